Context: an optimization exercise on an open-source flow, tuned for small area, a short achievable clock period and few clock cycles per item. The choices shown serve that exercise and are no tape-out recipe. In this exercise RTL edits were held to simulation tests only and were not proved equivalent to the original. Order is by start time. A run may have started before the one above it ended, and the first run may already hold edits. The series may have gaps, and a smaller design here may also do less where the tests do not look. Power figures rest on the tool's default switching activity, not on a simulated workload.

$ cat design/flow/config.mk
export PLATFORM = sky130hd
export DESIGN_NAME = longest_prefix_match_lookup
export DESIGN_NICKNAME = longest_prefix_match_lookup
export VERILOG_FILES = /design/flow/design.v
export SDC_FILE = /design/flow/constraint.sdc
export NUM_CORES = 4
export LEC_CHECK = 0
export CAP_MARGIN = 20
export CORE_MARGIN = 2
export CORE_UTILIZATION = 40
export SLEW_MARGIN = 20
$ cat design/flow/constraint.sdc
create_clock -name core_clock -period 5.0 [get_ports {clk_i}]
set_input_delay 1.0000 -clock core_clock [delete_from_list [all_inputs] [get_ports {clk_i}]]
set_output_delay 1.0000 -clock core_clock [all_outputs]
set_load 0.01 [all_outputs]
$ cat design/flow/design.v
package lpm_pkg;
  localparam logic CMD_LOOKUP = 1'b0;
  localparam logic CMD_WRITE  = 1'b1;
  typedef struct packed {
    logic        cmd;
    logic [3:0]  entry_index;
    logic        entry_valid;
    logic [31:0] entry_prefix;
    logic [31:0] entry_mask;
    logic [31:0] entry_gateway;
    logic [3:0]  entry_port;
    logic [31:0] lookup_addr;
  } in_item_t;
  typedef struct packed {
    logic        hit;
    logic [3:0]  match_index;
    logic [31:0] match_mask;
    logic [31:0] match_gateway;
    logic [3:0]  match_port;
  } out_item_t;
  typedef struct packed {
    logic      valid;
    in_item_t  item;
    out_item_t best;
  } lpm_flow_t;
endpackage
module lpm_cell (
  input  logic        clk_i,
  input  logic        rst_ni,
  input  logic        wr_i,
  input  logic        wr_valid_i,
  input  logic [31:0] wr_prefix_i,
  input  logic [31:0] wr_mask_i,
  input  logic [31:0] wr_gw_i,
  input  logic [3:0]  wr_port_i,
  input  logic [31:0] addr_i,
  output logic        match_o,
  output logic [31:0] mask_o,
  output logic [31:0] gw_o,
  output logic [3:0]  port_o
);
  logic        valid_q;
  logic [31:0] pm_q;
  always_ff @(posedge clk_i or negedge rst_ni) begin
    if (!rst_ni) begin
      valid_q <= 1'b0;
    end else if (wr_i) begin
      valid_q <= wr_valid_i;
    end
  end
  always_ff @(posedge clk_i) begin
    if (wr_i) begin
      pm_q   <= wr_prefix_i & wr_mask_i;
      mask_o <= wr_mask_i;
      gw_o   <= wr_gw_i;
      port_o <= wr_port_i;
    end
  end
  assign match_o = valid_q && (((addr_i & mask_o) ^ pm_q) == 32'd0);
endmodule
module longest_prefix_match_lookup #(
  parameter int TABLE_ENTRIES = 16,
  parameter int PORT_COUNT    = 16
) (
  input  logic               clk_i,
  input  logic               rst_ni,
  input  logic               in_valid_i,
  output logic               in_stall_o,
  input  logic [137:0]       in_item_i,
  output logic               out_valid_o,
  input  logic               out_stall_i,
  output logic [72:0]        out_item_o
);
  localparam int N = TABLE_ENTRIES;
  logic         adv;
  logic         s0_v;
  lpm_pkg::in_item_t s0;
  always_ff @(posedge clk_i or negedge rst_ni) begin
    if (!rst_ni) begin
      s0_v <= 1'b0;
    end else if (adv) begin
      s0_v <= in_valid_i;
    end
  end
  always_ff @(posedge clk_i) begin
    if (adv) begin
      s0 <= in_item_i;
    end
  end
  logic        s0_wr;
  logic        s0_lookup;
  logic [N-1:0] wr_slot;
  logic [N-1:0] match;
  logic [31:0] mask [N];
  logic [31:0] gw   [N];
  logic [3:0]  port [N];
  assign s0_wr = adv && s0_v && (s0.cmd == lpm_pkg::CMD_WRITE) &&
      (!s0.entry_valid || (32'(s0.entry_port) < PORT_COUNT));
  assign s0_lookup = s0_v && (s0.cmd == lpm_pkg::CMD_LOOKUP);
  for (genvar g = 0; g < N; g++) begin : g_slot
    assign wr_slot[g] = s0_wr && (32'(s0.entry_index) == g);
    lpm_cell u_cell (
      .clk_i       (clk_i),
      .rst_ni      (rst_ni),
      .wr_i        (wr_slot[g]),
      .wr_valid_i  (s0.entry_valid),
      .wr_prefix_i (s0.entry_prefix),
      .wr_mask_i   (s0.entry_mask),
      .wr_gw_i     (s0.entry_gateway),
      .wr_port_i   (s0.entry_port),
      .addr_i      (s0.lookup_addr),
      .match_o     (match[g]),
      .mask_o      (mask[g]),
      .gw_o        (gw[g]),
      .port_o      (port[g])
    );
  end
  logic [N-1:0] cmp;
  logic         prio_q [N][N];
  for (genvar j = 0; j < N; j++) begin : g_cmp
    assign cmp[j] = (32'(s0.entry_index) < j) ? (s0.entry_mask >= mask[j])
                                              : (s0.entry_mask >  mask[j]);
  end
  for (genvar i = 0; i < N; i++) begin : g_pi
    for (genvar j = i + 1; j < N; j++) begin : g_pj
      always_ff @(posedge clk_i) begin
        if (wr_slot[i]) begin
          prio_q[i][j] <= cmp[j];
        end else if (wr_slot[j]) begin
          prio_q[i][j] <= !cmp[i];
        end
      end
    end
  end
  logic [N-1:0] beats [N];
  for (genvar i = 0; i < N; i++) begin : g_bi
    for (genvar j = 0; j < N; j++) begin : g_bj
      if (i < j) begin : g_lo
        assign beats[i][j] = prio_q[i][j];
      end else if (i > j) begin : g_hi
        assign beats[i][j] = !prio_q[j][i];
      end else begin : g_eq
        assign beats[i][j] = 1'b1;
      end
    end
  end
  logic [N-1:0] win;
  for (genvar i = 0; i < N; i++) begin : g_win
    assign win[i] = s0_lookup && match[i] && ((~match | beats[i]) == '1);
  end
  logic         s1_v;
  logic [N-1:0] s1_win;
  always_ff @(posedge clk_i or negedge rst_ni) begin
    if (!rst_ni) begin
      s1_v <= 1'b0;
    end else if (adv) begin
      s1_v <= s0_v;
    end
  end
  always_ff @(posedge clk_i) begin
    if (adv) begin
      s1_win <= win;
    end
  end
  lpm_pkg::out_item_t res;
  always_comb begin
    res = '0;
    for (int i = 0; i < N; i++) begin
      if (s1_win[i]) begin
        res.match_index   = res.match_index | 4'(i);
        res.match_mask    = res.match_mask | mask[i];
        res.match_gateway = res.match_gateway | gw[i];
        res.match_port    = res.match_port | port[i];
      end
    end
    res.hit = |s1_win;
  end
  logic      out_v_q;
  logic      sk_v_q;
  logic      o_free;
  lpm_pkg::out_item_t out_q;
  lpm_pkg::out_item_t sk_q;
  assign adv    = !sk_v_q;
  assign o_free = !out_v_q || !out_stall_i;
  always_ff @(posedge clk_i or negedge rst_ni) begin
    if (!rst_ni) begin
      out_v_q <= 1'b0;
      sk_v_q  <= 1'b0;
    end else begin
      if (o_free) begin
        out_v_q <= sk_v_q || s1_v;
      end
      sk_v_q <= !o_free && (sk_v_q || s1_v);
    end
  end
  always_ff @(posedge clk_i) begin
    if (o_free) begin
      out_q <= sk_v_q ? sk_q : res;
    end
    if (!sk_v_q) begin
      sk_q <= res;
    end
  end
  assign in_stall_o  = sk_v_q;
  assign out_valid_o = out_v_q;
  assign out_item_o  = out_q;
endmodule
$ cat design/flow/run.sh
#!/bin/bash
# synth_recipe.tcl (not shown) runs the flow's synth.tcl, then flattens the netlist and writes it again
# the make line also repeats each setting of config.mk as NAME=value (left out here)
make -C /OpenROAD-flow-scripts/flow DESIGN_CONFIG=/design/flow/config.mk WORK_HOME=/design/flow/orfs CLKGATE_MAP_FILE= SYNTH_SCRIPT=/design/flow/synth_recipe.tcl finish
==> results_dict.tcl, run 1 <==
set metrics [dict create \
    cts_made_buffers 221 \
    synthCells 6683 \
    synthAdderAreaFrac 0.0698 \
    crit_path_max_fanout 21 \
    max_stage_delay_ps 1020 \
    clock_latency_ps 940 \
    hold_depth 2 \
    cp-startpoint "s0[99]" \
    tightestPinTransition_ps 1340 \
    syn-cell-area_um2 91800 \
    finalWeightedCongestion 1.06 \
    fmax_ghz 0.201 \
    yosysUniqueCellTypes 77 \
    relSlewSlack 0.0995 \
    power_w 0.0541 \
    clk_path_buf_depth 3 \
    cts_hold_buf 0 \
    instances_no_fill 10400 \
    mappedNetlistNets 7337 \
    yosys_warnings 9 \
    p_per_area_nw_per_um2 504 \
    hold_viol 0 \
    slowest_stage "nor3_2" \
    post-cts-setup-buffers 0 \
    fp.dieArea_um2 233000 \
    synth_comb_area_leader "compound AO/OA/AOI/OAI gates" \
    port_buffers 216 \
    num_vias 65300 \
    start_util 0.403 \
    top_layer "met5" \
    fin_ws_ps 27.9 \
    clkPwrFrac 0.322 \
    nNetsFinal 7842 \
    finalSetupViolCount 0 \
    r2r_slack_ps 30 \
    m1WireLength_um 167000 \
    die_y_um 483 \
    ir_drop_v 0.000373 \
    grt_antenna_before_repair 36 \
    detail_route.iter0.violations 10900 \
    rr_startpoint "s0[99]" \
    crit_path_end_kind "flop" \
    status "finished clean" \
    grt_max_degree 71 \
    dpl.hpwl_um 302000 \
    internal_power_w 0.0355 \
    p_switching_w 0.0185 \
    start_kind "flop" \
    comb_power_share 0.255 \
    gr-usage-all-layers 0.357 \
    avgRoutedWirePerCell_um 40.9 \
    syn_avg_cell_area_um2 13.7 \
    vias_per_cell 6.27 \
    fin_crit_sh 0.994 \
    core_area_um2 228000 \
    grt-ovfl-total 0 \
    place_ws_ps 465 \
    fin_worst_skew_ps 70.0 \
    rsz0062_at_grt "false" \
    path_cells "buf_4 -> ha_1 -> nand4_1 -> nor3_2 -> o21ai_0 -> o211ai_1 -> o21ai_1 -> buf_4 -> nor2_1 -> buf_4 -> a21oi_1" \
    p_seq_frac 0.424 \
    async_reset_ff_frac 0.00980 \
    grt_pass1_wl_um 560000 \
    drive_gt1_frac 0.107 \
    grt_pass1_vias 60400 \
    synth-edff-count 1947 \
    min_from "sk_q[30]" \
    yosysSeqAreaShare 0.658 \
    cts_tree "built" \
    p_sw_frac 0.343 \
    synth_compound_area_frac 0.105 \
    routed_wl_um 426000 \
    n_fill_cell 20100 \
    dr.pass1.iters 5 \
    die_x_um 483 \
    leakagePower_nw 40.8 \
    clock-sinks 2040 \
    area_growth_pct 16.9 \
    cts-resized-gates 0 \
    cp_data_required_time_ps 5650 \
    hold_path.class "flop to flop" \
    final_common_cell "edfxtp_1" \
    rows 175 \
    critPathArrivalTime_ps 5620 \
    timing_worst_setup_path_type "flop to flop" \
    wl_met2_um 180000 \
    met3WireLength_um 46800 \
    cap_violations 0 \
    cts-root-buf "clkbuf_16" \
    path_buf_inv 3 \
    drc 0 \
    ys_ff_latch 2040 \
    clkSlewWorstSetupHoldPaths_ps 60 \
    rr_worst_depth 11 \
    yosys.area_share.simple 0.0761 \
    dp.cells 9972 \
    layout_common_cells "edfxtp_1 (1947), nand2_1 (683), inv_1 (586)" \
    slew_viol_final 0 \
    hold_end "sk_q[30]" \
    cpMostUsedCell "buf_4" \
    synthXorXnorAreaFrac 0.0475 \
    synthMuxAreaShare 0.00420 \
    num_io_pins 217 \
    ant_nets 0 \
    cpLargestDelayFamily "simple AND/OR/NAND/NOR gates" \
    period_minus_slack_ps 4970 \
    r2r-end "prio_q[87]" \
    h-tree-depth 4 \
    synth_ff_type "edfxtp_1" \
    utilization 0.471 \
]
Yosys cell counts, drive strengths merged, types with 21 or more instances:
library cell / instances / area share
nand3: 77 / 0.0042
xor2: 131 / 0.013
nor3: 95 / 0.0058
buf: 112 / 0.0086
inv: 605 / 0.025
and2: 38 / 0.0026
a221oi: 155 / 0.015
nand4: 234 / 0.016
a21oi: 269 / 0.015
mux2: 28 / 0.0034
a22oi: 284 / 0.023
edfxtp: 1947 / 0.64
ha: 512 / 0.070
o21ai: 61 / 0.0033
nor2: 60 / 0.0025
a21o: 220 / 0.018
xnor2: 364 / 0.035
clkbuf: 151 / 0.0062
dfxtp: 73 / 0.016
nor2b: 21 / 0.0014
nor4: 118 / 0.0090
nand2: 694 / 0.029
a22o: 156 / 0.015
worst min-delay path: cells and delay by family, from the launching register on:
family          cells  cell delay [ps]
flops               1              290
buf+inv             1               40
compound gates      1               60
sequential cells by signal (all words and copies together), names as in the netlist, 64 cells and up:
signal and cells:
g_slot.u_cell.gw_o 512, g_slot.u_cell.mask_o 512, g_slot.u_cell.pm_q 512, s0 138, prio_q 120, out_q 73
sk_q 73, g_slot.u_cell.port_o 64
per-stage QoR:
stage          TNS (ps)  cell area, um^2  hold WS, ps
2_1_floorplan         0            91800          425
6_report              0           107000          453
4_1_cts               0           107000          443
3_5_place_dp          0            99500          445
5_1_grt               0           107000          468
3_3_place_gp      -1280            99500          439
how the worst max path moves through the flow:
stage / to / slack, ps / cells after the start
global route: prio_q[86] / 50 / 11
global placement: prio_q[156] / -180 / 10
detailed placement: prio_q[90] / 460 / 11
CTS: prio_q[87] / 500 / 11
finish: prio_q[87] / 30 / 11
floorplan: prio_q[87] / 4 / 10
power by group through the flow:
stage                     logic [W]  registers [W]  clock network (W)
after floorplan             0.00637         0.0227                  0
after global placement       0.0133         0.0232                  0
after detailed placement     0.0134         0.0232                  0
after CTS                    0.0134         0.0228             0.0175
after global routing         0.0142         0.0230             0.0182
final                        0.0138         0.0229             0.0174
final cells by class:
cell class / count / area [um^2] / area share
diodes: 17 / 42.5 / 0.000396
clock buffers: 296 / 6030 / 0.0562
clock inverters: 123 / 1670 / 0.0155
inverters: 610 / 2380 / 0.0222
multi-input cells: 3770 / 27900 / 0.260
flip-flops and latches: 2040 / 60400 / 0.563
well taps: 3009 / 3760 / 0.0351
repair buffers: 545 / 5120 / 0.0477
per-layer routing:
metal  vias to the layer above  GRT usage
met4                        22      0.227
met3                       956     0.0833
met1                     33200      0.484
li1                      26300          -
met2                      4782      0.516
met5                         -          0
logic make-up after synthesis:
| kind of cell | Yosys count |
|---|---|
| AND/OR/NAND/NOR | 1412 |
| flip-flops | 2040 |
| adder cells (fa/ha/maj) | 512 |
| multiplexers | 35 |
| buffers and inverters | 873 |
| XOR/XNOR | 495 |
| AO/OA/AOI/OAI | 1316 |
Testbench counts, summed over its fixed seeds: cycles 24,160, items 24,128.
==> run 2, diff against run 1 <==
--- a/design/flow/design.v
+++ b/design/flow/design.v
@@ -60,2 +60,36 @@
 endmodule
+module lpm_cmp (
+  input  logic [31:0] a_i,
+  input  logic [31:0] b_i,
+  input  logic        cin_i,
+  output logic        ge_o
+);
+  logic [31:0] g0, p0;
+  logic [15:0] g1, p1;
+  logic [7:0]  g2, p2;
+  logic [3:0]  g3, p3;
+  logic [1:0]  g4, p4;
+  logic        g5, p5;
+  assign g0 = a_i & ~b_i;
+  assign p0 = a_i | ~b_i;
+  for (genvar k = 0; k < 16; k++) begin : g_l1
+    assign g1[k] = g0[2*k+1] | (p0[2*k+1] & g0[2*k]);
+    assign p1[k] = p0[2*k+1] & p0[2*k];
+  end
+  for (genvar k = 0; k < 8; k++) begin : g_l2
+    assign g2[k] = g1[2*k+1] | (p1[2*k+1] & g1[2*k]);
+    assign p2[k] = p1[2*k+1] & p1[2*k];
+  end
+  for (genvar k = 0; k < 4; k++) begin : g_l3
+    assign g3[k] = g2[2*k+1] | (p2[2*k+1] & g2[2*k]);
+    assign p3[k] = p2[2*k+1] & p2[2*k];
+  end
+  for (genvar k = 0; k < 2; k++) begin : g_l4
+    assign g4[k] = g3[2*k+1] | (p3[2*k+1] & g3[2*k]);
+    assign p4[k] = p3[2*k+1] & p3[2*k];
+  end
+  assign g5 = g4[1] | (p4[1] & g4[0]);
+  assign p5 = p4[1] & p4[0];
+  assign ge_o = g5 | (p5 & cin_i);
+endmodule
 module longest_prefix_match_lookup #(
@@ -74,19 +108,9 @@
   localparam int N = TABLE_ENTRIES;
+  lpm_pkg::in_item_t in;
   logic         adv;
-  logic         s0_v;
-  lpm_pkg::in_item_t s0;
-  always_ff @(posedge clk_i or negedge rst_ni) begin
-    if (!rst_ni) begin
-      s0_v <= 1'b0;
-    end else if (adv) begin
-      s0_v <= in_valid_i;
-    end
-  end
-  always_ff @(posedge clk_i) begin
-    if (adv) begin
-      s0 <= in_item_i;
-    end
-  end
-  logic        s0_wr;
-  logic        s0_lookup;
+  logic         acc;
+  assign in  = in_item_i;
+  assign acc = adv && in_valid_i;
+  logic        in_wr;
+  logic        in_lookup;
   logic [N-1:0] wr_slot;
@@ -96,7 +120,7 @@
   logic [3:0]  port [N];
-  assign s0_wr = adv && s0_v && (s0.cmd == lpm_pkg::CMD_WRITE) &&
-      (!s0.entry_valid || (32'(s0.entry_port) < PORT_COUNT));
-  assign s0_lookup = s0_v && (s0.cmd == lpm_pkg::CMD_LOOKUP);
+  assign in_wr = acc && (in.cmd == lpm_pkg::CMD_WRITE) &&
+      (!in.entry_valid || (32'(in.entry_port) < PORT_COUNT));
+  assign in_lookup = acc && (in.cmd == lpm_pkg::CMD_LOOKUP);
   for (genvar g = 0; g < N; g++) begin : g_slot
-    assign wr_slot[g] = s0_wr && (32'(s0.entry_index) == g);
+    assign wr_slot[g] = in_wr && (32'(in.entry_index) == g);
     lpm_cell u_cell (
@@ -105,8 +129,8 @@
       .wr_i        (wr_slot[g]),
-      .wr_valid_i  (s0.entry_valid),
-      .wr_prefix_i (s0.entry_prefix),
-      .wr_mask_i   (s0.entry_mask),
-      .wr_gw_i     (s0.entry_gateway),
-      .wr_port_i   (s0.entry_port),
-      .addr_i      (s0.lookup_addr),
+      .wr_valid_i  (in.entry_valid),
+      .wr_prefix_i (in.entry_prefix),
+      .wr_mask_i   (in.entry_mask),
+      .wr_gw_i     (in.entry_gateway),
+      .wr_port_i   (in.entry_port),
+      .addr_i      (in.lookup_addr),
       .match_o     (match[g]),
@@ -120,4 +144,8 @@
   for (genvar j = 0; j < N; j++) begin : g_cmp
-    assign cmp[j] = (32'(s0.entry_index) < j) ? (s0.entry_mask >= mask[j])
-                                              : (s0.entry_mask >  mask[j]);
+    lpm_cmp u_cmp (
+      .a_i   (in.entry_mask),
+      .b_i   (mask[j]),
+      .cin_i (32'(in.entry_index) < j),
+      .ge_o  (cmp[j])
+    );
   end
@@ -146,8 +174,4 @@
   end
-  logic [N-1:0] win;
-  for (genvar i = 0; i < N; i++) begin : g_win
-    assign win[i] = s0_lookup && match[i] && ((~match | beats[i]) == '1);
-  end
   logic         s1_v;
-  logic [N-1:0] s1_win;
+  logic [N-1:0] s1_match;
   always_ff @(posedge clk_i or negedge rst_ni) begin
@@ -156,3 +180,3 @@
     end else if (adv) begin
-      s1_v <= s0_v;
+      s1_v <= in_valid_i;
     end
@@ -161,4 +185,8 @@
     if (adv) begin
-      s1_win <= win;
-    end
+      s1_match <= in_lookup ? match : '0;
+    end
+  end
+  logic [N-1:0] win;
+  for (genvar i = 0; i < N; i++) begin : g_win
+    assign win[i] = s1_match[i] && ((~s1_match | beats[i]) == '1);
   end
@@ -168,3 +196,3 @@
     for (int i = 0; i < N; i++) begin
-      if (s1_win[i]) begin
+      if (win[i]) begin
         res.match_index   = res.match_index | 4'(i);
@@ -175,3 +203,3 @@
     end
-    res.hit = |s1_win;
+    res.hit = |s1_match;
   end
==> run 2 against run 1 <==
Worst hold slack improved by 12 ps. Sequential power fell by 19%. Combinational power fell by 64%.
==> results_dict.tcl, run 2 <==
set metrics [dict create \
    status "finished clean" \
    dr.pass1.iters 9 \
    async_reset_ff_frac 0.00999 \
    vias_per_cell 6.72 \
    synthCells 5956 \
    finalInstanceArea_um2 97400 \
    gr-usage-all-layers 0.384 \
    drc 0 \
    p_per_area_nw_per_um2 401 \
    cap_violations 0 \
    synthAdderAreaFrac 0.0111 \
    num_io_pins 217 \
    synth.area.top_cells "edfxtp_1 (66%), xnor2_1 (5.3%), nand2_1 (3.7%)" \
    hold_viol 0 \
    avgRoutedWirePerCell_um 43.8 \
    syn-cell-area_um2 82100 \
    dpl_cell_area_um2 90700 \
    leakagePower_nw 32.8 \
    relSlewSlack 0.0646 \
    cts_made_buffers 204 \
    fin_crit_sh 0.889 \
    clk_path_buf_depth 3 \
    detail_route.iter0.violations 12800 \
    area_growth_pct 18.7 \
    grt_max_degree 76 \
    start_kind "primary input" \
    clkSlewWorstSetupHoldPaths_ps 60 \
    critPathArrivalTime_ps 5050 \
    num_vias 62900 \
    yosys.area.top_type_share 0.662 \
    synth_comb_area_leader "compound AO/OA/AOI/OAI gates" \
    rows 166 \
    yosys.area_share.simple 0.0787 \
    cp_data_required_time_ps 5600 \
    cts-resized-gates 0 \
    drive_gt1_frac 0.135 \
    finalWeightedCongestion 1.05 \
    hold_path.class "flop to flop" \
    yosysUniqueCellTypes 82 \
    yosys_warnings 9 \
    crit_path_end_kind "flop" \
    synth_ff_type "edfxtp_1" \
    port_buffers 216 \
    period_minus_slack_ps 4450 \
    finalSetupViolCount 0 \
    dpl.hpwl_um 289000 \
    rsz0062_at_grt "false" \
    fmax_ghz 0.225 \
    yosysSeqAreaShare 0.686 \
    synthXorXnorAreaFrac 0.0546 \
    slew_viol_final 0 \
    synth_compound_area_frac 0.134 \
    fp.dieArea_um2 209000 \
    nNetsFinal 6613 \
    syn_avg_cell_area_um2 13.8 \
    synth_common_cells "edfxtp_1 (1809), nand2_1 (816), xnor2_1 (496), a221oi_1 (317), a22o_1 (290)" \
    cts-root-buf "clkbuf_16" \
    grt_pass1_wl_um 540000 \
    synth-edff-count 1809 \
    clock-sinks 1901 \
    grt-ovfl-total 0 \
    ys_ff_latch 1901 \
    cts_hold_buf 0 \
    layout_common_cells "edfxtp_1 (1809), nand2_1 (815), xnor2_1 (495)" \
    n_fill_cell 18100 \
    grt_antenna_before_repair 32 \
    cts_tree "built" \
    largestRegisters "g_slot.u_cell.gw_o x512, g_slot.u_cell.mask_o x512, g_slot.u_cell.pm_q x512" \
    start_util 0.402 \
    ir_drop_v 0.000406 \
    instances_no_fill 9360 \
    fin_worst_skew_ps 35.5 \
    core_area_um2 204000 \
    mappedNetlistNets 6098 \
    die_y_um 457 \
    ant_nets 0 \
    dp.cells 8953 \
    timing_worst_setup_path_type "primary input to flop" \
    synthMuxAreaShare 0.0116 \
    routed_wl_um 410000 \
    die_x_um 457 \
    tightestPinTransition_ps 1390 \
    final_common_cell "edfxtp_1" \
    synth_top_cell_by_area "edfxtp_1" \
    crit_path_max_fanout 13 \
    yosysMostFrequentCell "edfxtp_1" \
    clock_latency_ps 890 \
    grt_pass1_vias 57200 \
    post-cts-setup-buffers 0 \
    h-tree-depth 4 \
]
[run 2: cell count changes after synthesis, sizes merged, moves of 132 or more]
cell / change
a21oi: -180
edfxtp: -138
o21ai: +226
inv: -445
ha: -512
a22o: +134
a221oi: +162
xnor2: +132
a21o: -213
a22oi: -221
[run 2: worst paths after layout]
| kind | from | endpoint | slack [ps] | depth (start not counted) |
|---|---|---|---|---|
| max reg2reg | s1_match[15] | out_q[52] | 630 | 11 |
| min in group asynchronous | rst_ni | out_v_q | 490 | 2 |
| max | in_item_i[135] | prio_q[141] | 550 | 12 |
| min reg2reg | sk_q[72] | sk_q[72] | 470 | 2 |
| max in group asynchronous | rst_ni | g_slot[10].u_cell.valid_q | 4220 | 2 |
| min | sk_q[72] | sk_q[72] | 470 | 2 |
[run 2: logic make-up after synthesis]
logic type,after synthesis
AO/OA/AOI/OAI,1455
flip-flops,1901
AND/OR/NAND/NOR,1393
multiplexers,86
buffers and inverters,518
adder cells (fa/ha/maj),91
XOR/XNOR,512
[run 2: final cells by class]
cell class              count  area [um^2]  share of cell area
diodes                     25         62.6            0.000642
flip-flops and latches   1901        56300               0.577
well taps                2688         3360              0.0345
multi-input cells        3537        24000               0.246
clock buffers             274         5630              0.0578
clock inverters           108         1090              0.0111
repair buffers            664         6380              0.0654
inverters                 163          697             0.00715
[run 2: critical path: stages]
cell and delay [ps]:
clkdlybuf4s50_1 860, nand2_1 260, nor2_1 190, a222oi_1 210
o31ai_1 740, a21oi_1 250, o311ai_0 610, buf_4 290
a31oi_1 110, a21oi_1 130, buf_4 250, mux2i_1 110
[run 2: through the flow]
step / setup TNS, ps / power, W / hold WS, ps / setup WS [ps] / util
after floorplan: 0 / 0.0209 / 425 / 92.7 / -
after global placement: -35.7 / 0.0237 / 442 / -24.1 / 0.444
after detailed placement: -292 / 0.0237 / 453 / -37.5 / 0.444
after CTS: 0 / 0.0390 / 453 / 905 / 0.476
after global routing: 0 / 0.0398 / 482 / 550 / 0.477
final: 0 / 0.0390 / 466 / 553 / 0.477
[run 2: layer usage]
metal / vias to the layer above / GRT usage / part of all wire / routed length, um
met1: 32400 / 0.545 / 0.39 / 161000
met2: 5270 / 0.555 / 0.42 / 173000
met5: - / 0 / 0.00017 / 70
met3: 877 / 0.0902 / 0.13 / 52600
li1: 24400 / - / - / -
met4: 10 / 0.181 / 0.058 / 23700
[run 2: power by group]
group / internal (W) / switching, W
combinational: 0.00181 / 0.00317
clock: 0.00879 / 0.00669
sequential: 0.0182 / 0.000345
total: 0.0288 / 0.0102
Testbench counts for the RTL of run 2, summed over its fixed seeds: cycles 24,152, items 24,128.
==> run 3, diff against run 2 <==
--- a/design/flow/config.mk
+++ b/design/flow/config.mk
@@ -7,5 +7,7 @@
 export LEC_CHECK = 0
+export ABC_CLOCK_PERIOD_IN_PS = 2400
 export CAP_MARGIN = 20
 export CORE_MARGIN = 2
-export CORE_UTILIZATION = 40
+export CORE_UTILIZATION = 60
+export SETUP_SLACK_MARGIN = 2.6
 export SLEW_MARGIN = 20
==> run 3 against run 2 <==
The flow now stops in global routing (5_1_grt). Area after synthesis stayed put. Synthesized cell count unchanged.
==> results_dict.tcl, run 3 <==
set metrics [dict create \
    finalWeightedCongestion 1.13 \
    syn_avg_cell_area_um2 13.8 \
    synth_ff_type "edfxtp_1" \
    gr-usage-all-layers 0.837 \
    yosysMostFrequentCell "edfxtp_1" \
    lastStage "global routing (5_1_grt)" \
    synth-edff-count 1809 \
    cts-root-buf "clkbuf_16" \
    synthAdderAreaFrac 0.0111 \
    mappedNetlistNets 6098 \
    syn-cell-area_um2 82100 \
    place_ws_ps -505 \
    clk_path_buf_depth 3 \
    synth.area.top_cells "edfxtp_1 (66%), xnor2_1 (5.3%), nand2_1 (3.7%)" \
    cts_made_buffers 188 \
    tool.error "[ERROR GRT-0232] Routing congestion too high. Check the congestion heatmap in the GUI." \
    port_buffers 216 \
    yosys.area_share.simple 0.0787 \
    num_io_pins 217 \
    synth_top_cell_by_area "edfxtp_1" \
    start_util 0.605 \
    clock-sinks 1901 \
    synthCells 5956 \
    async_reset_ff_frac 0.00999 \
    die_y_um 374 \
    synth_compound_area_frac 0.134 \
    grt-ovfl-total 401 \
    yosysSeqAreaShare 0.686 \
    synthXorXnorAreaFrac 0.0546 \
    yosysUniqueCellTypes 82 \
    yosys_warnings 9 \
    grt_max_degree 52 \
    yosys.area.top_type_share 0.662 \
    status "aborted with a tool error" \
    synthMuxAreaShare 0.0116 \
    rows 135 \
    synth_common_cells "edfxtp_1 (1809), nand2_1 (816), xnor2_1 (496), a221oi_1 (317), a22o_1 (290)" \
    dpl.hpwl_um 248000 \
    die_x_um 374 \
    h-tree-depth 4 \
    ys_ff_latch 1901 \
    synth_comb_area_leader "compound AO/OA/AOI/OAI gates" \
]
[run 3: metrics by stage]
stage,instances,power [W],instance area [um^2]
after floorplan,5956,0.0210,82700
after global placement,7929,0.0232,88600
after detailed placement,7929,0.0234,88600
after CTS,8929,0.0401,109000
[run 3: timing repair]
item | CTS
pin swaps | 257
resized for setup | 1800
endpoints found under the setup margin | 2018
gates cloned | 153
hold buffers | 0
setup buffers | 497
[run 3: logic make-up after synthesis]
kind of cell | after synthesis
DFF | 1901
AOI/OAI and AO/OA | 1455
and+or+nand+nor | 1393
buffers and inverters | 518
xor gates and xnor gates | 512
adders and majority gates | 91
muxes | 86
[run 3: power by group through the flow]
stage | sequential (W) | clock, W | combinational (W)
2_1_floorplan | 0.0189 | 0 | 0.00209
3_3_place_gp | 0.0189 | 0 | 0.00437
3_5_place_dp | 0.0189 | 0 | 0.00447
4_1_cts | 0.0185 | 0.0151 | 0.00642
[run 3: worst max path at each step]
stage / startpoint / end / slack, ps / cells past startpoint
3_5_place_dp: in_item_i[71] / prio_q[45] / -500 / 14
2_1_floorplan: in_item_i[136] / prio_q[9] / 1090 / 9
3_3_place_gp: in_item_i[71] / prio_q[45] / -570 / 14
4_1_cts: g_slot[3].u_cell.mask_o[2] / prio_q[55] / 1870 / 9
[run 3: routing by layer]
metal	track usage	GRT overflow
met5	0.485	4
met4	0.788	139
met3	0.759	26
met2	0.933	204
met1	0.856	28
==> run 4, diff against run 3 <==
--- a/design/flow/design.v
+++ b/design/flow/design.v
@@ -151,2 +151,14 @@
   end
+  logic [N-1:0] pw_slot_q;
+  logic [N-1:0] pw_cmp_q;
+  always_ff @(posedge clk_i or negedge rst_ni) begin
+    if (!rst_ni) begin
+      pw_slot_q <= '0;
+    end else begin
+      pw_slot_q <= wr_slot;
+    end
+  end
+  always_ff @(posedge clk_i) begin
+    pw_cmp_q <= cmp;
+  end
   for (genvar i = 0; i < N; i++) begin : g_pi
@@ -154,6 +166,6 @@
       always_ff @(posedge clk_i) begin
-        if (wr_slot[i]) begin
-          prio_q[i][j] <= cmp[j];
-        end else if (wr_slot[j]) begin
-          prio_q[i][j] <= !cmp[i];
+        if (pw_slot_q[i]) begin
+          prio_q[i][j] <= pw_cmp_q[j];
+        end else if (pw_slot_q[j]) begin
+          prio_q[i][j] <= !pw_cmp_q[i];
         end
@@ -206,29 +218,19 @@
   logic      out_v_q;
-  logic      sk_v_q;
-  logic      o_free;
+  logic      out_vp_q;
   lpm_pkg::out_item_t out_q;
-  lpm_pkg::out_item_t sk_q;
-  assign adv    = !sk_v_q;
-  assign o_free = !out_v_q || !out_stall_i;
-  always_ff @(posedge clk_i or negedge rst_ni) begin
-    if (!rst_ni) begin
-      out_v_q <= 1'b0;
-      sk_v_q  <= 1'b0;
-    end else begin
-      if (o_free) begin
-        out_v_q <= sk_v_q || s1_v;
-      end
-      sk_v_q <= !o_free && (sk_v_q || s1_v);
-    end
-  end
-  always_ff @(posedge clk_i) begin
-    if (o_free) begin
-      out_q <= sk_v_q ? sk_q : res;
-    end
-    if (!sk_v_q) begin
-      sk_q <= res;
-    end
-  end
-  assign in_stall_o  = sk_v_q;
-  assign out_valid_o = out_v_q;
+  assign adv = !(out_v_q && out_stall_i);
+  always_ff @(posedge clk_i or negedge rst_ni) begin
+    if (!rst_ni) begin
+      out_v_q  <= 1'b0;
+      out_vp_q <= 1'b0;
+    end else if (adv) begin
+      out_v_q  <= s1_v;
+      out_vp_q <= s1_v;
+    end
+  end
+  always_ff @(posedge clk_i) begin
+    out_q <= (res & {73{adv}}) | (out_q & {73{!adv}});
+  end
+  assign in_stall_o  = out_vp_q && out_stall_i;
+  assign out_valid_o = out_vp_q;
   assign out_item_o  = out_q;
--- a/design/flow/config.mk
+++ b/design/flow/config.mk
@@ -7,7 +7,7 @@
 export LEC_CHECK = 0
-export ABC_CLOCK_PERIOD_IN_PS = 2400
+export ABC_CLOCK_PERIOD_IN_PS = 2500
 export CAP_MARGIN = 20
 export CORE_MARGIN = 2
-export CORE_UTILIZATION = 60
-export SETUP_SLACK_MARGIN = 2.6
+export CORE_UTILIZATION = 40
+export SETUP_SLACK_MARGIN = 2.5
 export SLEW_MARGIN = 20
==> run 4 against run 3 <==
Now clean on timing, DRC and antenna. Synthesized cell count decreased by 4.4%. Area after synthesis decreased by 2.5%.
==> results_dict.tcl, run 4 <==
set metrics [dict create \
    status "finished clean" \
    synth.area.top_cells "edfxtp_1 (68%), xor2_1 (3.9%), a221oi_1 (3.3%)" \
    rr_startpoint "s1_match[14]" \
    yosysMostFrequentCell "edfxtp_1" \
    critPathArrivalTime_ps 3560 \
    synth_comb_area_leader "compound AO/OA/AOI/OAI gates" \
    dp.cells 8574 \
    avgRoutedWirePerCell_um 46.5 \
    synth-edff-count 1809 \
    dpl.hpwl_um 271000 \
    start_kind "flop" \
    grt_pass1_wl_um 560000 \
    fin_worst_skew_ps 65.9 \
    instances_no_fill 9482 \
    mappedNetlistNets 5838 \
    synth_ff_type "edfxtp_1" \
    fmax_ghz 0.325 \
    async_reset_ff_frac 0.0183 \
    crit_path_end_kind "flop" \
    drive_gt1_frac 0.290 \
    ant_nets 0 \
    cts-root-buf "clkbuf_16" \
    relSlewSlack 0.196 \
    cts_made_buffers 199 \
    num_io_pins 217 \
    start_util 0.402 \
    largestRegisters "g_slot.u_cell.gw_o x512, g_slot.u_cell.mask_o x512, g_slot.u_cell.pm_q x512" \
    core_area_um2 199000 \
    grt_pass1_vias 58300 \
    synthAdderAreaFrac 0.0131 \
    syn-cell-area_um2 80000 \
    yosys.area.top_type_share 0.679 \
    hold_viol 0 \
    yosys.area_share.simple 0.0779 \
    ir_drop_v 0.000382 \
    dr.pass1.iters 10 \
    period_minus_slack_ps 3080 \
    fp.dieArea_um2 204000 \
    grt_max_degree 46 \
    n_fill_cell 16600 \
    rows 164 \
    gr-usage-all-layers 0.414 \
    hold_path.class "primary input to asynchronous set/reset pin" \
    cap_violations 0 \
    routed_wl_um 441000 \
    synth_compound_area_frac 0.136 \
    syn_avg_cell_area_um2 14.0 \
    cp_data_required_time_ps 5490 \
    final.setup.tns_ps 0 \
    synthCells 5696 \
    synthXorXnorAreaFrac 0.0556 \
    whs_ps 205 \
    tightestPinTransition_ps 1200 \
    r2r_slack_ps 1920 \
    rsz0062_at_grt "true" \
    num_vias 65300 \
    clkSlewWorstSetupHoldPaths_ps 60 \
    utilization 0.527 \
    yosysSeqAreaShare 0.693 \
    nNetsFinal 6767 \
    ys_ff_latch 1859 \
    area_growth_pct 31.2 \
    synth_top_cell_by_area "edfxtp_1" \
    clk_path_buf_depth 3 \
    port_buffers 216 \
    grt_antenna_before_repair 46 \
    finalWeightedCongestion 1.13 \
    grt-ovfl-total 0 \
    crit_path_max_fanout 8 \
    die_y_um 451 \
    h-tree-depth 4 \
    p_per_area_nw_per_um2 349 \
    clock-sinks 1859 \
    slew_viol_final 0 \
    yosysUniqueCellTypes 74 \
    synth_common_cells "edfxtp_1 (1809), nand2_1 (644), xor2_1 (356), clkbuf_1 (319), a221oi_1 (303)" \
    synthMuxAreaShare 0.00225 \
    clock_latency_ps 920 \
    fin_crit_sh 0.615 \
    cts_hold_buf 0 \
    finalSetupViolCount 0 \
    rr_worst_depth 10 \
    timing_worst_setup_path_type "flop to flop" \
    final_common_cell "edfxtp_1" \
    yosys_warnings 9 \
    vias_per_cell 6.89 \
    leakagePower_nw 36.1 \
    drc 0 \
    detail_route.iter0.violations 13700 \
    die_x_um 451 \
    layout_common_cells "edfxtp_1 (1809), nand2_1 (614), buf_4 (487)" \
    cts_tree "built" \
]
## run 4: cell types whose count changed after synthesis, moves of 76 or more
cell / before / now
a21oi_1: 89 / 218
nand2_1: 816 / 644
xor2_1: 16 / 356
o21ai_0: 265 / 189
or2_2: 3 / 123
xnor2_1: 496 / 152
## run 4: metrics by stage
stage          instance area (um^2)  setup WS [ps]  power [W]
6_report                     105000           1920     0.0366
5_1_grt                      105000           2000     0.0372
4_1_cts                      101000           2000     0.0362
3_5_place_dp                  87800            217     0.0210
3_3_place_gp                  87800           -137     0.0210
2_1_floorplan                 80200           -526     0.0192
## run 4: how the worst max path moves through the flow
stage              startpoint                       end  slack [ps]  cells past startpoint
2_1_floorplan     out_stall_i  g_slot[3].u_cell.valid_q        -530                      4
3_3_place_gp   in_item_i[133]               pw_cmp_q[5]        -140                     11
3_5_place_dp    in_item_i[90]              pw_cmp_q[15]         220                     12
4_1_cts          s1_match[14]                      flop        2000                     11
5_1_grt          s1_match[14]                      flop        2000                     11
6_report         s1_match[14]                      flop        1920                     10
## run 4: metal layers
layer | vias to the layer above | global-route usage | wire length [um]
li1 | 24400 | - | -
met1 | 33000 | 0.537 | 156000
met2 | 6332 | 0.578 | 180000
met3 | 1563 | 0.149 | 66200
met4 | 26 | 0.280 | 38300
met5 | - | 0 | 387
## run 4: layout make-up
class / count / area [um^2] / area share
clock inverter: 126 / 1250 / 0.0119
sequential: 1859 / 55500 / 0.528
timing repair inverter: 3 / 20.0 / 0.000191
timing repair buffer: 1068 / 12400 / 0.118
antenna: 33 / 82.6 / 0.000786
tap: 2656 / 3320 / 0.0316
multi-input combinational: 3379 / 26700 / 0.254
clock buffer: 243 / 5240 / 0.0498
inverter: 115 / 529 / 0.00504
## run 4: report_power, final
part / total, W / internal, W / switching (W) / leakage (nW)
registers: 0.0176 / 0.0174 / 0.000195 / 17.1
clock network: 0.0150 / 0.00836 / 0.00664 / 3.15
logic: 0.00401 / 0.00141 / 0.00260 / 15.8
total: 0.0366 / 0.0272 / 0.00944 / 36.1
## run 4: repair_timing
action / CTS / global route
setup buffers: 270 / 154
resized for setup: 1208 / 339
endpoints found under the setup margin: 1651 / 514
pin swaps: 277 / 235
cloned: 61 / 20
## run 4: worst max-delay path, stage by stage, from the launching register on
cell        delay [ps]
edfxtp_1           560
buf_12             150
clkinvlp_4         240
buf_6              220
o221ai_4           190
nor3_4              60
buf_12             170
buf_16             170
buf_12             160
a221oi_4           270
nand4_1            410
## run 4: cell families after synthesis
group                      count (synthesis)
xor gates and xnor gates                 508
DFF                                     1859
muxes                                     16
and+or+nand+nor                         1288
buffers and inverters                    458
adders and majority gates                104
AOI/OAI and AO/OA                       1463
Testbench counts for the RTL of run 4, summed over its fixed seeds: cycles 24,152, items 24,128.
==> run 5, diff against run 4 <==
--- a/design/flow/config.mk
+++ b/design/flow/config.mk
@@ -10,3 +10,3 @@
 export CORE_MARGIN = 2
-export CORE_UTILIZATION = 40
+export CORE_UTILIZATION = 48
 export SETUP_SLACK_MARGIN = 2.5
==> run 5 against run 4 <==
The layout now fails its checks (max-capacitance violations, max-slew violations). Sequential power hardly changed. Combinational power is 9.7% higher. Sequential share of layout area is 3.8 points lower. First-iteration DRC count is 24% higher. Global-route usage is 13 points higher. Cell area is 7.8% higher. Sequential cell count stayed put. Utilization is 16 points higher. Area after synthesis stayed put. Die area is 17% lower. Via count is 11% higher. Worst hold slack worse by 8.0 ps. Largest cell class unchanged.
==> results_dict.tcl, run 5 <==
set metrics [dict create \
    status "finished with violations" \
    violations "max-capacitance violations, max-slew violations" \
    yosysUniqueCellTypes 74 \
    relSlewSlack -0.00712 \
    async_reset_ff_frac 0.0183 \
    detail_route.iter0.violations 17000 \
    cap_violations 1 \
    busiest_layer "met2" \
    num_io_pins 217 \
    nNetsFinal 7177 \
    internal_power_w 0.0271 \
    ir_drop_v 0.000395 \
    p_switching_w 0.00976 \
    grt_antenna_before_repair 70 \
    crit_path_max_fanout 9 \
    avgRoutedWirePerCell_um 52.3 \
    hold_viol 0 \
    die_y_um 412 \
    grt_pass1_vias 61900 \
    fmax_ghz 0.303 \
    largestRegisters "g_slot.u_cell.gw_o x512, g_slot.u_cell.mask_o x512, g_slot.u_cell.pm_q x512" \
    gr-usage-met2 0.703 \
    comb_power_share 0.119 \
    ant_nets 0 \
    synth_top_cell_by_area "edfxtp_1" \
    use_met3 0.297 \
    critPathArrivalTime_ps 4050 \
    clkSlewWorstSetupHoldPaths_ps 60 \
    clock_latency_ps 890 \
    layout_common_cells "edfxtp_1 (1809), nand2_1 (626), buf_4 (456)" \
    yosys.area.top_type_share 0.679 \
    start_kind "primary input" \
    mappedNetlistNets 5838 \
    crit_path_end_kind "flop" \
    clkPwrFrac 0.403 \
    cts_tree "built" \
    r2r_slack_ps 1720 \
    syn_avg_cell_area_um2 14.0 \
    core_area_um2 165000 \
    yosys_warnings 9 \
    drive_gt1_frac 0.326 \
    clock-sinks 1859 \
    instances_no_fill 9448 \
    fin_crit_sh 0.659 \
    yosys.area_share.simple 0.0779 \
    rows 149 \
    yosysSeqAreaShare 0.693 \
    synthAdderAreaFrac 0.0131 \
    dr.pass1.iters 13 \
    h-tree-depth 4 \
    port_buffers 216 \
    timing_worst_setup_path_type "primary input to flop" \
    dpl.hpwl_um 267000 \
    synth_common_cells "edfxtp_1 (1809), nand2_1 (644), xor2_1 (356), clkbuf_1 (319), a221oi_1 (303)" \
    grt-ovfl-total 0 \
    cts_made_buffers 195 \
    routed_wl_um 494000 \
    p_sw_frac 0.265 \
    met1_usage 0.668 \
    hold_path.class "primary input to asynchronous set/reset pin" \
    drc 0 \
    finalSetupViolCount 0 \
    syn-cell-area_um2 80000 \
    gr-usage-all-layers 0.541 \
    synth_comb_area_leader "compound AO/OA/AOI/OAI gates" \
    finalWeightedCongestion 1.08 \
    p_seq_frac 0.478 \
    grt_pass1_wl_um 599000 \
    num_vias 72400 \
    cts-root-buf "clkbuf_16" \
    vias_per_cell 7.66 \
    synth.area.top_cells "edfxtp_1 (68%), xor2_1 (3.9%), a221oi_1 (3.3%)" \
    die_x_um 412 \
    ys_ff_latch 1859 \
    slew_viol_final 1 \
    dp.cells 8086 \
    synthCells 5696 \
    period_minus_slack_ps 3300 \
    leakagePower_nw 39.8 \
    whs_ps 197 \
    synth_compound_area_frac 0.136 \
    rsz0062_at_grt "true" \
    synthXorXnorAreaFrac 0.0556 \
    area_growth_pct 41.5 \
    start_util 0.484 \
    cp_data_required_time_ps 5760 \
    synthMuxAreaShare 0.00225 \
    fin_worst_skew_ps 54.8 \
    p_per_area_nw_per_um2 326 \
    tightestPinTransition_ps 1500 \
    synth-edff-count 1809 \
    final_common_cell "edfxtp_1" \
    yosysMostFrequentCell "edfxtp_1" \
    clk_path_buf_depth 3 \
    synth_ff_type "edfxtp_1" \
    grt_max_degree 48 \
    fp.dieArea_um2 170000 \
]
## run 5: cell counts after synthesis
No cell type changed its count.
## run 5: cell type report
cell class | count | area [um^2]
Timing Repair inverter | 3 | 20.0
Timing Repair Buffer | 1482 | 21400
Sequential cell | 1859 | 55500
Inverter | 115 | 544
Fill cell | 11300 | 52000
Antenna cell | 60 | 150
Clock buffer | 243 | 5120
Clock inverter | 118 | 1200
Tap cell | 2189 | 2740
Multi-Input combinational cell | 3379 | 26600
## run 5: worst paths after layout
kind | to | start | cells after the start
setup / recovery | s1_match[11] | in_item_i[13] | 10
hold / removal | s1_v | rst_ni | 2
setup reg to reg | pw_cmp_q[0] | g_slot[0].u_cell.mask_o[0] | 9
hold reg to reg | out_v_q | s1_v | 1
max in group asynchronous | pw_slot_q[8] | rst_ni | 2
min in group core_clock | out_v_q | s1_v | 1
## run 5: routing by layer
layer,wire length (um),part of all wire,vias to the layer above
li1,-,-,25400
met1,158000,0.32,35700
met2,186000,0.38,8797
met3,95900,0.19,2520
met4,52600,0.11,54
met5,1050,0.0021,-
## run 5: power by group through the flow
| stage | clock (W) | sequential [W] | combinational, W |
|---|---|---|---|
| 2_1_floorplan | 0 | 0.0179 | 0.00122 |
| 4_1_cts | 0.0146 | 0.0176 | 0.00381 |
| 5_1_grt | 0.0152 | 0.0176 | 0.00433 |
| 3_5_place_dp | 0 | 0.0180 | 0.00302 |
| 3_3_place_gp | 0 | 0.0180 | 0.00301 |
| 6_report | 0.0148 | 0.0176 | 0.00440 |
## run 5: logic make-up after synthesis
group | Yosys count
DFF | 1859
AOI/OAI and AO/OA | 1463
adders and majority gates | 104
xor gates and xnor gates | 508
buffers and inverters | 458
muxes | 16
and+or+nand+nor | 1288
## run 5: what timing repair did
action / CTS / global route
gates resized for setup: 1586 / 467
pin swaps: 263 / 211
gates cloned: 175 / 77
endpoints found under the setup margin: 1707 / 1742
setup buffers: 501 / 184
hold buffers: 0 / 0
## run 5: critical path, cell delays in order
cell and delay [ps]:
buf_2 320, buf_4 200, nand2_1 70, xor2_1 270, nand4_1 740, nor4_1 460
buf_4 200, nand4_1 210, nor4_4 390, buf_4 180
## run 5: per-stage QoR
step	total power [W]	setup slack [ps]	setup TNS, ps	instance area [um^2]	utilization
after floorplan	0.0192	-526	-106720	80200	-
after global placement	0.0210	-39.6	-39.6	87100	0.527
after detailed placement	0.0210	153	0	87100	0.528
after CTS	0.0360	1810	0	107000	0.650
after global routing	0.0372	1870	0	113000	0.685
final	0.0369	1700	0	113000	0.685
==> run 6, diff against run 5 <==
--- a/design/flow/design.v
+++ b/design/flow/design.v
@@ -111,6 +111,34 @@
   logic         acc;
+  logic         in_wr;
+  logic         in_lookup;
   assign in  = in_item_i;
   assign acc = adv && in_valid_i;
-  logic        in_wr;
-  logic        in_lookup;
+  assign in_wr = acc && (in.cmd == lpm_pkg::CMD_WRITE) &&
+      (!in.entry_valid || (32'(in.entry_port) < PORT_COUNT));
+  assign in_lookup = acc && (in.cmd == lpm_pkg::CMD_LOOKUP);
+  logic        pw_v;
+  logic [3:0]  pw_idx;
+  logic        pw_valid;
+  logic [31:0] pw_prefix;
+  logic [31:0] pw_mask;
+  logic [31:0] pw_gw;
+  logic [3:0]  pw_port;
+  always_ff @(posedge clk_i or negedge rst_ni) begin
+    if (!rst_ni) begin
+      pw_v <= 1'b0;
+    end else if (adv) begin
+      pw_v <= in_wr;
+    end
+  end
+  always_ff @(posedge clk_i) begin
+    if (adv) begin
+      pw_idx    <= in.entry_index;
+      pw_valid  <= in.entry_valid;
+      pw_prefix <= in.entry_prefix;
+      pw_mask   <= in.entry_mask;
+      pw_gw     <= in.entry_gateway;
+      pw_port   <= in.entry_port;
+    end
+  end
+  logic [N-1:0] pw_sel;
   logic [N-1:0] wr_slot;
@@ -120,7 +148,5 @@
   logic [3:0]  port [N];
-  assign in_wr = acc && (in.cmd == lpm_pkg::CMD_WRITE) &&
-      (!in.entry_valid || (32'(in.entry_port) < PORT_COUNT));
-  assign in_lookup = acc && (in.cmd == lpm_pkg::CMD_LOOKUP);
   for (genvar g = 0; g < N; g++) begin : g_slot
-    assign wr_slot[g] = in_wr && (32'(in.entry_index) == g);
+    assign pw_sel[g]  = pw_v && (32'(pw_idx) == g);
+    assign wr_slot[g] = adv && pw_sel[g];
     lpm_cell u_cell (
@@ -129,7 +155,7 @@
       .wr_i        (wr_slot[g]),
-      .wr_valid_i  (in.entry_valid),
-      .wr_prefix_i (in.entry_prefix),
-      .wr_mask_i   (in.entry_mask),
-      .wr_gw_i     (in.entry_gateway),
-      .wr_port_i   (in.entry_port),
+      .wr_valid_i  (pw_valid),
+      .wr_prefix_i (pw_prefix),
+      .wr_mask_i   (pw_mask),
+      .wr_gw_i     (pw_gw),
+      .wr_port_i   (pw_port),
       .addr_i      (in.lookup_addr),
@@ -141,2 +167,23 @@
   end
+  logic         pw_match;
+  logic [N-1:0] match_fw;
+  assign pw_match = pw_valid &&
+      (((in.lookup_addr ^ pw_prefix) & pw_mask) == 32'd0);
+  for (genvar g = 0; g < N; g++) begin : g_fw
+    assign match_fw[g] = pw_sel[g] ? pw_match : match[g];
+  end
+  logic         s1_v;
+  logic [N-1:0] s1_match;
+  always_ff @(posedge clk_i or negedge rst_ni) begin
+    if (!rst_ni) begin
+      s1_v <= 1'b0;
+    end else if (adv) begin
+      s1_v <= acc;
+    end
+  end
+  always_ff @(posedge clk_i) begin
+    if (adv) begin
+      s1_match <= in_lookup ? match_fw : '0;
+    end
+  end
   logic [N-1:0] cmp;
@@ -145,5 +192,5 @@
     lpm_cmp u_cmp (
-      .a_i   (in.entry_mask),
+      .a_i   (pw_mask),
       .b_i   (mask[j]),
-      .cin_i (32'(in.entry_index) < j),
+      .cin_i (32'(pw_idx) < j),
       .ge_o  (cmp[j])
@@ -151,13 +198,15 @@
   end
-  logic [N-1:0] pw_slot_q;
-  logic [N-1:0] pw_cmp_q;
-  always_ff @(posedge clk_i or negedge rst_ni) begin
-    if (!rst_ni) begin
-      pw_slot_q <= '0;
-    end else begin
-      pw_slot_q <= wr_slot;
-    end
-  end
-  always_ff @(posedge clk_i) begin
-    pw_cmp_q <= cmp;
+  logic [N-1:0] pc_slot_q;
+  logic [N-1:0] pc_cmp_q;
+  always_ff @(posedge clk_i or negedge rst_ni) begin
+    if (!rst_ni) begin
+      pc_slot_q <= '0;
+    end else if (adv) begin
+      pc_slot_q <= pw_sel;
+    end
+  end
+  always_ff @(posedge clk_i) begin
+    if (adv) begin
+      pc_cmp_q <= cmp;
+    end
   end
@@ -166,6 +215,6 @@
       always_ff @(posedge clk_i) begin
-        if (pw_slot_q[i]) begin
-          prio_q[i][j] <= pw_cmp_q[j];
-        end else if (pw_slot_q[j]) begin
-          prio_q[i][j] <= !pw_cmp_q[i];
+        if (pc_slot_q[i]) begin
+          prio_q[i][j] <= pc_cmp_q[j];
+        end else if (pc_slot_q[j]) begin
+          prio_q[i][j] <= !pc_cmp_q[i];
         end
@@ -178,5 +227,6 @@
       if (i < j) begin : g_lo
-        assign beats[i][j] = prio_q[i][j];
+        assign beats[i][j] = pc_slot_q[i] ? pc_cmp_q[j] :
+                             pc_slot_q[j] ? !pc_cmp_q[i] : prio_q[i][j];
       end else if (i > j) begin : g_hi
-        assign beats[i][j] = !prio_q[j][i];
+        assign beats[i][j] = !beats[j][i];
       end else begin : g_eq
@@ -186,16 +236,2 @@
   end
-  logic         s1_v;
-  logic [N-1:0] s1_match;
-  always_ff @(posedge clk_i or negedge rst_ni) begin
-    if (!rst_ni) begin
-      s1_v <= 1'b0;
-    end else if (adv) begin
-      s1_v <= in_valid_i;
-    end
-  end
-  always_ff @(posedge clk_i) begin
-    if (adv) begin
-      s1_match <= in_lookup ? match : '0;
-    end
-  end
   logic [N-1:0] win;
@@ -203,2 +239,16 @@
     assign win[i] = s1_match[i] && ((~s1_match | beats[i]) == '1);
+  end
+  logic         s2_v;
+  logic [N-1:0] s2_win;
+  always_ff @(posedge clk_i or negedge rst_ni) begin
+    if (!rst_ni) begin
+      s2_v <= 1'b0;
+    end else if (adv) begin
+      s2_v <= s1_v;
+    end
+  end
+  always_ff @(posedge clk_i) begin
+    if (adv) begin
+      s2_win <= win;
+    end
   end
@@ -208,3 +258,3 @@
     for (int i = 0; i < N; i++) begin
-      if (win[i]) begin
+      if (s2_win[i]) begin
         res.match_index   = res.match_index | 4'(i);
@@ -215,6 +265,5 @@
     end
-    res.hit = |s1_match;
+    res.hit = |s2_win;
   end
   logic      out_v_q;
-  logic      out_vp_q;
   lpm_pkg::out_item_t out_q;
@@ -223,14 +272,14 @@
     if (!rst_ni) begin
-      out_v_q  <= 1'b0;
-      out_vp_q <= 1'b0;
-    end else if (adv) begin
-      out_v_q  <= s1_v;
-      out_vp_q <= s1_v;
-    end
-  end
-  always_ff @(posedge clk_i) begin
-    out_q <= (res & {73{adv}}) | (out_q & {73{!adv}});
-  end
-  assign in_stall_o  = out_vp_q && out_stall_i;
-  assign out_valid_o = out_vp_q;
+      out_v_q <= 1'b0;
+    end else if (adv) begin
+      out_v_q <= s2_v;
+    end
+  end
+  always_ff @(posedge clk_i) begin
+    if (adv) begin
+      out_q <= res;
+    end
+  end
+  assign in_stall_o  = !adv;
+  assign out_valid_o = out_v_q;
   assign out_item_o  = out_q;
--- a/design/flow/config.mk
+++ b/design/flow/config.mk
@@ -10,4 +10,5 @@
 export CORE_MARGIN = 2
-export CORE_UTILIZATION = 48
-export SETUP_SLACK_MARGIN = 2.5
+export CORE_UTILIZATION = 40
+export SETUP_SLACK_MARGIN = 2.4
 export SLEW_MARGIN = 20
+export TNS_END_PERCENT = 20
==> run 6 against run 5 <==
Now clean on timing, DRC and antenna. Critical endpoint is now pc_cmp_q[8]. Clock skew is 1.8 ps lower. Non-clock buffer count shrank 740. Critical path depth decreased by 1. Sequential cell count up 123. Clock power increased by 7%. Sequential share of layout area up 7.0 points.
==> results_dict.tcl, run 6 <==
set metrics [dict create \
    synth.area.top_cells "edfxtp_1 (64%), xnor2_1 (3.6%), nand2_1 (3.5%)" \
    detail_route.iter0.violations 11600 \
    path_cells "buf_6 -> buf_12 -> maj3_2 -> maj3_2 -> a211oi_4 -> o31a_1 -> o31ai_2 -> buf_6 -> a211o_1" \
    final_common_cell "edfxtp_1" \
    clkSlewWorstSetupHoldPaths_ps 60 \
    grt_pass1_vias 59800 \
    syn-cell-area_um2 85200 \
    nNetsFinal 6963 \
    critPathArrivalTime_ps 3650 \
    max_stage_delay_ps 440 \
    port_buffers 216 \
    synthXorXnorAreaFrac 0.0540 \
    final.setup.tns_ps 0 \
    p_per_area_nw_per_um2 466 \
    fp.dieArea_um2 217000 \
    period_minus_slack_ps 3030 \
    fin_worst_skew_ps 53.0 \
    n_fill_cell 18500 \
    crit_path_max_fanout 4 \
    leakagePower_nw 34.3 \
    vias_per_cell 6.66 \
    async_reset_ff_frac 0.0182 \
    status "finished clean" \
    drc 0 \
    dpl_cell_area_um2 92800 \
    r2r_slack_ps 1970 \
    synthMuxAreaShare 0.0162 \
    cts-root-buf "clkbuf_16" \
    slew_viol_final 0 \
    relSlewSlack 0.177 \
    cap_violations 0 \
    hold_path.class "primary input to asynchronous set/reset pin" \
    start_util 0.402 \
    clock_latency_ps 930 \
    timing_worst_setup_path_type "flop to flop" \
    clock-sinks 1982 \
    gr-usage-all-layers 0.403 \
    die_x_um 466 \
    area_growth_pct 21.7 \
    num_vias 65500 \
    cp_data_required_time_ps 5620 \
    synthCells 6238 \
    start_kind "flop" \
    yosys_warnings 9 \
    die_y_um 466 \
    syn_avg_cell_area_um2 13.7 \
    finalWeightedCongestion 1.07 \
    h-tree-depth 4 \
    ir_drop_v 0.000463 \
    avgRoutedWirePerCell_um 45.4 \
    ant_nets 0 \
    slowest_stage "edfxtp_1" \
    yosysSeqAreaShare 0.682 \
    hold_viol 0 \
    mappedNetlistNets 6380 \
    cts_tree "built" \
    synthAdderAreaFrac 0.00965 \
    grt_max_degree 107 \
    grt_antenna_before_repair 39 \
    yosysMostFrequentCell "edfxtp_1" \
    tightestPinTransition_ps 1230 \
    fin_ws_ps 1970 \
    rr_startpoint "pw_mask[0]" \
    drive_gt1_frac 0.167 \
    path_buf_inv 3 \
    multiInputGateArea_um2 26700 \
    seq_area_um2 58100 \
    dpl.hpwl_um 304000 \
    rsz0062_at_grt "true" \
    synth_ff_type "edfxtp_1" \
    grt-ovfl-total 0 \
    yosys.area_share.simple 0.0789 \
    yosys.area.top_type_share 0.643 \
    place_ws_ps 403 \
    layout_common_cells "edfxtp_1 (1826), nand2_1 (782), buf_4 (374)" \
    synth_common_cells "edfxtp_1 (1826), nand2_1 (793), xnor2_1 (346), clkbuf_1 (318)" \
    fmax_ghz 0.331 \
    rr_worst_depth 9 \
    core_area_um2 212000 \
    synth_comb_area_leader "compound AO/OA/AOI/OAI gates" \
    crit_path_end_kind "flop" \
    synth_top_cell_by_area "edfxtp_1" \
    num_io_pins 217 \
    r2r-end "pc_cmp_q[8]" \
    ys_ff_latch 1982 \
    finalInstanceArea_um2 104000 \
    synth-edff-count 1826 \
    fin_crit_sh 0.605 \
    synth_compound_area_frac 0.134 \
    cts_made_buffers 212 \
    rows 169 \
    largestRegisters "g_slot.u_cell.gw_o x512, g_slot.u_cell.mask_o x512, g_slot.u_cell.pm_q x512" \
    cpLargestDelayFamily "compound AO/OA/AOI/OAI gates" \
    finalSetupViolCount 0 \
    yosysUniqueCellTypes 75 \
    clk_path_buf_depth 3 \
    grt_pass1_wl_um 582000 \
    routed_wl_um 446000 \
    dr.pass1.iters 9 \
]
run 6: repair_timing:
action / 4_1_cts / 5_1_grt
endpoints found under the setup margin: 1532 / 867
setup buffers: 145 / 30
cloned: 10 / 2
pin swaps: 97 / 50
hold buffers: 0 / 0
endpoints found under the hold margin: 0 / 0
resized for setup: 431 / 163
run 6: area by class of cell:
class / instances / area share
Multi-Input combinational cell: 3707 / 0.258
Inverter: 175 / 0.00740
Tap cell: 2821 / 0.0340
Antenna cell: 10 / 0.000241
Clock inverter: 146 / 0.0129
Timing Repair Buffer: 742 / 0.0737
Clock buffer: 251 / 0.0532
Sequential cell: 1982 / 0.561
Timing Repair inverter: 1 / 0.0000724
run 6: cells by family (layout without fill, tap and decap cells):
| logic type | Yosys count | after routing |
|---|---|---|
| xor gates and xnor gates | 525 | 525 |
| DFF | 1982 | 1982 |
| other | 0 | 10 |
| muxes | 136 | 136 |
| AOI/OAI and AO/OA | 1532 | 1532 |
| and+or+nand+nor | 1431 | 1432 |
| buffers and inverters | 550 | 1315 |
| adders and majority gates | 82 | 82 |
run 6: how the worst max path moves through the flow:
stage / end / cells past startpoint / slack (ps) / startpoint
floorplan: g_slot[6].u_cell.valid_q / 6 / 590 / out_stall_i
global placement: pc_cmp_q[15] / 7 / -400 / pw_mask[16]
detailed placement: s1_match[10] / 8 / 400 / in_item_i[0]
CTS: out_item_o[9] / 1 / 2010 / out_q[9]
global route: pc_cmp_q[8] / 9 / 1950 / pw_mask[0]
finish: pc_cmp_q[8] / 9 / 1970 / pw_mask[0]
run 6: metal layers:
| layer | track usage | routed length (um) |
|---|---|---|
| met2 | 0.597 | 192000 |
| met5 | 0 | 211 |
| met4 | 0.251 | 35800 |
| met1 | 0.532 | 168000 |
| met3 | 0.0980 | 51000 |
run 6: where the power goes:
part	internal [W]	switching, W	leakage, nW
clock network	0.00865	0.00715	3.29
registers	0.0200	0.00104	18.1
logic	0.00361	0.00797	12.9
run 6: per-stage QoR:
| step | util | hold WS [ps] | total power [W] | cells |
|---|---|---|---|---|
| CTS | 0.485 | 226 | 0.0478 | 9793 |
| global route | 0.489 | 270 | 0.0492 | 9826 |
| global placement | 0.438 | 444 | 0.0315 | 9238 |
| floorplan | - | 430 | 0.0258 | 6238 |
| detailed placement | 0.438 | 456 | 0.0315 | 9241 |
| finish | 0.489 | 247 | 0.0484 | 9835 |
Testbench counts for the RTL of run 6, summed over its fixed seeds: cycles 24,160, items 24,128.
==> run 7, diff against run 6 <==
--- a/design/flow/config.mk
+++ b/design/flow/config.mk
@@ -7,3 +7,2 @@
 export LEC_CHECK = 0
-export ABC_CLOCK_PERIOD_IN_PS = 2500
 export CAP_MARGIN = 20
@@ -11,4 +10,4 @@
 export CORE_UTILIZATION = 40
-export SETUP_SLACK_MARGIN = 2.4
+export SETUP_SLACK_MARGIN = 2.2
 export SLEW_MARGIN = 20
-export TNS_END_PERCENT = 20
+export TNS_END_PERCENT = 10
==> run 7 against run 6 <==
Die area did not move. Cell area fell by 1.6%. Synthesized cell count did not move. Fmax fell by 1.5%. Largest cell class unchanged. Utilization fell by 0.81 points. Total power fell by 0.97%. Worst setup slack got worse by 48 ps. Worst hold slack improved by 34 ps. Combinational power fell by 4%.
==> results_dict.tcl, run 7 <==
set metrics [dict create \
    status "finished clean" \
    r2r_slack_ps 1930 \
    layout_common_cells "edfxtp_1 (1826), nand2_1 (784), buf_4 (344)" \
    clock_latency_ps 930 \
    routed_wl_um 441000 \
    gr-usage-all-layers 0.398 \
    synth_top_cell_by_area "edfxtp_1" \
    p_per_area_nw_per_um2 470 \
    yosys.area.top_type_share 0.643 \
    yosysSeqAreaShare 0.682 \
    port_buffers 216 \
    cts_made_buffers 212 \
    leakagePower_nw 33.5 \
    utilization 0.481 \
    n_fill_cell 18600 \
    fin_crit_sh 0.615 \
    num_io_pins 217 \
    critPathArrivalTime_ps 3800 \
    largestRegisters "g_slot.u_cell.gw_o x512, g_slot.u_cell.mask_o x512, g_slot.u_cell.pm_q x512" \
    slew_viol_final 0 \
    crit_path_max_fanout 4 \
    avgRoutedWirePerCell_um 45.2 \
    cts_tree "built" \
    yosysUniqueCellTypes 75 \
    ys_ff_latch 1982 \
    detail_route.iter0.violations 11300 \
    path_buf_inv 2 \
    r2r-end "pc_cmp_q[6]" \
    grt_antenna_before_repair 32 \
    drc 0 \
    fmax_ghz 0.325 \
    mappedNetlistNets 6380 \
    synthCells 6238 \
    h-tree-depth 4 \
    grt_pass1_vias 59200 \
    syn-cell-area_um2 85200 \
    ant_nets 0 \
    die_x_um 466 \
    relSlewSlack 0.142 \
    cp_data_required_time_ps 5720 \
    yosysMostFrequentCell "edfxtp_1" \
    ir_drop_v 0.000427 \
    place_ws_ps 403 \
    max_stage_delay_ps 580 \
    synth_ff_type "edfxtp_1" \
    dpl.hpwl_um 304000 \
    tightestPinTransition_ps 1280 \
    grt-ovfl-total 0 \
    clkSlewWorstSetupHoldPaths_ps 70 \
    start_util 0.402 \
    rsz0062_at_grt "true" \
    fin_ws_ps 1930 \
    grt_pass1_wl_um 576000 \
    hold_path.class "primary input to asynchronous set/reset pin" \
    start_kind "primary input" \
    whs_ps 281 \
    cpLargestDelayFamily "simple AND/OR/NAND/NOR gates" \
    crit_path_end_kind "flop" \
    synth.area.top_cells "edfxtp_1 (64%), xnor2_1 (3.6%), nand2_1 (3.5%)" \
    slowest_stage "or4b_4" \
    vias_per_cell 6.64 \
    path_cells "clkdlybuf4s50_1 -> xnor2_1 -> o22ai_2 -> nor4_4 -> nand4_1 -> buf_4 -> or4b_4 -> o21ai_2" \
    yosys_warnings 9 \
    synth-edff-count 1826 \
    clock-sinks 1982 \
    syn_avg_cell_area_um2 13.7 \
    period_minus_slack_ps 3070 \
    finalWeightedCongestion 1.07 \
    cts-root-buf "clkbuf_16" \
    finalSetupViolCount 0 \
    cap_violations 0 \
    clk_path_buf_depth 3 \
    timing_worst_setup_path_type "primary input to flop" \
    area_growth_pct 19.7 \
    core_area_um2 212000 \
    dr.pass1.iters 9 \
    async_reset_ff_frac 0.0182 \
    die_y_um 466 \
    rr_startpoint "pw_mask[5]" \
    drive_gt1_frac 0.144 \
    grt_max_degree 107 \
    nNetsFinal 6883 \
    num_vias 64800 \
    fp.dieArea_um2 217000 \
    hold_viol 0 \
    cts_hold_buf 0 \
    synth_common_cells "edfxtp_1 (1826), nand2_1 (793), xnor2_1 (346), clkbuf_1 (318)" \
    final_common_cell "edfxtp_1" \
    fin_worst_skew_ps 59.1 \
    rr_worst_depth 11 \
    rows 169 \
]
==> run 7: cell counts after synthesis <==
No cell type changed its count.
==> run 7: report_power, final <==
part,internal (W),switching (W),total [W]
Combinational,0.00337,0.00776,0.0111
Clock,0.00865,0.00712,0.0158
Sequential,0.0200,0.00104,0.0210
==> run 7: through the flow <==
stage | std cells | area [um^2] | total power (W) | TNS [ps]
finish | 9761 | 102000 | 0.0479 | 0
global route | 9745 | 102000 | 0.0488 | 0
CTS | 9695 | 101000 | 0.0473 | 0
detailed placement | 9241 | 92800 | 0.0315 | 0
global placement | 9238 | 92800 | 0.0315 | -398
floorplan | 6238 | 85400 | 0.0258 | 0
==> run 7: worst max path at each step <==
stage,startpoint,to,depth (start not counted)
global placement,pw_mask[16],pc_cmp_q[15],7
detailed placement,in_item_i[0],s1_match[10],8
floorplan,out_stall_i,g_slot[6].u_cell.valid_q,6
CTS,pw_idx[3],pc_cmp_q[6],11
global route,pw_mask[15],pc_cmp_q[6],11
finish,in_item_i[26],s1_match[5],8
==> run 7: cell families (layout without fill, tap and decap cells) <==
| group | Yosys count | in the layout | synth area share |
|---|---|---|---|
| AOI/OAI and AO/OA | 1532 | 1532 | 0.134 |
| and+or+nand+nor | 1431 | 1432 | 0.0789 |
| other | 0 | 16 | 0 |
| adders and majority gates | 82 | 82 | 0.00965 |
| DFF | 1982 | 1982 | 0.682 |
| muxes | 136 | 136 | 0.0162 |
| xor gates and xnor gates | 525 | 525 | 0.0540 |
| buffers and inverters | 550 | 1235 | 0.0247 |
==> run 7: per-layer routing <==
metal  track usage  wire length (um)  up-vias  part of all wire
met5             0               167        -           0.00038
met4         0.253             35300       26             0.080
met3        0.0999             49900     1130              0.11
met2         0.587            189000     5031              0.43
met1         0.524            166000    33300              0.38
li1              -                 -    25300                 -
==> run 7: layout make-up <==
| type | instances | area (um^2) | area share |
|---|---|---|---|
| multi-input combinational | 3707 | 26200 | 0.257 |
| clock inverter | 146 | 1330 | 0.0131 |
| tap | 2821 | 3530 | 0.0346 |
| antenna | 16 | 40.0 | 0.000393 |
| sequential | 1982 | 58100 | 0.570 |
| timing repair inverter | 1 | 7.51 | 0.0000736 |
| timing repair buffer | 662 | 6530 | 0.0640 |
| inverter | 175 | 736 | 0.00721 |
| clock buffer | 251 | 5510 | 0.0541 |
==> run 7: what timing repair did <==
item,in CTS,in global routing
setup buffers,55,47
pin swaps,26,52
gates cloned,2,3
endpoints found under the setup margin,1067,564
endpoints found under the hold margin,0,0
gates resized for setup,161,195
==> run 8, diff against run 7 <==
--- a/design/flow/config.mk
+++ b/design/flow/config.mk
@@ -10,3 +10,5 @@
 export CORE_UTILIZATION = 40
-export SETUP_SLACK_MARGIN = 2.2
+export CTS_CLUSTER_DIAMETER = 80
+export CTS_CLUSTER_SIZE = 30
+export SETUP_SLACK_MARGIN = 2.1
 export SLEW_MARGIN = 20
==> run 8 against run 7 <==
Clock power fell by 24%. Register-to-register slack lost 70 ps. Die area is the same. Sequential share of layout area grew 1.5 points. Global-route usage is 0.30 points lower. Critical path type is now flop to flop. Highest routed layer unchanged.
==> results_dict.tcl, run 8 <==
set metrics [dict create \
    drive_gt1_frac 0.130 \
    clkSlewWorstSetupHoldPaths_ps 90 \
    cpMostUsedCell "buf_4" \
    p_seq_frac 0.475 \
    yosys.area.top_type_share 0.643 \
    grt_pass1_wl_um 571000 \
    finalSetupViolCount 0 \
    dp.cells 9241 \
    synthXorXnorAreaFrac 0.0540 \
    async_reset_ff_frac 0.0182 \
    final_common_cell "edfxtp_1" \
    yosysUniqueCellTypes 75 \
    rsz0062_at_grt "true" \
    slew_viol_final 0 \
    routed_wl_um 439000 \
    wl_met2_um 189000 \
    ant_nets 0 \
    utilization 0.469 \
    grt_antenna_before_repair 39 \
    start_util 0.402 \
    cp-startpoint "pw_mask[13]" \
    place_ws_ps 403 \
    cpLargestDelayFamily "compound AO/OA/AOI/OAI gates" \
    grt-ovfl-total 0 \
    period_minus_slack_ps 3140 \
    synthMuxAreaShare 0.0162 \
    leakagePower_nw 32.4 \
    comb_power_share 0.252 \
    synthAdderAreaFrac 0.00965 \
    m1WireLength_um 168000 \
    ys_ff_latch 1982 \
    instances_no_fill 9596 \
    clock-sinks 1982 \
    area_growth_pct 16.7 \
    multiInputGateArea_um2 26000 \
    fin_worst_skew_ps 50.3 \
    synth_top_cell_by_area "edfxtp_1" \
    synthCells 6238 \
    critPathArrivalTime_ps 3780 \
    power_w 0.0441 \
    slowest_stage "edfxtp_1" \
    cts_tree "built" \
    port_buffers 216 \
    cts-root-buf "clkbuf_16" \
    drc 0 \
    path_buf_inv 4 \
    rr_worst_depth 10 \
    clock_latency_ps 870 \
    dr.pass1.iters 10 \
    syn-cell-area_um2 85200 \
    p_sw_frac 0.349 \
    yosys_warnings 9 \
    clkPwrFrac 0.273 \
    seq_area_um2 58100 \
    synth_comb_area_leader "compound AO/OA/AOI/OAI gates" \
    nNetsFinal 6809 \
    synth.area.top_cells "edfxtp_1 (64%), xnor2_1 (3.6%), nand2_1 (3.5%)" \
    grt_pass1_vias 58100 \
    vias_per_cell 6.71 \
    crit_cells 10 \
    rows 169 \
    r2r-end "pc_cmp_q[3]" \
    layout_common_cells "edfxtp_1 (1826), nand2_1 (786), buf_4 (358)" \
    num_vias 64400 \
    ir_drop_v 0.000433 \
    synth_compound_area_frac 0.134 \
    hold_path.class "primary input to asynchronous set/reset pin" \
    detail_route.iter0.violations 11400 \
    h-tree-depth 4 \
    grt_max_degree 107 \
    crit_path_end_kind "flop" \
    synth-edff-count 1826 \
    fmax_ghz 0.319 \
    p_per_area_nw_per_um2 444 \
    internal_power_w 0.0287 \
    finalWeightedCongestion 1.07 \
    fp.dieArea_um2 217000 \
    n_fill_cell 18900 \
    largestRegisters "g_slot.u_cell.gw_o x512, g_slot.u_cell.mask_o x512, g_slot.u_cell.pm_q x512" \
    rr_startpoint "pw_mask[13]" \
    met3WireLength_um 47500 \
    cp_data_required_time_ps 5640 \
    num_io_pins 217 \
    yosysMostFrequentCell "edfxtp_1" \
    tightestPinTransition_ps 1250 \
    yosysSeqAreaShare 0.682 \
    cts_made_buffers 130 \
    cap_violations 0 \
    hold_viol 0 \
    gr-usage-all-layers 0.395 \
    core_area_um2 212000 \
    relSlewSlack 0.158 \
    synth_ff_type "edfxtp_1" \
    max_stage_delay_ps 420 \
    p_switching_w 0.0154 \
    mappedNetlistNets 6380 \
    dpl.hpwl_um 304000 \
    top_layer "met5" \
    clk_path_buf_depth 3 \
    fin_ws_ps 1860 \
    die_y_um 466 \
    fin_crit_sh 0.628 \
    r2r_slack_ps 1860 \
    synth_common_cells "edfxtp_1 (1826), nand2_1 (793), xnor2_1 (346), clkbuf_1 (318)" \
    path_cells "clkinvlp_4 -> buf_4 -> a221o_1 -> a211oi_1 -> buf_4 -> o21ai_0 -> nor3_1 -> o31ai_2 -> buf_4 -> a21oi_2" \
    syn_avg_cell_area_um2 13.7 \
    status "finished clean" \
    crit_path_end "pc_cmp_q[3]" \
    die_x_um 466 \
    start_kind "flop" \
    avgRoutedWirePerCell_um 45.7 \
    timing_worst_setup_path_type "flop to flop" \
    yosys.area_share.simple 0.0789 \
    crit_path_max_fanout 6 \
]
## run 8: cell counts after synthesis
Identical to the previous run, type by type.
## run 8: logic make-up (layout without fill, tap and decap cells)
group	Yosys count	count (layout)
adders and majority gates	82	82
and+or+nand+nor	1431	1432
buffers and inverters	550	1069
xor gates and xnor gates	525	525
AOI/OAI and AO/OA	1532	1532
other	0	17
DFF	1982	1982
muxes	136	136
## run 8: area by class of cell
class,count,share of cell area
inverters,175,0.00729
diodes,17,0.000428
repair buffers,670,0.0656
clock buffers,140,0.0342
clock inverters,83,0.0105
multi-input cells,3707,0.262
repair inverters,1,0.0000755
flip-flops and latches,1982,0.585
well taps,2821,0.0355
## run 8: repair_timing
item / 4_1_cts / 5_1_grt
pin swaps: 20 / 34
gates cloned: 1 / 3
hold endpoints to repair: 0 / 0
hold buffers: 0 / 0
resized for setup: 129 / 171
setup endpoints to repair: 720 / 316
setup buffers: 49 / 62
## run 8: per-stage QoR
step / setup TNS, ps / hold WS (ps) / cell area [um^2]
2_1_floorplan: 0 / 430 / 85400
3_3_place_gp: -398 / 444 / 92800
3_5_place_dp: 0 / 456 / 92800
4_1_cts: 0 / 308 / 98200
5_1_grt: 0 / 339 / 99400
6_report: 0 / 339 / 99400
## run 8: worst min path at each step
stage / end / slack (ps)
final: pc_slot_q[5] / 340
after global routing: pc_slot_q[5] / 340
after CTS: pc_slot_q[3] / 310
after floorplan: s2_v / 430
after detailed placement: out_v_q / 460
after global placement: s2_v / 440
## run 8: power by group through the flow
stage                     sequential (W)  combinational (W)  clock [W]
final                             0.0210             0.0111     0.0120
after global routing              0.0210             0.0112     0.0126
after CTS                         0.0209             0.0105     0.0121
after detailed placement          0.0213             0.0102          0
after global placement            0.0213             0.0102          0
after floorplan                   0.0209            0.00487          0
## run 8: per-layer routing
metal | vias up | global-route usage
met5 | - | 0
met4 | 32 | 0.242
met3 | 1064 | 0.0906
met2 | 4886 | 0.588
met1 | 33300 | 0.525
li1 | 25100 | -
## run 8: worst reg2reg max path, delay by kind of cell (launching register included)
kind | cells | cell delay [ps]
AO/OA/AOI/OAI | 5 | 1290
AND/OR/NAND/NOR | 1 | 360
buffers and inverters | 4 | 870
flip-flops | 1 | 420
==> run 9, diff against run 8 <==
==> design/flow/flow/run.sh (new file) <==
#!/bin/bash
# The standard layout (standard synthesis and ORFS steps unchanged), except
# that the input and output port buffers are buf_4 cells instead of the delay
# cells buffer_ports picks by default. make's full output goes to
# flow_standard.log in the work folder; ORFS keeps each step's log under orfs/logs.
set -euo pipefail
cd "$(dirname "$0")/.."
bash standard.sh "BUFFER_PORTS_ARGS=-buffer_cell sky130_fd_sc_hd__buf_4" finish > flow_standard.log 2>&1
==> design/flow/standard.sh (new file) <==
#!/bin/bash
# synth_recipe.tcl (not shown) runs the flow's synth.tcl, then flattens the netlist and writes it again
# the make line also repeats each setting of config.mk as NAME=value (left out here)
make -C /OpenROAD-flow-scripts/flow DESIGN_CONFIG=/design/flow/config.mk WORK_HOME=/design/flow/orfs CLKGATE_MAP_FILE= SYNTH_SCRIPT=/design/flow/synth_recipe.tcl "${@:-finish}"
--- a/design/flow/config.mk
+++ b/design/flow/config.mk
@@ -7,2 +7,3 @@
 export LEC_CHECK = 0
+export ABC_AREA = 1
 export CAP_MARGIN = 20
@@ -10,6 +11,4 @@
 export CORE_UTILIZATION = 40
-export CTS_CLUSTER_DIAMETER = 80
-export CTS_CLUSTER_SIZE = 30
-export SETUP_SLACK_MARGIN = 2.1
+export SETUP_SLACK_MARGIN = 2.4
 export SLEW_MARGIN = 20
-export TNS_END_PERCENT = 10
+export TNS_END_PERCENT = 20
removed: design/flow/run.sh
==> run 9 against run 8 <==
Still clean. Via count is 19% higher. Clock skew grew 20 ps. Combinational power grew 4%. Synthesized cell count up 37%. First-iteration DRC count increased by 22%.
==> results_dict.tcl, run 9 <==
set metrics [dict create \
    status "finished clean" \
    crit_path_end_kind "flop" \
    synthCells 8562 \
    synth_top_cell_by_area "edfxtp_1" \
    clock-sinks 1982 \
    final.setup.tns_ps 0 \
    synth_ff_type "edfxtp_1" \
    relSlewSlack 0.0453 \
    final_common_cell "nand2_1" \
    cts_made_buffers 216 \
    grt_pass1_vias 67800 \
    core_area_um2 222000 \
    dr.pass1.iters 9 \
    ys_ff_latch 1982 \
    path_cells "buf_4 -> nand2_1 -> xor2_1 -> nand4_1 -> nor2_1 -> nand3_1 -> a21oi_1" \
    cpLargestDelayFamily "simple AND/OR/NAND/NOR gates" \
    cp_data_required_time_ps 5700 \
    nNetsFinal 9078 \
    avgRoutedWirePerCell_um 42.1 \
    cts_tree "built" \
    num_vias 76400 \
    yosys_warnings 9 \
    r2r_slack_ps 2080 \
    n_fill_cell 20700 \
    yosysMostFrequentCell "nand2_1" \
    crit_path_end "s1_match[12]" \
    fin_crit_sh 0.585 \
    critPathArrivalTime_ps 3630 \
    crit_path_max_fanout 25 \
    fin_worst_skew_ps 70.6 \
    async_reset_ff_frac 0.0182 \
    fp.dieArea_um2 226000 \
    yosysUniqueCellTypes 49 \
    finalSetupViolCount 0 \
    largestRegisters "g_slot.u_cell.gw_o x512, g_slot.u_cell.mask_o x512, g_slot.u_cell.pm_q x512" \
    syn-cell-area_um2 89000 \
    instances_no_fill 12100 \
    slowest_stage "xor2_1" \
    hold_viol 0 \
    seq_area_um2 58100 \
    vias_per_cell 6.30 \
    yosys.area.top_type_share 0.616 \
    num_io_pins 217 \
    port_buffers 216 \
    grt_max_degree 86 \
    grt_antenna_before_repair 69 \
    multiInputGateArea_um2 27100 \
    synth-edff-count 1826 \
    clk_path_buf_depth 3 \
    path_buf_inv 1 \
    mappedNetlistNets 8704 \
    rows 173 \
    start_kind "primary input" \
    clock_latency_ps 940 \
    die_x_um 476 \
    cp-startpoint "in_item_i[26]" \
    crit_cells 7 \
    start_util 0.402 \
    finalWeightedCongestion 1.12 \
    grt_pass1_wl_um 657000 \
    synth.area.top_cells "edfxtp_1 (62%), nand2_1 (11%), inv_1 (2.9%)" \
    rsz0062_at_grt "true" \
    syn_avg_cell_area_um2 10.4 \
    h-tree-depth 4 \
    layout_common_cells "nand2_1 (2558), edfxtp_1 (1826), inv_1 (660)" \
    routed_wl_um 510000 \
    die_y_um 476 \
    grt-ovfl-total 0 \
    tightestPinTransition_ps 1430 \
    rr_startpoint "pw_idx[3]" \
    drc 0 \
    synth_common_cells "nand2_1 (2570), edfxtp_1 (1826), inv_1 (685), nor2_1 (591), o21ai_0 (512)" \
    cts-root-buf "clkbuf_16" \
    ant_nets 0 \
    dp.cells 11600 \
    drive_gt1_frac 0.114 \
    place_ws_ps 1270 \
    period_minus_slack_ps 2930 \
    detail_route.iter0.violations 14000 \
    area_growth_pct 16.4 \
    max_stage_delay_ps 880 \
    leakagePower_nw 38.7 \
    cts_hold_buf 0 \
    yosysSeqAreaShare 0.653 \
    fin_ws_ps 2070 \
    rr_worst_depth 5 \
    gr-usage-all-layers 0.443 \
    slew_viol_final 0 \
    cap_violations 0 \
    hold_path.class "primary input to asynchronous set/reset pin" \
    ir_drop_v 0.000348 \
    timing_worst_setup_path_type "primary input to flop" \
    p_per_area_nw_per_um2 475 \
    r2r-end "g_slot[13].u_cell.mask_o[6]" \
    fmax_ghz 0.342 \
    clkSlewWorstSetupHoldPaths_ps 60 \
    dpl.hpwl_um 366000 \
]
run 9: cell count changes in the layout (fill, tap and decap cells not counted), sizes merged, moves of 191 or more:
cell           change
a22o             -262
clkdlybuf4s50    -191
inv              +492
nand2           +1779
nand3            +360
nor2             +496
o21ai            +207
xnor2            -333
run 9: through the flow:
| step | instance area, um^2 | power [W] | utilization | hold slack, ps |
|---|---|---|---|---|
| after floorplan | 89200 | 0.0259 | - | 420 |
| after global placement | 94700 | 0.0318 | 0.427 | 435 |
| after detailed placement | 94700 | 0.0319 | 0.427 | 447 |
| after CTS | 103000 | 0.0485 | 0.465 | 159 |
| after global routing | 104000 | 0.0500 | 0.467 | 199 |
| final | 104000 | 0.0492 | 0.468 | 189 |
run 9: worst min-delay path by stage:
stage	depth (start not counted)	to	slack [ps]	startpoint
finish	1	s2_v	190	rst_ni
global route	1	out_v_q	200	rst_ni
detailed placement	2	out_v_q	450	s2_v
floorplan	2	out_v_q	420	s2_v
CTS	1	pc_slot_q[9]	160	rst_ni
global placement	2	out_v_q	430	s2_v
run 9: routing by layer:
layer	global-route usage	vias up	routed length [um]
li1	-	30900	-
met5	0	-	252
met2	0.626	6068	209000
met1	0.568	38000	188000
met3	0.131	1390	64200
met4	0.345	40	48500
run 9: kinds of logic after synthesis:
| logic type | share of synthesized area |
|---|---|
| simple gates | 0.187 |
| flops | 0.653 |
| compound gates | 0.0977 |
| buf+inv | 0.0488 |
| xor+xnor | 0.0140 |
run 9: worst reg2reg max path, stage by stage (launching register included):
cell,delay (ps)
edfxtp_1,690
nand2_1,270
nor2_1,220
nand2_1,230
nor2_4,180
buf_12,300
run 9: area by class of cell:
cell class / instances / area share
Clock buffer: 275 / 0.0561
Multi-Input combinational cell: 5507 / 0.262
Antenna cell: 33 / 0.000797
Inverter: 713 / 0.0270
Timing Repair inverter: 5 / 0.000338
Timing Repair Buffer: 511 / 0.0430
Sequential cell: 1982 / 0.561
Clock inverter: 122 / 0.0138
Tap cell: 2975 / 0.0359
run 9: where the power goes:
group          internal, W  leakage, nW  switching, W
clock network      0.00924         3.48       0.00736
registers           0.0200         18.1       0.00109
logic              0.00275         17.1       0.00876
run 9: timing repair:
action,4_1_cts,5_1_grt
gates resized for setup,127,69
pin swaps,20,11
endpoints found under the setup margin,1323,691
gates cloned,6,1
setup buffers,76,24
==> run 10, diff against run 9 <==
--- a/design/flow/config.mk
+++ b/design/flow/config.mk
@@ -8,7 +8,9 @@
 export ABC_AREA = 1
-export CAP_MARGIN = 20
+export CAP_MARGIN = 30
 export CORE_MARGIN = 2
 export CORE_UTILIZATION = 40
-export SETUP_SLACK_MARGIN = 2.4
-export SLEW_MARGIN = 20
+export CTS_CLUSTER_DIAMETER = 80
+export CTS_CLUSTER_SIZE = 30
+export SETUP_SLACK_MARGIN = 2.6
+export SLEW_MARGIN = 30
 export TNS_END_PERCENT = 20
==> run 10 against run 9 <==
Utilization is 0.33 points lower. Highest routed layer unchanged. Sequential cell count stayed put. Critical endpoint is now pc_cmp_q[14]. Clock-buffer cell count is 116 lower. Sequential share of layout area is 0.41 points higher.
==> results_dict.tcl, run 10 <==
set metrics [dict create \
    area_growth_pct 15.6 \
    max_stage_delay_ps 710 \
    leakagePower_nw 38.2 \
    cts_made_buffers 140 \
    fmax_ghz 0.362 \
    detail_route.iter0.violations 14400 \
    timing_worst_setup_path_type "flop to flop" \
    h-tree-depth 4 \
    clk_path_buf_depth 3 \
    relSlewSlack 0.194 \
    clock-sinks 1982 \
    slowest_stage "nand4_1" \
    dr.pass1.iters 10 \
    p_sw_frac 0.369 \
    num_vias 76900 \
    rows 173 \
    hold_path.class "primary input to asynchronous set/reset pin" \
    ys_ff_latch 1982 \
    yosysSeqAreaShare 0.653 \
    fin_worst_skew_ps 40.7 \
    clkPwrFrac 0.284 \
    routed_wl_um 513000 \
    die_y_um 476 \
    start_kind "flop" \
    tightestPinTransition_ps 1200 \
    nNetsFinal 9063 \
    slew_viol_final 0 \
    layout_common_cells "nand2_1 (2532), edfxtp_1 (1826), inv_1 (651)" \
    p_seq_frac 0.456 \
    grt_pass1_wl_um 656000 \
    rsz0062_at_grt "true" \
    cts-root-buf "clkbuf_16" \
    drive_gt1_frac 0.125 \
    path_cells "buf_12 -> clkinvlp_4 -> buf_12 -> nand2_4 -> o21ai_2 -> inv_1 -> nand4_1 -> nor3_4 -> buf_6 -> nand3_2 -> nand3_2" \
    n_fill_cell 20700 \
    grt_antenna_before_repair 80 \
    finalInstanceArea_um2 103000 \
    yosysMostFrequentCell "nand2_1" \
    internal_power_w 0.0290 \
    syn-cell-area_um2 89000 \
    synth_ff_type "edfxtp_1" \
    utilization 0.464 \
    multiInputGateArea_um2 27600 \
    async_reset_ff_frac 0.0182 \
    mappedNetlistNets 8704 \
    fin_ws_ps 2240 \
    finalWeightedCongestion 1.12 \
    cts_tree "built" \
    synthCells 8562 \
    cap_violations 0 \
    dpl.hpwl_um 367000 \
    ant_nets 0 \
    place_ws_ps 1270 \
    core_area_um2 222000 \
    whs_ps 267 \
    syn_avg_cell_area_um2 10.4 \
    num_io_pins 217 \
    port_buffers 216 \
    synth_top_cell_by_area "edfxtp_1" \
    largestRegisters "g_slot.u_cell.gw_o x512, g_slot.u_cell.mask_o x512, g_slot.u_cell.pm_q x512" \
    comb_power_share 0.259 \
    vias_per_cell 6.39 \
    hold_viol 0 \
    r2r_slack_ps 2240 \
    synth_common_cells "nand2_1 (2570), edfxtp_1 (1826), inv_1 (685), nor2_1 (591), o21ai_0 (512)" \
    cp_data_required_time_ps 5710 \
    grt_pass1_vias 67700 \
    drc 0 \
    clock_latency_ps 860 \
    crit_path_end_kind "flop" \
    yosys.area.top_type_share 0.616 \
    final_common_cell "nand2_1" \
    gr-usage-all-layers 0.443 \
    status "finished clean" \
    critPathArrivalTime_ps 3470 \
    clkSlewWorstSetupHoldPaths_ps 110 \
    ir_drop_v 0.000425 \
    grt-ovfl-total 0 \
    die_x_um 476 \
    synth.area.top_cells "edfxtp_1 (62%), nand2_1 (11%), inv_1 (2.9%)" \
    fin_crit_sh 0.552 \
    start_util 0.402 \
    fp.dieArea_um2 226000 \
    finalSetupViolCount 0 \
    p_switching_w 0.0170 \
    period_minus_slack_ps 2760 \
    avgRoutedWirePerCell_um 42.6 \
    crit_path_max_fanout 4 \
    seq_area_um2 58200 \
    yosys_warnings 9 \
    final.setup.tns_ps 0 \
    synth-edff-count 1826 \
    p_per_area_nw_per_um2 447 \
    dpl_cell_area_um2 94800 \
    yosysUniqueCellTypes 49 \
    grt_max_degree 86 \
]
==> run 10: changes by cell type in the layout (fill, tap and decap cells not counted), sizes merged <==
cell / before / now
clkbuf: 275 / 163
diode: 33 / 36
inv: 684 / 724
clkinv: 103 / 52
bufbuf: 1 / 3
clkinvlp: 34 / 32
buf: 510 / 562
bufinv: 19 / 6
==> run 10: path summary, 6_finish.rpt <==
kind	end	depth (start not counted)	startpoint
min	out_v_q	1	rst_ni
max reg2reg	pc_cmp_q[14]	11	pw_mask[3]
min in group core_clock	pw_gw[27]	1	in_item_i[63]
min reg2reg	out_v_q	2	s2_v
max in group asynchronous	pc_slot_q[8]	1	rst_ni
max	pc_cmp_q[14]	11	pw_mask[3]
==> run 10: kinds of logic (layout without fill, tap and decap cells) <==
| logic type | Yosys count | count (layout) | share of synthesized area |
|---|---|---|---|
| AND/OR/NAND/NOR | 3977 | 3978 | 0.187 |
| buffers and inverters | 1074 | 1542 | 0.0488 |
| flip-flops | 1982 | 1982 | 0.653 |
| AO/OA/AOI/OAI | 1387 | 1387 | 0.0977 |
| XOR/XNOR | 142 | 142 | 0.0140 |
| other | 0 | 36 | 0 |
==> run 10: area by class of cell <==
| type | instances | area share |
|---|---|---|
| Multi-Input combinational cell | 5507 | 0.269 |
| Antenna cell | 36 | 0.000875 |
| Clock buffer | 159 | 0.0368 |
| Tap cell | 2975 | 0.0362 |
| Sequential cell | 1982 | 0.565 |
| Timing Repair inverter | 8 | 0.000596 |
| Timing Repair Buffer | 569 | 0.0521 |
| Inverter | 713 | 0.0281 |
| Clock inverter | 93 | 0.0117 |
==> run 10: power groups by stage <==
stage          combinational (W)  clock [W]  sequential (W)
6_report                  0.0119     0.0131          0.0210
5_1_grt                   0.0121     0.0136          0.0210
4_1_cts                   0.0110     0.0131          0.0210
3_5_place_dp              0.0105          0          0.0214
3_3_place_gp              0.0104          0          0.0214
2_1_floorplan            0.00496          0          0.0210
==> run 10: timing repair <==
action,CTS,global route
gates cloned,10,7
setup buffers,90,54
endpoints found under the hold margin,0,0
pin swaps,33,18
hold buffers,0,0
resized for setup,267,167
setup endpoints to repair,1729,1108
==> run 10: worst max-delay path, delay by kind of cell, from the launching register on <==
kind	cells	cell delay [ps]
and+or+nand+nor	5	1440
DFF	1	410
buffers and inverters	5	700
AOI/OAI and AO/OA	1	60
==> run 10: metrics by stage <==
step / cells / power, W
after floorplan: 8562 / 0.0259
after global placement: 11600 / 0.0318
after CTS: 11900 / 0.0451
after detailed placement: 11600 / 0.0319
after global routing: 12000 / 0.0467
final: 12000 / 0.0460
==> run 10: layer usage <==
layer,global-route usage,up-vias,routed length [um]
met3,0.116,1385,63300
met5,0,-,384
li1,-,30800,-
met1,0.579,38300,190000
met2,0.630,6372,211000
met4,0.330,56,48700
==> run 11, diff against run 10 <==
--- a/design/flow/config.mk
+++ b/design/flow/config.mk
@@ -10,3 +10,3 @@
 export CORE_MARGIN = 2
-export CORE_UTILIZATION = 40
+export CORE_UTILIZATION = 50
 export CTS_CLUSTER_DIAMETER = 80
==> run 11 against run 10 <==
Highest routed layer unchanged. Largest power group unchanged. Final cell count decreased by 5.9%. Clock-buffer cell count down 19. Largest cell class unchanged. Fmax rose by 0.81%. Sequential cell count unchanged. Area after synthesis did not move.
==> results_dict.tcl, run 11 <==
set metrics [dict create \
    critPathArrivalTime_ps 3370 \
    start_util 0.504 \
    ant_nets 0 \
    start_kind "flop" \
    yosys_warnings 9 \
    grt_max_degree 114 \
    cts_made_buffers 130 \
    synthCells 8562 \
    tightestPinTransition_ps 1260 \
    fin_worst_skew_ps 51.8 \
    rr_worst_depth 11 \
    drc 0 \
    dpl.hpwl_um 325000 \
    die_y_um 426 \
    synth_ff_type "edfxtp_1" \
    max_stage_delay_ps 570 \
    port_buffers 216 \
    p_per_area_nw_per_um2 441 \
    yosysSeqAreaShare 0.653 \
    routed_wl_um 470000 \
    ys_ff_latch 1982 \
    detail_route.iter0.violations 15800 \
    clock-sinks 1982 \
    area_growth_pct 13.8 \
    layout_common_cells "nand2_1 (2541), edfxtp_1 (1826), inv_1 (650)" \
    die_x_um 426 \
    largestRegisters "g_slot.u_cell.gw_o x512, g_slot.u_cell.mask_o x512, g_slot.u_cell.pm_q x512" \
    p_sw_frac 0.365 \
    grt_pass1_wl_um 609000 \
    final.setup.tns_ps 0 \
    whs_ps 187 \
    finalInstanceArea_um2 101000 \
    utilization 0.574 \
    yosysUniqueCellTypes 49 \
    relSlewSlack 0.149 \
    hold_path.class "primary input to asynchronous set/reset pin" \
    comb_power_share 0.253 \
    path_cells "buf_4 -> nor2_2 -> nand2_2 -> nand2_1 -> nor2_1 -> nand2_1 -> nor2_1 -> buf_4 -> nand4_1 -> buf_4 -> a21oi_1" \
    dr.pass1.iters 9 \
    cp_data_required_time_ps 5630 \
    async_reset_ff_frac 0.0182 \
    period_minus_slack_ps 2740 \
    synth-edff-count 1826 \
    r2r-end "s1_match[13]" \
    final_common_cell "nand2_1" \
    rsz0062_at_grt "true" \
    avgRoutedWirePerCell_um 41.4 \
    synth_common_cells "nand2_1 (2570), edfxtp_1 (1826), inv_1 (685), nor2_1 (591), o21ai_0 (512)" \
    ir_drop_v 0.000454 \
    hold_viol 0 \
    crit_path_max_fanout 4 \
    finalSetupViolCount 0 \
    fmax_ghz 0.365 \
    syn_avg_cell_area_um2 10.4 \
    mappedNetlistNets 8704 \
    cts_hold_buf 0 \
    yosysMostFrequentCell "nand2_1" \
    r2r_slack_ps 2260 \
    clk_path_buf_depth 3 \
    timing_worst_setup_path_type "flop to flop" \
    slew_viol_final 0 \
    leakagePower_nw 37.7 \
    finalWeightedCongestion 1.21 \
    cpMostUsedCell "buf_4" \
    fin_crit_sh 0.548 \
    clkPwrFrac 0.275 \
    num_io_pins 217 \
    rr_startpoint "pw_idx[1]" \
    cts_tree "built" \
    syn-cell-area_um2 89000 \
    dpl_cell_area_um2 93600 \
    status "finished clean" \
    h-tree-depth 4 \
    num_vias 78400 \
    rows 154 \
    p_seq_frac 0.471 \
    drive_gt1_frac 0.120 \
    yosys.area.top_type_share 0.616 \
    gr-usage-all-layers 0.505 \
    internal_power_w 0.0283 \
    clkSlewWorstSetupHoldPaths_ps 90 \
    nNetsFinal 9002 \
    vias_per_cell 6.91 \
    p_switching_w 0.0163 \
    grt-ovfl-total 0 \
    core_area_um2 176000 \
    crit_path_end_kind "flop" \
    cts-root-buf "clkbuf_16" \
    slowest_stage "edfxtp_1" \
    synth.area.top_cells "edfxtp_1 (62%), nand2_1 (11%), inv_1 (2.9%)" \
    fp.dieArea_um2 181000 \
    grt_pass1_vias 68500 \
    cap_violations 0 \
    grt_antenna_before_repair 57 \
    synth_top_cell_by_area "edfxtp_1" \
    clock_latency_ps 870 \
]
-- run 11: cell counts after synthesis --
Identical to the previous run, type by type.
-- run 11: how the worst max path moves through the flow --
| stage | start | to |
|---|---|---|
| 2_1_floorplan | out_stall_i | g_slot[11].u_cell.gw_o[0] |
| 3_3_place_gp | in_item_i[0] | s1_match[3] |
| 3_5_place_dp | in_item_i[0] | s1_match[3] |
| 4_1_cts | pc_slot_q[5] | s2_win[5] |
| 5_1_grt | out_v_q | in_stall_o |
| 6_report | pw_idx[1] | s1_match[13] |
-- run 11: worst max-delay path: cells and delay by family, from the launching register on --
kind            cells  cell delay (ps)
buf+inv             3              600
flops               1              570
compound gates      1              180
simple gates        7             1170
-- run 11: metal layers --
metal,vias up,routed length [um],track usage
met5,-,357,0
met4,32,47500,0.383
met3,2043,74400,0.205
met2,7709,189000,0.700
met1,37900,159000,0.630
li1,30700,-,-
-- run 11: timing repair --
item | CTS | global route
resized for setup | 195 | 204
pin swaps | 21 | 29
cloned | 11 | 9
setup buffers | 94 | 54
endpoints found under the setup margin | 1550 | 1066
-- run 11: logic make-up after synthesis --
family          synth area share
compound gates            0.0977
buf+inv                   0.0488
xor+xnor                  0.0140
flops                      0.653
simple gates               0.187
-- run 11: final cells by class --
cell class,instances,area [um^2]
inverter,713,2860
sequential,1982,58200
multi-input combinational,5507,27700
clock buffer,140,3430
clock inverter,92,1170
antenna,37,92.6
fill,15100,75200
tap,2340,2930
timing repair inverter,13,95.1
timing repair buffer,513,4910
-- run 11: through the flow --
stage / power, W / setup slack [ps] / cells
3_3_place_gp: 0.0311 / 967 / 10900
2_1_floorplan: 0.0259 / 1710 / 8562
6_report: 0.0447 / 2260 / 11300
4_1_cts: 0.0434 / 2260 / 11200
5_1_grt: 0.0452 / 2360 / 11300
3_5_place_dp: 0.0312 / 969 / 10900
-- run 11: power by group through the flow --
stage | Clock, W | Sequential, W | Combinational (W)
2_1_floorplan | 0 | 0.0210 | 0.00496
3_3_place_gp | 0 | 0.0214 | 0.00962
3_5_place_dp | 0 | 0.0215 | 0.00976
4_1_cts | 0.0122 | 0.0210 | 0.0102
5_1_grt | 0.0127 | 0.0211 | 0.0114
6_report | 0.0123 | 0.0211 | 0.0113
==> run 12, diff against run 11 <==
--- a/design/flow/design.v
+++ b/design/flow/design.v
@@ -118,3 +118,3 @@
   assign in_lookup = acc && (in.cmd == lpm_pkg::CMD_LOOKUP);
-  logic        pw_v;
+  logic [N-1:0] pw_sel;
   logic [3:0]  pw_idx;
@@ -127,5 +127,7 @@
     if (!rst_ni) begin
-      pw_v <= 1'b0;
-    end else if (adv) begin
-      pw_v <= in_wr;
+      pw_sel <= '0;
+    end else if (adv) begin
+      for (int g = 0; g < N; g++) begin
+        pw_sel[g] <= in_wr && (32'(in.entry_index) == g);
+      end
     end
@@ -142,3 +144,2 @@
   end
-  logic [N-1:0] pw_sel;
   logic [N-1:0] wr_slot;
@@ -149,3 +150,2 @@
   for (genvar g = 0; g < N; g++) begin : g_slot
-    assign pw_sel[g]  = pw_v && (32'(pw_idx) == g);
     assign wr_slot[g] = adv && pw_sel[g];
--- a/design/flow/config.mk
+++ b/design/flow/config.mk
@@ -10,3 +10,3 @@
 export CORE_MARGIN = 2
-export CORE_UTILIZATION = 50
+export CORE_UTILIZATION = 40
 export CTS_CLUSTER_DIAMETER = 80
==> run 12 against run 11 <==
Still clean on timing, DRC and antenna. Clock skew decreased by 2.0 ps. Critical path depth is 5 lower. Synthesized cell count grew 0.11%. Area after synthesis grew 0.37%. Worst hold slack gained 33 ps. Wire length up 8.5%. Largest cell class unchanged.
==> results_dict.tcl, run 12 <==
set metrics [dict create \
    nNetsFinal 9046 \
    start_kind "flop" \
    status "finished clean" \
    synthXorXnorAreaFrac 0.0146 \
    yosys.area.top_type_share 0.614 \
    core_area_um2 222000 \
    grt_pass1_vias 67000 \
    die_y_um 477 \
    area_growth_pct 15.0 \
    h-tree-depth 4 \
    grt_antenna_before_repair 61 \
    cts-root-buf "clkbuf_16" \
    synth_top_cell_by_area "edfxtp_1" \
    layout_common_cells "nand2_1 (2476), edfxtp_1 (1826), inv_1 (631)" \
    cts_tree "built" \
    grt-ovfl-total 0 \
    drive_gt1_frac 0.119 \
    cts_hold_buf 0 \
    whs_ps 220 \
    cap_violations 0 \
    critPathArrivalTime_ps 3250 \
    ant_nets 0 \
    drc 0 \
    synth_compound_area_frac 0.101 \
    final_common_cell "nand2_1" \
    die_x_um 477 \
    synth.area.top_cells "edfxtp_1 (61%), nand2_1 (11%), inv_1 (2.8%)" \
    num_vias 76100 \
    vias_per_cell 6.34 \
    hold_path.class "primary input to asynchronous set/reset pin" \
    gr-usage-all-layers 0.437 \
    start_util 0.402 \
    relSlewSlack 0.213 \
    yosys.area_share.simple 0.182 \
    crit_path_end_kind "flop" \
    slew_viol_final 0 \
    finalWeightedCongestion 1.14 \
    fin_worst_skew_ps 49.7 \
    rows 173 \
    fp.dieArea_um2 227000 \
    timing_worst_setup_path_type "flop to flop" \
    synth_common_cells "nand2_1 (2514), edfxtp_1 (1826), inv_1 (671), nor2_1 (601), o21ai_0 (495)" \
    port_buffers 216 \
    yosys_warnings 9 \
    hold_viol 0 \
    ir_drop_v 0.000412 \
    clk_path_buf_depth 3 \
    mappedNetlistNets 8713 \
    async_reset_ff_frac 0.0255 \
    fmax_ghz 0.370 \
    dpl.hpwl_um 372000 \
    yosysUniqueCellTypes 47 \
    synthAdderAreaFrac 0 \
    period_minus_slack_ps 2700 \
    crit_path_max_fanout 19 \
    clkSlewWorstSetupHoldPaths_ps 110 \
    yosysSeqAreaShare 0.655 \
    rsz0062_at_grt "true" \
    final.setup.tns_ps 0 \
    synthMuxAreaShare 0 \
    num_io_pins 217 \
    cts_made_buffers 137 \
    finalSetupViolCount 0 \
    dr.pass1.iters 8 \
    routed_wl_um 510000 \
    synth_ff_type "edfxtp_1" \
    yosysMostFrequentCell "nand2_1" \
    fin_crit_sh 0.540 \
    leakagePower_nw 38.1 \
    clock_latency_ps 850 \
    syn_avg_cell_area_um2 10.4 \
    grt_pass1_wl_um 656000 \
    largestRegisters "g_slot.u_cell.gw_o x512, g_slot.u_cell.mask_o x512, g_slot.u_cell.pm_q x512" \
    ys_ff_latch 1997 \
    synthCells 8571 \
    p_per_area_nw_per_um2 440 \
    grt_max_degree 94 \
    syn-cell-area_um2 89400 \
    avgRoutedWirePerCell_um 42.4 \
    synth_comb_area_leader "simple AND/OR/NAND/NOR gates" \
    tightestPinTransition_ps 1170 \
    cp_data_required_time_ps 5550 \
    detail_route.iter0.violations 14200 \
    clock-sinks 1997 \
    synth-edff-count 1826 \
]
[run 12: layout make-up]
class                   instances  area (um^2)
diodes                         26         65.1
clock buffers                 151         3630
clock inverters                92         1120
fillers                     20900       119000
inverters                     696         2780
multi-input cells            5516        27700
flip-flops and latches       1997        58500
well taps                    2975         3720
repair buffers                548         5240
repair inverters                8         55.1
[run 12: logic make-up after synthesis]
group           count (synthesis)
compound gates               1452
xor+xnor                      149
buf+inv                      1061
flops                        1997
simple gates                 3912
[run 12: metrics by stage]
stage          instance area [um^2]  total power, W  cells  setup WS (ps)  utilization
2_1_floorplan                 89600          0.0259   8571           1640            -
3_3_place_gp                  95200          0.0317  11600            944        0.429
3_5_place_dp                  95400          0.0318  11600           1480        0.430
4_1_cts                      102000          0.0446  11900           2400        0.458
5_1_grt                      103000          0.0461  12000           2390        0.463
6_report                     103000          0.0452  12000           2300        0.463
[run 12: path summary, 6_finish.rpt]
check | depth (start not counted) | start | to | slack, ps
min | 1 | rst_ni | pc_slot_q[11] | 220
max | 6 | s2_win[13] | out_q[56] | 2300
min reg2reg | 2 | s2_v | out_v_q | 450
min in group core_clock | 1 | in_item_i[49] | pw_gw[13] | 320
max in group asynchronous | 1 | rst_ni | pc_slot_q[8] | 4170
max reg2reg | 6 | s2_win[13] | out_q[56] | 2300
[run 12: power breakdown]
part	switching [W]	leakage [nW]	internal [W]
Clock	0.00687	2.29	0.00581
Sequential	0.00105	18.3	0.0200
Combinational	0.00856	17.5	0.00298
Total	0.0165	38.1	0.0288
[run 12: repair_timing]
item                       in CTS  in global routing
setup endpoints to repair    1352                267
gates cloned                   11                  1
resized for setup             196                159
setup buffers                  79                 44
pin swaps                      17                 26
[run 12: worst max-delay path, cell delays in order (launching register included)]
cell,delay [ps]
edfxtp_1,390
buf_4,270
inv_4,440
buf_4,390
o22ai_1,170
a211oi_1,450
nand3_1,170
[run 12: layer usage]
metal | up-vias | wire length [um] | track usage | share of wire
met4 | 36 | 39000 | 0.266 | 0.076
met5 | - | 259 | 0 | 0.00051
met2 | 5779 | 212000 | 0.625 | 0.42
met3 | 1088 | 62100 | 0.117 | 0.12
met1 | 38500 | 196000 | 0.590 | 0.39
li1 | 30800 | - | - | -
Testbench counts for the RTL of run 12, summed over its fixed seeds: cycles 24,160, items 24,128.
==> run 13, diff against run 12 <==
--- a/design/flow/config.mk
+++ b/design/flow/config.mk
@@ -10,3 +10,3 @@
 export CORE_MARGIN = 2
-export CORE_UTILIZATION = 40
+export CORE_UTILIZATION = 50
 export CTS_CLUSTER_DIAMETER = 80
==> run 13 against run 12 <==
Clock-buffer cell count fell by 28. Cell area decreased by 2.2%. Largest power group unchanged. Combinational power is 5% lower. Total power down 2.6%. Critical path type unchanged. First-iteration DRC count increased by 6.3%. Final cell count fell by 6.3%. Sequential power is essentially flat. Non-clock buffer count is 112 lower. Still clean on timing, DRC and antenna. Sequential share of layout area grew 1.3 points. Clock skew increased by 9.8 ps.
==> results_dict.tcl, run 13 <==
set metrics [dict create \
    status "finished clean" \
    core_area_um2 178000 \
    dr.pass1.iters 9 \
    port_buffers 216 \
    vias_per_cell 6.76 \
    yosysMostFrequentCell "nand2_1" \
    cts_tree "built" \
    gr-usage-all-layers 0.479 \
    die_y_um 427 \
    layout_common_cells "nand2_1 (2480), edfxtp_1 (1826), inv_1 (637)" \
    leakagePower_nw 37.3 \
    yosys.area.top_type_share 0.614 \
    grt_antenna_before_repair 36 \
    ys_ff_latch 1997 \
    clkSlewWorstSetupHoldPaths_ps 90 \
    syn-cell-area_um2 89400 \
    cts-root-buf "clkbuf_16" \
    grt_max_degree 131 \
    yosysSeqAreaShare 0.655 \
    path_cells "nand2_1 -> nor2_1 -> nor2_1 -> nand3_1 -> nor2_1 -> nand2_1 -> nor2_1 -> nand3_1 -> a21oi_1" \
    grt_pass1_vias 65500 \
    finalSetupViolCount 0 \
    finalWeightedCongestion 1.23 \
    slew_viol_final 0 \
    clk_path_buf_depth 3 \
    die_x_um 427 \
    synthCells 8571 \
    dpl.hpwl_um 314000 \
    rsz0062_at_grt "true" \
    instances_no_fill 11300 \
    synth_top_cell_by_area "edfxtp_1" \
    crit_path_end_kind "flop" \
    clock_latency_ps 880 \
    critPathArrivalTime_ps 3370 \
    dp.cells 10900 \
    detail_route.iter0.violations 15100 \
    syn_avg_cell_area_um2 10.4 \
    start_util 0.502 \
    mappedNetlistNets 8713 \
    async_reset_ff_frac 0.0255 \
    final.setup.tns_ps 0 \
    area_growth_pct 12.5 \
    multiInputGateArea_um2 27600 \
    drive_gt1_frac 0.107 \
    num_vias 76100 \
    h-tree-depth 3 \
    fin_worst_skew_ps 59.6 \
    avgRoutedWirePerCell_um 39.6 \
    grt_pass1_wl_um 583000 \
    timing_worst_setup_path_type "flop to flop" \
    fp.dieArea_um2 182000 \
    synth.area.top_cells "edfxtp_1 (61%), nand2_1 (11%), inv_1 (2.8%)" \
    final_common_cell "nand2_1" \
    routed_wl_um 445000 \
    start_kind "flop" \
    crit_path_max_fanout 4 \
    clock-sinks 1997 \
    fin_crit_sh 0.541 \
    rr_worst_depth 9 \
    hold_viol 0 \
    rows 155 \
    largestRegisters "g_slot.u_cell.gw_o x512, g_slot.u_cell.mask_o x512, g_slot.u_cell.pm_q x512" \
    cpMostUsedCell "nor2_1" \
    ant_nets 0 \
    n_fill_cell 15100 \
    cts_made_buffers 120 \
    ir_drop_v 0.000429 \
    slowest_stage "edfxtp_1" \
    period_minus_slack_ps 2710 \
    hold_path.class "primary input to asynchronous set/reset pin" \
    yosysUniqueCellTypes 47 \
    p_per_area_nw_per_um2 438 \
    grt-ovfl-total 0 \
    drc 0 \
    fmax_ghz 0.370 \
    relSlewSlack 0.236 \
    num_io_pins 217 \
    synth_ff_type "edfxtp_1" \
    synth_common_cells "nand2_1 (2514), edfxtp_1 (1826), inv_1 (671), nor2_1 (601), o21ai_0 (495)" \
    nNetsFinal 8917 \
    tightestPinTransition_ps 1150 \
    yosys_warnings 9 \
    synth-edff-count 1826 \
    cap_violations 0 \
    max_stage_delay_ps 590 \
    seq_area_um2 58500 \
    cp_data_required_time_ps 5670 \
]
==> run 13: kinds of logic after synthesis <==
group	count (synthesis)	synth area share
buffers and inverters	1061	0.0477
DFF	1997	0.655
xor gates and xnor gates	149	0.0146
and+or+nand+nor	3912	0.182
AOI/OAI and AO/OA	1452	0.101
==> run 13: area by class of cell <==
| type | count | share of cell area |
|---|---|---|
| Antenna cell | 24 | 0.000597 |
| Clock buffer | 123 | 0.0306 |
| Clock inverter | 102 | 0.0144 |
| Inverter | 696 | 0.0274 |
| Multi-Input combinational cell | 5513 | 0.275 |
| Sequential cell | 1997 | 0.582 |
| Tap cell | 2355 | 0.0293 |
| Timing Repair Buffer | 436 | 0.0405 |
| Timing Repair inverter | 11 | 0.000746 |
==> run 13: path summary, 6_finish.rpt <==
| kind | slack [ps] | from | to |
|---|---|---|---|
| worst max-delay path | 2290 | g_slot[3].u_cell.mask_o[28] | s1_match[3] |
| worst min-delay path | 210 | rst_ni | pc_slot_q[11] |
| worst max register to register | 2290 | g_slot[3].u_cell.mask_o[28] | s1_match[3] |
| worst min register to register | 470 | s2_v | out_v_q |
| max in group asynchronous | 4220 | rst_ni | pc_slot_q[3] |
| min in group core_clock | 300 | in_item_i[130] | pw_prefix[30] |
==> run 13: layer usage <==
metal | vias up | share of wire | global-route usage | routed length [um]
li1 | 30600 | - | - | -
met1 | 36800 | 0.35 | 0.618 | 155000
met2 | 7098 | 0.40 | 0.660 | 178000
met3 | 1634 | 0.16 | 0.178 | 69300
met4 | 28 | 0.096 | 0.350 | 42900
met5 | - | 0.00058 | 0.000265 | 257
==> run 13: power breakdown <==
part	internal [W]	switching [W]
clock	0.00511	0.00703
sequential	0.0200	0.00102
combinational	0.00279	0.00812
==> run 13: what timing repair did <==
action	CTS	global route
pin swaps	6	12
gates cloned	6	7
setup buffers	44	24
hold buffers	0	0
endpoints found under the setup margin	123	348
gates resized for setup	124	207
==> run 13: worst max-delay path: cells and delay by family (launching register included) <==
kind / cells / cell delay [ps]
simple gates: 8 / 1750
flops: 1 / 590
compound gates: 1 / 190
==> run 13: through the flow <==
step	cell area (um^2)	hold WS, ps	util	worst slack [ps]	total power, W
2_1_floorplan	89600	420	-	1640	0.0259
3_3_place_gp	93800	442	0.527	1120	0.0309
3_5_place_dp	94100	456	0.528	1350	0.0311
4_1_cts	99500	224	0.559	2350	0.0430
5_1_grt	101000	273	0.565	2380	0.0448
6_report	101000	206	0.565	2290	0.0441

[re-timing with driven ports]
The results above use ideal ports. As a check the final layouts listed here were re-extracted and re-timed, cells and wires unchanged. Step 1 assumes that a clkbuf_16 drives the clock port and a buf_2 every other input. Step 2 adds t to the input delays and takes it off the output delays; t is the mean of the earliest and latest rising clock arrival at the registers after step 1. Input paths then give back, and output paths get back, about the clock's delay inside the block. Three values: ideal ports, drivers, drivers and shift; two values: the first two.
run	t, ns	slack for setup (ns)	hold slack, ns	slew at the worst register clock pin (ns)	pins driven straight from the clock port
run 1	0.990	0.028 / 0.028 / 0.028	0.453 / 0.420 / 0.453	0.07 / 0.07	1
run 2	0.966	0.553 / 0.609 / -0.357	0.466 / 0.425 / 0.466	0.07 / 0.07	1
run 4	0.992	1.923 / 1.923 / 1.105	0.205 / 0.124 / 0.462	0.07 / 0.07	1
run 5	0.968	1.705 / 1.717 / 0.812	0.197 / 0.114 / 0.460	0.08 / 0.08	1
run 6	1.002	1.975 / 1.975 / 1.122	0.247 / 0.170 / 0.465	0.07 / 0.07	1
run 7	1.006	1.927 / 1.933 / 1.003	0.281 / 0.202 / 0.465	0.07 / 0.07	1
run 8	0.943	1.862 / 1.862 / 1.008	0.339 / 0.263 / 0.474	0.11 / 0.11	1
run 9	1.001	2.074 / 2.076 / 1.081	0.189 / 0.115 / 0.461	0.07 / 0.07	1
run 10	0.939	2.240 / 2.240 / 1.505	0.267 / 0.200 / 0.468	0.11 / 0.11	1
run 11	0.941	2.262 / 2.262 / 1.450	0.187 / 0.114 / 0.467	0.11 / 0.11	1
run 12	0.925	2.300 / 2.300 / 1.501	0.220 / 0.151 / 0.453	0.12 / 0.12	1
run 13	0.949	2.294 / 2.294 / 1.502	0.206 / 0.146 / 0.472	0.12 / 0.12	1
Met with ideal ports but missed after step 2: setup timing in run 2. The setup slack of run 9, which loses most, moves by +0.002 ns with the drivers and by -0.993 ns with both steps.
